What follows belongs to an exercise in optimizing a design on an open flow for small area, a short achievable clock period and few clock cycles per item; a production flow would make more cautious choices. RTL that was checked went through simulation tests only; none was proved equivalent to the original. Runs are listed by start time; runs that overlapped did not see each other's results, and the first one shown may already differ from the original design. The series may have gaps, and a smaller design here may also do less where the tests do not look. The RTL of runs 2 to 7 was laid out without a check of its function.

File: design/flow/design.v
`timescale 1ns/10ps
package aer_pkg;
    typedef logic [$clog2(16)-1:0]  pre_addr_t;
    typedef logic [$clog2(8)-1:0] post_addr_t;
    typedef struct packed {
        logic      tick;
        pre_addr_t addr;
    } aer_in_t;
    typedef post_addr_t aer_out_t;
endpackage
`timescale 1ns/10ps
package neuron_pkg;
    typedef logic signed [8-1:0] weight_t;
    typedef logic [8*8-1:0] weight_row_t;
    typedef logic signed [12-1:0] membrane_t;
    typedef logic [$clog2(8+1)-1:0] spike_cnt_t;
    typedef logic [$clog2(8*8*8+1)-1:0] goodness_t;
endpackage
`timescale 1ns/10ps
module aer_receiver
(
    input  logic    CLK,
    input  logic    rst,
    input  aer_pkg::aer_in_t aer_in_addr,
    input  logic    aer_in_req,
    output logic    aer_in_ack,
    output aer_pkg::aer_in_t ev_data,
    output logic    ev_valid,
    input  logic    ev_ready
);
    typedef enum logic {
        RX_IDLE,     
        RX_ACK       
    } rx_state_t;
    rx_state_t state;
    assign ev_valid   = (state == RX_IDLE) && aer_in_req;
    assign ev_data    = aer_in_addr;     
    assign aer_in_ack = (state == RX_ACK);
    always_ff @(posedge CLK) begin
        if (rst) begin
            state <= RX_IDLE;
        end else begin
            case (state)
                RX_IDLE: begin
                    if (ev_valid && ev_ready) begin
                        state <= RX_ACK;     
                    end
                end
                RX_ACK: begin
                    if (!aer_in_req) begin
                        state <= RX_IDLE;    
                    end
                end
                default: state <= RX_IDLE;
            endcase
        end
    end
endmodule
`timescale 1ns/10ps
module event_fifo
#(
    parameter int  WIDTH     = 5,
    parameter int  DEPTH     = 4
) (
    input  logic     CLK,
    input  logic     rst,
    input  logic [WIDTH-1:0] in_data,
    input  logic     in_valid,
    output logic     in_ready,
    output logic [WIDTH-1:0] out_data,
    output logic     out_valid,
    input  logic     out_ready
);
    localparam int PTR_W = (DEPTH > 1) ? $clog2(DEPTH) : 1;
    logic [WIDTH-1:0]           buffer [DEPTH];
    logic [PTR_W-1:0]           wr_ptr;
    logic [PTR_W-1:0]           rd_ptr;
    logic [$clog2(DEPTH+1)-1:0] count;      
    logic                       push;
    logic                       pop;
    assign in_ready  = (count != DEPTH);
    assign out_valid = (count != 0);
    assign out_data  = buffer[rd_ptr];      
    assign push      = in_valid && in_ready;
    assign pop       = out_valid && out_ready;
    always_ff @(posedge CLK) begin
        if (push) begin
            buffer[wr_ptr] <= in_data;
        end
    end
    always_ff @(posedge CLK) begin
        if (rst) begin
            wr_ptr <= '0;
            rd_ptr <= '0;
            count  <= '0;
        end else begin
            if (push) begin
                wr_ptr <= (wr_ptr == PTR_W'(DEPTH-1)) ? '0 : wr_ptr + 1'b1;
            end
            if (pop) begin
                rd_ptr <= (rd_ptr == PTR_W'(DEPTH-1)) ? '0 : rd_ptr + 1'b1;
            end
            count <= count + push - pop;     
        end
    end
endmodule
`timescale 1ns/10ps
module synapse_array
(
    input  logic        CLK,
    input  logic        rst,
    input  logic        prog_en,
    input  aer_pkg::pre_addr_t   prog_pre,
    input  aer_pkg::post_addr_t  prog_post,
    input  neuron_pkg::weight_t     prog_weight,
    input  aer_pkg::aer_in_t     ev_data,
    input  logic        ev_valid,
    output logic        ev_ready,
    output logic        syn_tick,
    output neuron_pkg::weight_row_t syn_row,
    output logic        syn_valid,
    input  logic        syn_ready
);
    neuron_pkg::weight_row_t weights [16];     
    logic        take;
    always_ff @(posedge CLK) begin
        if (prog_en) begin
            weights[prog_pre][prog_post*8 +: 8] <= prog_weight;     
        end
    end
    assign ev_ready = !syn_valid || syn_ready;   
    assign take     = ev_valid && ev_ready;
    always_ff @(posedge CLK) begin
        if (rst) begin
            syn_valid <= 1'b0;
        end else if (take) begin
            syn_valid <= 1'b1;
        end else if (syn_ready) begin
            syn_valid <= 1'b0;
        end
    end
    always_ff @(posedge CLK) begin
        if (take) begin
            syn_tick <= ev_data.tick;
            if (!ev_data.tick) begin
                syn_row <= weights[ev_data.addr];    
            end
        end
    end
endmodule
`timescale 1ns/10ps
module neuron_array
(
    input  logic        CLK,
    input  logic        rst,
    input  logic        syn_tick,
    input  neuron_pkg::weight_row_t syn_row,
    input  logic        syn_valid,
    output logic        syn_ready,
    output aer_pkg::aer_out_t    spike_addr,
    output logic        spike_valid,
    input  logic        spike_ready,
    output logic        sample_done,
    output neuron_pkg::goodness_t   goodness
);
    localparam neuron_pkg::membrane_t MEM_MAX = {1'b0, {(12-1){1'b1}}};
    typedef enum logic {
        NA_IDLE,     
        NA_SCAN      
    } na_state_t;
    na_state_t  state;
    neuron_pkg::membrane_t  mem     [8];
    neuron_pkg::spike_cnt_t cnt     [8];
    neuron_pkg::spike_cnt_t cnt_nxt [8];
    aer_pkg::post_addr_t scan_idx;
    logic [$clog2(8+1)-1:0] tick_cnt;
    logic       fire;
    logic       step;
    logic       last_step;
    neuron_pkg::goodness_t  good_sum;
    function automatic neuron_pkg::membrane_t clamp_add(neuron_pkg::membrane_t m, neuron_pkg::weight_t w);
        logic signed [12:0] s;   
        s = m + w;
        if (s < 0) begin
            clamp_add = {12{1'b0}};
        end else if (s > MEM_MAX) begin
            clamp_add = MEM_MAX;
        end else begin
            clamp_add = s[12-1:0];
        end
    endfunction
    assign syn_ready   = (state == NA_IDLE);     
    assign fire        = (state == NA_SCAN) && (mem[scan_idx] >= 64);
    assign spike_valid = fire;
    assign spike_addr  = scan_idx;
    assign step        = (state == NA_SCAN) && (!fire || spike_ready);   
    assign last_step   = step && (scan_idx == aer_pkg::post_addr_t'(8-1));
    always_comb begin
        good_sum = '0;
        for (int i = 0; i < 8; i++) begin
            cnt_nxt[i] = cnt[i];
            if (step && fire && scan_idx == i && cnt[i] != '1) begin
                cnt_nxt[i] = cnt[i] + 1'b1;      
            end
            good_sum = good_sum + neuron_pkg::goodness_t'(cnt_nxt[i]) * neuron_pkg::goodness_t'(cnt_nxt[i]);
        end
    end
    always_ff @(posedge CLK) begin
        if (rst) begin
            state       <= NA_IDLE;
            scan_idx    <= '0;
            tick_cnt    <= '0;
            sample_done <= 1'b0;
            goodness    <= '0;
            for (int i = 0; i < 8; i++) begin
                mem[i] <= '0;
                cnt[i] <= '0;
            end
        end else begin
            sample_done <= 1'b0;
            case (state)
                NA_IDLE: begin
                    if (syn_valid && syn_tick) begin
                        state    <= NA_SCAN;
                        scan_idx <= '0;
                        tick_cnt <= tick_cnt + 1'b1;
                    end else if (syn_valid) begin
                        for (int i = 0; i < 8; i++) begin
                            mem[i] <= clamp_add(mem[i], syn_row[i*8 +: 8]);
                        end
                    end
                end
                NA_SCAN: begin
                    if (step) begin
                        if (fire) begin
                            mem[scan_idx] <= '0;     
                        end
                        for (int i = 0; i < 8; i++) begin
                            cnt[i] <= cnt_nxt[i];
                        end
                        scan_idx <= scan_idx + 1'b1;
                    end
                    if (last_step) begin
                        state <= NA_IDLE;
                        if (tick_cnt == 8) begin
                            sample_done <= 1'b1;
                            goodness    <= good_sum;
                            tick_cnt    <= '0;
                            for (int i = 0; i < 8; i++) begin
                                mem[i] <= '0;
                                cnt[i] <= '0;
                            end
                        end
                    end
                end
                default: state <= NA_IDLE;
            endcase
        end
    end
endmodule
`timescale 1ns/10ps
module aer_transmitter
(
    input  logic     CLK,
    input  logic     rst,
    input  aer_pkg::aer_out_t spike_addr,
    input  logic     spike_valid,
    output logic     spike_ready,
    output aer_pkg::aer_out_t aer_out_addr,
    output logic     aer_out_req,
    input  logic     aer_out_ack
);
    typedef enum logic [1:0] {
        TX_IDLE,     
        TX_REQ,      
        TX_WAIT      
    } tx_state_t;
    tx_state_t state;
    aer_pkg::aer_out_t  addr_q;
    assign spike_ready  = (state == TX_IDLE);
    assign aer_out_req  = (state == TX_REQ);
    assign aer_out_addr = addr_q;    
    always_ff @(posedge CLK) begin
        if (rst) begin
            state <= TX_IDLE;
        end else begin
            case (state)
                TX_IDLE: begin
                    if (spike_valid) begin
                        state <= TX_REQ;     
                    end
                end
                TX_REQ: begin
                    if (aer_out_ack) begin
                        state <= TX_WAIT;
                    end
                end
                TX_WAIT: begin
                    if (!aer_out_ack) begin
                        state <= TX_IDLE;    
                    end
                end
                default: state <= TX_IDLE;
            endcase
        end
    end
    always_ff @(posedge CLK) begin
        if (spike_valid && spike_ready) begin
            addr_q <= spike_addr;
        end
    end
endmodule
`timescale 1ns/10ps
module snn_ff_core
(
    input  logic       CLK,
    input  logic       rst,
    input  logic [4:0] aer_in_addr,     
    input  logic       aer_in_req,
    output logic       aer_in_ack,
    input  logic       prog_en,
    input  logic [3:0] prog_pre,
    input  logic [2:0] prog_post,
    input  logic [7:0] prog_weight,
    output logic [2:0] aer_out_addr,
    output logic       aer_out_req,
    input  logic       aer_out_ack,
    output logic       sample_done,
    output logic [9:0] goodness
);
    aer_pkg::aer_in_t     rx_data;
    logic        rx_valid, rx_ready;
    aer_pkg::aer_in_t     q_in_data;
    logic        q_in_valid, q_in_ready;
    logic        syn_tick, syn_valid, syn_ready;
    neuron_pkg::weight_row_t syn_row;
    aer_pkg::aer_out_t    spike_addr;
    logic        spike_valid, spike_ready;
    aer_pkg::aer_out_t    q_out_data;
    logic        q_out_valid, q_out_ready;
    aer_receiver u_rx (
        .CLK(CLK), .rst(rst),
        .aer_in_addr(aer_in_addr), .aer_in_req(aer_in_req), .aer_in_ack(aer_in_ack),
        .ev_data(rx_data), .ev_valid(rx_valid), .ev_ready(rx_ready)
    );
    event_fifo #(.WIDTH(5), .DEPTH(4)) u_in_fifo (
        .CLK(CLK), .rst(rst),
        .in_data(rx_data), .in_valid(rx_valid), .in_ready(rx_ready),
        .out_data(q_in_data), .out_valid(q_in_valid), .out_ready(q_in_ready)
    );
    synapse_array u_syn (
        .CLK(CLK), .rst(rst),
        .prog_en(prog_en), .prog_pre(prog_pre), .prog_post(prog_post),
        .prog_weight(prog_weight),
        .ev_data(q_in_data), .ev_valid(q_in_valid), .ev_ready(q_in_ready),
        .syn_tick(syn_tick), .syn_row(syn_row), .syn_valid(syn_valid),
        .syn_ready(syn_ready)
    );
    neuron_array u_neur (
        .CLK(CLK), .rst(rst),
        .syn_tick(syn_tick), .syn_row(syn_row), .syn_valid(syn_valid),
        .syn_ready(syn_ready),
        .spike_addr(spike_addr), .spike_valid(spike_valid), .spike_ready(spike_ready),
        .sample_done(sample_done), .goodness(goodness)
    );
    event_fifo #(.WIDTH(3), .DEPTH(4)) u_out_fifo (
        .CLK(CLK), .rst(rst),
        .in_data(spike_addr), .in_valid(spike_valid), .in_ready(spike_ready),
        .out_data(q_out_data), .out_valid(q_out_valid), .out_ready(q_out_ready)
    );
    aer_transmitter u_tx (
        .CLK(CLK), .rst(rst),
        .spike_addr(q_out_data), .spike_valid(q_out_valid), .spike_ready(q_out_ready),
        .aer_out_addr(aer_out_addr), .aer_out_req(aer_out_req), .aer_out_ack(aer_out_ack)
    );
endmodule
File: design/flow/constraint.sdc
create_clock -name core_clock -period 9.0 [get_ports {CLK}]
set_input_delay 1.8000 -clock core_clock [delete_from_list [all_inputs] [get_ports {CLK}]]
set_output_delay 1.8000 -clock core_clock [all_outputs]
set_load 0.01 [all_outputs]
File: design/flow/run.sh
#!/bin/bash
# synth_recipe.tcl (not shown) runs the flow's synth.tcl, then flattens the netlist and writes it again
# the make line also repeats each setting of config.mk as NAME=value (left out here)
make -C /OpenROAD-flow-scripts/flow DESIGN_CONFIG=/design/flow/config.mk WORK_HOME=/design/flow/orfs CLKGATE_MAP_FILE= SYNTH_SCRIPT=/design/flow/synth_recipe.tcl finish
File: design/flow/config.mk
export PLATFORM = sky130hd
export DESIGN_NAME = snn_ff_core
export DESIGN_NICKNAME = snn_ff_core
export VERILOG_FILES = /design/flow/design.v
export SDC_FILE = /design/flow/constraint.sdc
export NUM_CORES = 4
export LEC_CHECK = 0
export CAP_MARGIN = 20
export CORE_MARGIN = 2
export CORE_UTILIZATION = 40
export SLEW_MARGIN = 20
==> summary.md, run 1 <==
| Metric | Value |
|---|---|
| Final Util | `45.1%` |
| Crit path max fanout | `16` |
| Run status | `complete, no violations` |
| DP HPWL | `89600 µm` |
| Critical setup path kind | `reg2reg` |
| DP Area | `61100 µm²` |
| Multi-input logic area | `20300 µm²` |
| Main flop type after synthesis | `edfxtp_1` |
| Setup Skew | `0.0399 ns` |
| Post-CTS Hold Fix Bufs | `0` |
| Netlist Area Pre-Place | `58600 µm²` |
| Fmax | `124 MHz` |
| Largest net degree at the start of global routing | `125` |
| Drt via density | `5.61` |
| Layout fillers | `12.6k` |
| Post-synthesis sequential area ratio | `63.4%` |
| CTS tree | `built` |
| Clock transition at path regs | `0.06 ns` |
| Port buffer count | `40` |
| Post-route setup TNS | `0 ns` |
| Most frequent CP cell | `fa_1` |
| Final RePlAce weighted congestion | `0.848` |
| Gates resized, CTS repair | `0` |
| First-pass GRT wire length | `210000 µm` |
| Worst-Margin Slew | `1.11 ns` |
| Vias | `33.7k` |
| Iteration-0 DRC Markers | `2567` |
| CTS Sinks | `1294` |
| Hold Vio Cnt, Final | `0` |
| Post-synth EDFFs | `1124` |
| Critical path's largest stage delay | `0.60 ns` |
| FFs w/ async S/R, synth | `0%` |
| Initial Util | `40.3%` |
| Clock Latency Late Sink | `0.77 ns` |
| Post-CTS setup buffer count | `0` |
| Max_cap viols | `0` |
| Post-Synthesis Cells | `3953` |
| Synth unique cells | `90` |
| Share of cells above drive strength 1 | `13.9%` |
| Die width | `387 µm` |
| Worst Hold Class | `reg2reg` |
| Number of clock buffers inserted by TritonCTS | `138` |
| GRT Residual Overflow | `0` |
| Vias in the first global route | `33.5k` |
| Die Span Y | `387 µm` |
| Crit path DAT | `8.72 ns` |
| Buffers from clock root to sink, at most | `3` |
| Seq cells post-synth | `1294` |
| CP Data Required Time | `9.65 ns` |
| DRC errors left | `0` |
| Slowest-stage cell, CP | `mux4_2` |
| CP Launch Type | `flip-flop` |
| Most frequent cells in the layout | `edfxtp_1, nor2_1, mux4_2, a21oi_1, nand2_1` |
| Synth Warn # | `8` |
| Synthesized Nets | `4199` |
| Crit path capture type | `flip-flop` |
| Area grow syn2layout | `11.9%` |
| WL/cell | `22.9 µm` |
| First-pass DRT Iterations | `5` |
| Tcrit/Tclk final | `89.6%` |
| Total global-route track usage | `18.4%` |
| Worst hold slack | `0.455 ns` |
| Net count, final | `4238` |
| Fin area | `65600 µm²` |
| Max_slew headroom | `25.6%` |
| Inserted Diodes | `0` |
| Commonest non-fill, non-tap cell in the layout | `edfxtp_1` |
| Die area | `150000 µm²` |
| Num ports | `41` |
| Seq. cell area | `37200 µm²` |
| Final Critical Period | `8.07 ns` |
| Clock Root Buffer | `clkbuf_16` |
| # rows | `140` |
| Post-Route WL | `138000 µm` |
| H-tree levels | `4` |
| Core area | `146000 µm²` |
| Mapped Avg Cell Area | `14.8 µm²` |
| RSZ-0062 raised after global routing | `false` |
| Number of antenna violations at the first check in global routing | `4` |
| Final Max Tran Viols | `0` |
| Antenna Nets Post-Route | `0` |
| Final setup violation count | `0` |
-- state kept, by name, indices dropped and copies added (netlist names), 3 cells and up, named ones only --
signal / cells
u_neur.scan_idx: 3
u_out_fifo.count: 3
u_neur.goodness: 10
u_neur.tick_cnt: 4
u_in_fifo.buffer: 20
u_tx.addr_q: 3
u_neur.mem: 96
u_neur.cnt: 32
u_out_fifo.buffer: 12
u_syn.weights: 1024
u_in_fifo.count: 3
u_syn.syn_row: 64
-- worst paths after layout --
kind	startpoint	end	slack, ns	cells past startpoint
setup reg to reg	u_neur.mem[1][6]	u_neur.goodness[9]	0.93	28
setup / recovery	u_neur.mem[1][6]	u_neur.goodness[9]	0.93	28
hold / removal	u_neur.goodness[7]	u_neur.goodness[7]	0.45	2
hold reg to reg	u_neur.goodness[7]	u_neur.goodness[7]	0.45	2
-- stage by stage --
step           std cells  setup slack [ns]
5_1_grt             6017             0.283
3_5_place_dp        5769             0.886
3_3_place_gp        5767             0.754
4_1_cts             6017             0.883
6_report            6017             0.934
2_1_floorplan       3953              1.76
-- layout make-up --
type,instances,share of cell area [%]
flip-flops and latches,1294,56.6
multi-input cells,2349,31.0
clock buffers,171,5.66
well taps,1917,3.66
repair buffers,93,1.27
clock inverters,77,1.14
inverters,116,0.664
-- critical path: cells and delay by family, from the launching register on --
kind / cells / cell delay, ns
buf+inv: 3 / 0.30
xor+xnor: 2 / 0.42
compound gates: 7 / 1.73
mux: 1 / 0.60
flops: 1 / 0.33
fa+ha+maj: 6 / 2.69
simple gates: 9 / 1.85
-- synth_stat cells (6+ instances only) --
cell type	number	share of area [%]
a21oi_1	258	2.2
fa_1	57	1.9
clkbuf_1	131	0.84
nor4_1	19	0.20
o21ai_0	76	0.65
nand3b_1	11	0.14
nor2b_1	87	0.93
ha_1	164	3.5
buf_1	16	0.10
a31oi_1	11	0.12
or2_2	15	0.16
edfxtp_1	1124	58
nor2_1	307	2.0
nand2_1	202	1.3
a221oi_1	40	0.60
xnor2_1	63	0.94
and4_1	6	0.090
mux2i_1	78	1.3
o2bb2ai_1	28	0.42
nand3_1	94	0.80
o21a_1	23	0.29
nand4_1	10	0.11
a2111oi_0	7	0.10
inv_1	114	0.73
a21o_1	50	0.64
and2_1	40	0.43
and3_1	36	0.38
a211oi_1	90	1.2
buf_2	43	0.37
o21bai_1	8	0.10
or3_1	14	0.15
mux4_2	265	10
nor3_1	89	0.76
nand4b_1	8	0.12
xor2_1	38	0.57
dfxtp_1	170	5.8
o211ai_1	20	0.26
nand2b_1	25	0.27
-- logic make-up after synthesis --
logic type | after synthesis | share of synthesized area [%]
flops | 1294 | 63.4
simple gates | 988 | 8.15
compound gates | 694 | 7.81
mux | 345 | 11.6
buf+inv | 310 | 2.12
fa+ha+maj | 221 | 5.45
xor+xnor | 101 | 1.51
-- routing by layer --
layer | track usage (%) | wire length, µm | up-vias
li1 | - | - | 15485
met1 | 25.8 | 61800 | 17183
met2 | 29.0 | 64800 | 843
met3 | 3.32 | 7510 | 211
met5 | 0 | 22 | -
met4 | 5.90 | 3830 | 4
Testbench counts, summed over its fixed seeds: cycles 58,981, samples 384.
Power of run 1 is not shown: the default activity estimate is doubtful for this run.
==> run 2, diff against run 1 <==
==> design/flow/design.v (replaced) <==
`timescale 1ns/10ps
package aer_pkg;
    typedef logic [$clog2(16)-1:0]  pre_addr_t;
    typedef logic [$clog2(8)-1:0] post_addr_t;
    typedef struct packed {
        logic      tick;
        pre_addr_t addr;
    } aer_in_t;
    typedef post_addr_t aer_out_t;
endpackage
`timescale 1ns/10ps
package neuron_pkg;
    typedef logic signed [8-1:0] weight_t;
    typedef logic [8*8-1:0] weight_row_t;
    typedef logic signed [12-1:0] membrane_t;
    typedef logic [$clog2(8+1)-1:0] spike_cnt_t;
    typedef logic [$clog2(8*8*8+1)-1:0] goodness_t;
endpackage
`timescale 1ns/10ps
`timescale 1ns/10ps
`timescale 1ns/10ps
`timescale 1ns/10ps
`timescale 1ns/10ps
`timescale 1ns/10ps
module snn_ff_core
(
    input  logic       CLK,
    input  logic       rst,
    input  logic [4:0] aer_in_addr,     
    input  logic       aer_in_req,
    output logic       aer_in_ack,
    input  logic       prog_en,
    input  logic [3:0] prog_pre,
    input  logic [2:0] prog_post,
    input  logic [7:0] prog_weight,
    output logic [2:0] aer_out_addr,
    output logic       aer_out_req,
    input  logic       aer_out_ack,
    output logic       sample_done,
    output logic [9:0] goodness
);
    localparam int NPRE  = 16;
    localparam int NPOST = 8;
    localparam int QD    = 2;                
    logic [NPOST*8-1:0] weights [NPRE];
    always_ff @(posedge CLK) begin
        if (prog_en) begin
            weights[prog_pre][prog_post*8 +: 8] <= prog_weight;
        end
    end
    logic            in_rdy;         
    logic            wv;             
    logic            wt;             
    logic [NPRE-1:0] wsel;           
    logic            take;
    logic            go;             
    assign aer_in_ack = aer_in_req & in_rdy;
    assign take       = aer_in_req & in_rdy;
    always_ff @(posedge CLK) begin
        if (take) begin
            wt <= aer_in_addr[4];
            for (int p = 0; p < NPRE; p++) wsel[p] <= (aer_in_addr[3:0] == 4'(p));
        end
    end
    logic [10:0]        mem    [NPOST];
    logic [10:0]        mem_ev [NPOST];
    logic [NPOST-1:0]   fmask;
    logic [NPOST*8-1:0] row;
    logic [2:0]         tick_no;
    logic               last;        
    always_comb begin
        row = '0;
        for (int p = 0; p < NPRE; p++) begin
            row = row | (weights[p] & {NPOST*8{wsel[p]}});
        end
    end
    always_comb begin
        for (int i = 0; i < NPOST; i++) begin
            logic [11:0] s;
            s = {1'b0, mem[i]} + {{4{row[i*8+7]}}, row[i*8 +: 8]};
            if (s[11]) mem_ev[i] = row[i*8+7] ? 11'd0 : 11'd2047;
            else       mem_ev[i] = s[10:0];
            fmask[i] = |mem[i][10:6];
        end
    end
    assign last = (tick_no == 3'(8 - 1));
    logic [NPOST-1:0] hm;            
    logic             hl;            
    logic             hv;            
    logic [2:0]       ha;            
    logic [NPOST:0]   qe [QD];       
    logic [$clog2(QD+1)-1:0] qn;
    logic             ack_q;
    logic             sent;          
    logic             push;
    logic             qfull;
    logic [NPOST-1:0] hm_rest, hm_n;
    logic             hl_n;
    logic [$clog2(QD+1)-1:0] qn_n;
    logic             done_now;      
    logic             pop, byp, pushq;
    logic [2:0]       ha_n;
    assign aer_out_req  = hv & ~aer_out_ack;
    assign aer_out_addr = ha;
    assign sent         = aer_out_ack & ~ack_q & hv;
    assign qfull = (qn == QD);
    assign go    = wv & (~wt | ~qfull | ~(|fmask | last));
    assign push  = go & wt & (|fmask | last);
    always_comb begin
        hm_rest  = sent ? (hm & (hm - 1'b1)) : hm;
        done_now = (hm_rest == '0) && hl;
        pop      = (hm_rest == '0) && (qn != 0);
        byp      = (hm_rest == '0) && (qn == 0) && push;
        pushq    = push && !byp;
        qn_n     = qn - pop + pushq;
        if (pop) begin
            hm_n = qe[0][NPOST-1:0];
            hl_n = qe[0][NPOST];
        end else if (byp) begin
            hm_n = fmask;
            hl_n = last;
        end else begin
            hm_n = hm_rest;
            hl_n = hl && !done_now;
        end
        ha_n = '0;
        for (int i = NPOST - 1; i >= 0; i--) begin
            if (hm_n[i]) ha_n = 3'(i);
        end
    end
    always_ff @(posedge CLK) begin
        if (rst) begin
            hm    <= '0;
            hl    <= 1'b0;
            hv    <= 1'b0;
            qn    <= '0;
            ack_q <= 1'b0;
        end else begin
            hm    <= hm_n;
            hl    <= hl_n;
            hv    <= |hm_n;
            qn    <= qn_n;
            ack_q <= aer_out_ack;
        end
        ha <= ha_n;
    end
    always_ff @(posedge CLK) begin
        for (int i = 0; i < QD; i++) begin
            if (pushq && qn - pop == $bits(qn)'(i)) qe[i] <= {last, fmask};
            else if (pop && i < QD - 1)               qe[i] <= qe[i + 1];
        end
    end
    always_ff @(posedge CLK) begin
        if (rst) begin
            wv      <= 1'b0;
            in_rdy  <= 1'b1;
            tick_no <= '0;
            for (int i = 0; i < NPOST; i++) mem[i] <= '0;
        end else begin
            wv     <= take | (wv & ~go);
            in_rdy <= ~(take ? (aer_in_addr[4] & (qn_n == QD))
                             : (wv & ~go & wt & (qn_n == QD)));
            if (go) begin
                if (!wt) begin
                    for (int i = 0; i < NPOST; i++) mem[i] <= mem_ev[i];
                end else begin
                    tick_no <= tick_no + 1'b1;
                    for (int i = 0; i < NPOST; i++) begin
                        if (fmask[i] || last) mem[i] <= '0;
                    end
                end
            end
        end
    end
    logic       s1;              
    logic [2:0] sq;              
    logic       fin;             
    logic [2:0] cnt [NPOST];     
    logic [9:0] gsum;
    assign goodness = gsum;
    always_ff @(posedge CLK) begin
        sq <= ha;
        if (rst) begin
            s1          <= 1'b0;
            fin         <= 1'b0;
            sample_done <= 1'b0;
            gsum        <= '0;
            for (int i = 0; i < NPOST; i++) cnt[i] <= '0;
        end else begin
            s1          <= sent;
            fin         <= done_now;
            sample_done <= fin;
            if (sample_done) begin
                gsum <= '0;
                for (int i = 0; i < NPOST; i++) cnt[i] <= '0;
            end else if (s1) begin
                gsum    <= gsum + {6'd0, cnt[sq], 1'b1};
                cnt[sq] <= cnt[sq] + 1'b1;
            end
        end
    end
endmodule
--- a/design/flow/config.mk
+++ b/design/flow/config.mk
@@ -5,7 +5,9 @@
 export SDC_FILE = /design/flow/constraint.sdc
 export NUM_CORES = 4
 export LEC_CHECK = 0
+export ABC_CLOCK_PERIOD_IN_PS = 4000
 export CAP_MARGIN = 20
 export CORE_MARGIN = 2
 export CORE_UTILIZATION = 40
+export SETUP_SLACK_MARGIN = 5
 export SLEW_MARGIN = 20
==> summary.md, run 2 <==
| Metric | Value |
|---|---|
| Max_slew headroom | `18.9%` |
| Layout fillers | `10.3k` |
| Total global-route track usage | `22.8%` |
| DRC errors left | `0` |
| Post-synth EDFFs | `1083` |
| Mapped Avg Cell Area | `15.1 µm²` |
| Max_cap viols | `0` |
| Die width | `353 µm` |
| Drt via density | `6.15` |
| Largest net degree at the start of global routing | `65` |
| Vias in the first global route | `29.5k` |
| Number of antenna violations at the first check in global routing | `7` |
| Synth top area cells | `edfxtp_1, dfxtp_1, a221oi_1, a22o_1, ha_1` |
| RSZ-0062 raised after global routing | `true` |
| Port buffer count | `40` |
| Post-synth top area share | `66.9%` |
| Seq cells post-synth | `1208` |
| Synth Warn # | `4` |
| FF-to-FF path depth | `13` |
| Number of clock buffers inserted by TritonCTS | `117` |
| CP Launch Type | `primary input` |
| Synthesized Nets | `3365` |
| Max reg flops | `1024` |
| Final RePlAce weighted congestion | `0.853` |
| First-pass GRT wire length | `208000 µm` |
| Commonest non-fill, non-tap cell in the layout | `edfxtp_1` |
| Worst reg2reg startpoint | `wsel[11]` |
| Post-route setup TNS | `0 ns` |
| Setup Skew | `0.0802 ns` |
| Iteration-0 DRC Markers | `4505` |
| CP Launch Point | `prog_en` |
| Worst Hold Class | `reg2reg` |
| Top-count cell post-synth | `edfxtp_1` |
| Crit path capture type | `flip-flop` |
| Most frequent cells in the layout | `edfxtp_1, a22o_1, a221oi_1, nand2_1, clkbuf_16` |
| Post-CTS Hold Fix Bufs | `0` |
| WL/cell | `29.8 µm` |
| Seq. cell area | `35000 µm²` |
| Inserted Diodes | `0` |
| Initial Util | `40.4%` |
| Die Span Y | `353 µm` |
| Top Registers | `weights: 1024 flops, mem: 88 flops, cnt: 24 flops` |
| Die area | `124000 µm²` |
| Hold Vio Cnt, Final | `0` |
| RR Endpoint | `mem[7][2]` |
| Multi-input logic area | `13800 µm²` |
| Final Max Tran Viols | `0` |
| Post-synth top area cell | `edfxtp_1` |
| CTS Sinks | `1208` |
| # rows | `127` |
| Clock transition at path regs | `0.06 ns` |
| Final setup violation count | `0` |
| Post-Synthesis Cells | `3226` |
| Crit path DAT | `4.61 ns` |
| DP HPWL | `87800 µm` |
| Hold Crit Start | `ha[1]` |
| Worst-Margin Slew | `1.21 ns` |
| Run status | `complete, no violations` |
| Antenna Nets Post-Route | `0` |
| Crit path max fanout | `16` |
| CP Data Required Time | `9.36 ns` |
| Biggest register | `weights` |
| Net count, final | `3477` |
| Post-synth top cells | `edfxtp_1, nor2_1, a221oi_1, a22o_1, nand2_1` |
| CTS tree | `built` |
| Clock Latency Late Sink | `0.75 ns` |
| Num ports | `41` |
| Fmax | `235 MHz` |
| Core area | `120000 µm²` |
| Share of cells above drive strength 1 | `15.8%` |
| Clock Root Buffer | `clkbuf_16` |
| GRT Residual Overflow | `0` |
| Netlist Area Pre-Place | `48600 µm²` |
| Post-Route WL | `150000 µm` |
| R2R setup slack | `5.07 ns` |
| Crit path capture | `weights[6][41]` |
| Tcrit/Tclk final | `47.2%` |
| Buffers from clock root to sink, at most | `3` |
| H-tree levels | `3` |
| Vias | `31.1k` |
| Main flop type after synthesis | `edfxtp_1` |
| Area grow syn2layout | `17.1%` |
| FFs w/ async S/R, synth | `0%` |
| First-pass DRT Iterations | `6` |
| Cells on Worst Hold Path | `0` |
| Post-synthesis sequential area ratio | `72.0%` |
| Synth unique cells | `78` |
| Critical setup path kind | `in2reg` |
| Final Critical Period | `4.25 ns` |
run 2: worst min-delay path by stage:
stage	to
2_1_floorplan	sq[0]
3_5_place_dp	sq[0]
6_report	sq[1]
3_3_place_gp	sq[2]
4_1_cts	sq[0]
5_1_grt	sq[0]
run 2: metal layers:
layer  vias to the layer above  global-route usage (%)  share of wire, %  routed length (µm)
met5                         -                       0            0.0073                  11
met4                         2                    7.62               3.4                5090
met3                       287                    4.36                10               15200
met2                      1725                    36.6                47               70300
met1                     15766                    31.1                40               59900
li1                      13283                       -                 -                   -
run 2: logic make-up (layout without fill, tap and decap cells):
group           count (synthesis)  after routing  synth area share (%)
compound gates                853            854                  13.9
flops                        1208           1208                  72.0
fa+ha+maj                     117            117                  3.13
buf+inv                       205            418                  1.60
simple gates                  746            747                  7.44
mux                            19             19                 0.548
xor+xnor                       78             78                  1.40
run 2: critical path, stage by stage:
cell             delay (ns)
clkdlybuf4s50_1        0.88
nor2b_2                0.50
nand3_2                0.64
nor2_2                 0.77
run 2: what timing repair did:
action,4_1_cts,5_1_grt
setup buffers,14,20
gates resized for setup,176,155
pin swaps,4,20
endpoints found under the setup margin,945,1310
hold endpoints to repair,0,0
cloned,7,10
run 2: per-stage QoR:
step	cells	area [µm²]	setup WS [ns]	utilization, %	hold slack [ns]
5_1_grt	5053	57000	4.77	47.4	0.383
6_report	5053	57000	4.75	47.4	0.366
3_3_place_gp	4780	51000	3.73	42.4	0.357
4_1_cts	5023	55900	4.76	46.5	0.372
3_5_place_dp	4780	51000	3.77	42.4	0.353
2_1_floorplan	3226	48700	4.87	-	0.382
run 2: layout make-up:
| cell class | instances | share of cell area (%) |
|---|---|---|
| Sequential cell | 1208 | 61.5 |
| Multi-Input combinational cell | 1815 | 24.2 |
| Clock buffer | 137 | 5.45 |
| Tap cell | 1612 | 3.54 |
| Timing Repair Buffer | 142 | 3.34 |
| Clock inverter | 85 | 1.68 |
| Inverter | 54 | 0.356 |
Power of run 2 is not shown: the default activity estimate is doubtful for this run.
==> run 3, diff against run 2 <==
--- a/design/flow/config.mk
+++ b/design/flow/config.mk
@@ -5,7 +5,6 @@
 export SDC_FILE = /design/flow/constraint.sdc
 export NUM_CORES = 4
 export LEC_CHECK = 0
-export ABC_CLOCK_PERIOD_IN_PS = 4000
 export CAP_MARGIN = 20
 export CORE_MARGIN = 2
 export CORE_UTILIZATION = 40
==> summary.md, run 3 <==
| Metric | Value |
|---|---|
| Adder-cell share of the synthesized area | `3.13%` |
| Die area | `124000 µm²` |
| Post-Synthesis Cells | `3226` |
| CP Launch Type | `primary input` |
| Netlist Area Pre-Place | `48600 µm²` |
| First-pass GRT wire length | `208000 µm` |
| Setup Skew | `0.0802 ns` |
| Post-synth top cells | `edfxtp_1, nor2_1, a221oi_1, a22o_1, nand2_1` |
| Total global-route track usage | `22.8%` |
| Post-route setup TNS | `0 ns` |
| Main combinational cell family by area after synthesis | `compound AO/OA/AOI/OAI gates` |
| Area grow syn2layout | `17.1%` |
| Synth top area cells | `edfxtp_1, dfxtp_1, a221oi_1, a22o_1, ha_1` |
| Max reg flops | `1024` |
| Synth Warn # | `4` |
| Number of antenna violations at the first check in global routing | `7` |
| Post-Route WL | `150000 µm` |
| Seq. cell area | `35000 µm²` |
| Max_cap viols | `0` |
| Share of cells above drive strength 1 | `15.8%` |
| Synthesized Nets | `3365` |
| Commonest non-fill, non-tap cell in the layout | `edfxtp_1` |
| Clock Root Buffer | `clkbuf_16` |
| Vias in the first global route | `29.5k` |
| Clock Latency Late Sink | `0.75 ns` |
| Worst-Margin Slew | `1.21 ns` |
| Final setup violation count | `0` |
| Worst Hold Class | `reg2reg` |
| # rows | `127` |
| CTS Sinks | `1208` |
| Post-synthesis sequential area ratio | `72.0%` |
| Hold Vio Cnt, Final | `0` |
| H-tree levels | `3` |
| Inserted Diodes | `0` |
| Compound-Gate Fraction of Synth Area | `13.9%` |
| Multi-input logic area | `13800 µm²` |
| First-pass DRT Iterations | `6` |
| Num ports | `41` |
| Worst hold slack | `0.366 ns` |
| Buffers from clock root to sink, at most | `3` |
| Die Span Y | `353 µm` |
| DP HPWL | `87800 µm` |
| Drt via density | `6.15` |
| Antenna Nets Post-Route | `0` |
| Crit path DAT | `4.61 ns` |
| Layout fillers | `10.3k` |
| Post-synth top area cell | `edfxtp_1` |
| Synth unique cells | `78` |
| Post-synth top area share | `66.9%` |
| XOR/XNOR Fraction of Synth Area | `1.40%` |
| Critical setup path kind | `in2reg` |
| Cells on Worst Hold Path | `0` |
| Port buffer count | `40` |
| Setup slack after layout | `4.75 ns` |
| Final RePlAce weighted congestion | `0.853` |
| Crit path max fanout | `16` |
| Mapped Avg Cell Area | `15.1 µm²` |
| Run status | `complete, no violations` |
| Biggest register | `weights` |
| Top-count cell post-synth | `edfxtp_1` |
| WL/cell | `29.8 µm` |
| Post-CTS Hold Fix Bufs | `0` |
| Vias | `31.1k` |
| CP Data Required Time | `9.36 ns` |
| Main flop type after synthesis | `edfxtp_1` |
| Iteration-0 DRC Markers | `4505` |
| Max_slew headroom | `18.9%` |
| Initial Util | `40.4%` |
| Tcrit/Tclk final | `47.2%` |
| GRT Residual Overflow | `0` |
| Post-place setup slack | `3.77 ns` |
| CTS tree | `built` |
| FFs w/ async S/R, synth | `0%` |
| Mux cell area share after synthesis | `0.548%` |
| Simple-gate share of the synthesized area | `7.44%` |
| Top Registers | `weights: 1024 flops, mem: 88 flops, cnt: 24 flops` |
| Fmax | `235 MHz` |
| Core area | `120000 µm²` |
| Number of clock buffers inserted by TritonCTS | `117` |
| Seq cells post-synth | `1208` |
| Most frequent cells in the layout | `edfxtp_1, a22o_1, a221oi_1, nand2_1, clkbuf_16` |
| DRC errors left | `0` |
| FF-to-FF path depth | `13` |
| Net count, final | `3477` |
| Clock transition at path regs | `0.06 ns` |
| Die width | `353 µm` |
| Final Max Tran Viols | `0` |
| Post-synth EDFFs | `1083` |
| Largest net degree at the start of global routing | `65` |
| Final Critical Period | `4.25 ns` |
| Crit path capture type | `flip-flop` |
| RSZ-0062 raised after global routing | `true` |
[run 3: repair_timing]
| item | 4_1_cts | 5_1_grt |
|---|---|---|
| endpoints found under the setup margin | 945 | 1310 |
| pin swaps | 4 | 20 |
| setup buffers | 14 | 20 |
| hold endpoints to repair | 0 | 0 |
| cloned | 7 | 10 |
| resized for setup | 176 | 155 |
[run 3: cells by family after synthesis]
logic type                 after synthesis
xor gates and xnor gates                78
DFF                                   1208
adders and majority gates              117
AOI/OAI and AO/OA                      853
muxes                                   19
buffers and inverters                  205
and+or+nand+nor                        746
[run 3: layer usage]
metal	vias to the layer above	track usage, %	part of all wire [%]
met2	1725	36.6	47
met5	-	0	0.0073
li1	13283	-	-
met4	2	7.62	3.4
met1	15766	31.1	40
met3	287	4.36	10
[run 3: cell type report]
type	instances	area share (%)
Sequential cell	1208	61.5
Inverter	54	0.356
Multi-Input combinational cell	1815	24.2
Timing Repair Buffer	142	3.34
Clock inverter	85	1.68
Clock buffer	137	5.45
Tap cell	1612	3.54
[run 3: worst max-delay path, cell delays in order]
cell and delay [ns]:
clkdlybuf4s50_1 0.88, nor2b_2 0.50, nand3_2 0.64, nor2_2 0.77
[run 3: path summary, 6_finish.rpt]
check | start | slack [ns] | to
max | prog_en | 4.75 | weights[6][41]
min | ha[1] | 0.37 | sq[1]
max reg2reg | wsel[11] | 5.07 | mem[7][2]
min reg2reg | ha[1] | 0.37 | sq[1]
[run 3: through the flow]
step                instances  area, µm²  util, %
floorplan                3226      48700        -
global placement         4780      51000     42.4
detailed placement       4780      51000     42.4
CTS                      5023      55900     46.5
global route             5053      57000     47.4
finish                   5053      57000     47.4
Power of run 3 is not shown: the default activity estimate is doubtful for this run.
==> run 4, diff against run 3 <==
--- a/design/flow/design.v
+++ b/design/flow/design.v
@@ -43,9 +43,17 @@
     localparam int NPOST = 8;
     localparam int QD    = 2;                
     logic [NPOST*8-1:0] weights [NPRE];
-    always_ff @(posedge CLK) begin
-        if (prog_en) begin
-            weights[prog_pre][prog_post*8 +: 8] <= prog_weight;
+    logic               pe_q;
+    logic [3:0]         pp_q;
+    logic [2:0]         pq_q;
+    logic [7:0]         pw_q;
+    always_ff @(posedge CLK) begin
+        pe_q <= prog_en & ~rst;
+        pp_q <= prog_pre;
+        pq_q <= prog_post;
+        pw_q <= prog_weight;
+        if (pe_q) begin
+            weights[pp_q][pq_q*8 +: 8] <= pw_q;
         end
     end
     logic            in_rdy;         
==> summary.md, run 4 <==
| Metric | Value |
|---|---|
| Adder-cell share of the synthesized area | `3.13%` |
| Synth unique cells | `77` |
| Num ports | `41` |
| Cells on Worst Hold Path | `0` |
| Iteration-0 DRC Markers | `3883` |
| Seq cells post-synth | `1224` |
| Post-synth EDFFs | `1083` |
| Hold Vio Cnt, Final | `0` |
| DP HPWL | `80900 µm` |
| Vias | `31.1k` |
| RSZ-0062 raised after global routing | `true` |
| Critical path's largest stage delay | `0.15 ns` |
| Max_cap viols | `0` |
| Post-Route WL | `145000 µm` |
| Largest net degree at the start of global routing | `65` |
| Worst Hold Class | `reg2reg` |
| Buffers from clock root to sink, at most | `3` |
| R2R setup slack | `5.05 ns` |
| Post-synth top area share | `66.1%` |
| Synthesized Nets | `3452` |
| Number of clock buffers inserted by TritonCTS | `118` |
| Netlist Area Pre-Place | `49200 µm²` |
| First-pass DRT Iterations | `6` |
| Clock Latency Late Sink | `0.73 ns` |
| Post-synth top cells | `edfxtp_1, nor2_1, a22o_1, a221oi_1, nand2_1` |
| Slowest-stage cell, CP | `buf_12` |
| Top cell family by delay on the critical path | `buffers and inverters` |
| DRC errors left | `0` |
| FFs w/ async S/R, synth | `0%` |
| Crit path capture type | `output pin` |
| Final setup violation count | `0` |
| Synth top area cells | `edfxtp_1, dfxtp_1, a22o_1, a221oi_1, ha_1` |
| Final Max Tran Viols | `0` |
| Tcrit/Tclk final | `45.9%` |
| Top-count cell post-synth | `edfxtp_1` |
| Post-synthesis sequential area ratio | `71.8%` |
| Core area | `122000 µm²` |
| Main flop type after synthesis | `edfxtp_1` |
| Critical setup path kind | `in2out` |
| Commonest non-fill, non-tap cell in the layout | `edfxtp_1` |
| Post-route setup TNS | `0 ns` |
| Clock Root Buffer | `clkbuf_16` |
| Net count, final | `3569` |
| WL/cell | `28.1 µm` |
| Final Critical Period | `4.13 ns` |
| Placed insts | `4888` |
| Max_slew headroom | `20.1%` |
| Compound-Gate Fraction of Synth Area | `13.8%` |
| XOR/XNOR Fraction of Synth Area | `1.41%` |
| Simple-gate share of the synthesized area | `7.69%` |
| Port buffer count | `40` |
| RR Endpoint | `mem[7][0]` |
| Area grow syn2layout | `15.6%` |
| Main combinational cell family by area after synthesis | `compound AO/OA/AOI/OAI gates` |
| Die area | `126000 µm²` |
| WP buf/inv | `4` |
| Final RePlAce weighted congestion | `0.817` |
| First-pass GRT wire length | `207000 µm` |
| CTS Sinks | `1224` |
| Max reg flops | `1024` |
| Crit-path cells | `buf_6 -> nand2_4 -> clkinvlp_4 -> buf_12 -> buf_6` |
| Synth Warn # | `4` |
| Hold Crit Start | `ha[1]` |
| Fmax | `242 MHz` |
| Non-filler cells, final | `5166` |
| Mapped Avg Cell Area | `14.9 µm²` |
| Layout fillers | `10.5k` |
| Worst-Margin Slew | `1.19 ns` |
| Crit path DAT | `2.33 ns` |
| Die width | `355 µm` |
| Antenna Nets Post-Route | `0` |
| Top Registers | `weights: 1024 flops, mem: 88 flops, cnt: 24 flops` |
| Die Span Y | `355 µm` |
| CP Launch Type | `primary input` |
| Run status | `complete, no violations` |
| Number of antenna violations at the first check in global routing | `6` |
| Post-synth top area cell | `edfxtp_1` |
| # rows | `128` |
| Drt via density | `6.03` |
| Most frequent cells in the layout | `edfxtp_1, nor2_1, a22o_1, a221oi_1, nand2_1` |
| Post-Synthesis Cells | `3314` |
| CP Data Required Time | `7.20 ns` |
| Mux cell area share after synthesis | `0.470%` |
| Total global-route track usage | `22.4%` |
| Crit path max fanout | `2` |
| Biggest register | `weights` |
| Clock transition at path regs | `0.06 ns` |
| Setup Skew | `0.0447 ns` |
| FF-to-FF path depth | `12` |
| H-tree levels | `3` |
| CTS tree | `built` |
| Worst reg2reg startpoint | `wsel[9]` |
| Hold worst-path end | `sq[1]` |
| Initial Util | `40.4%` |
| Most frequent CP cell | `buf_6` |
| Vias in the first global route | `29.9k` |
| Share of cells above drive strength 1 | `12.4%` |
| GRT Residual Overflow | `0` |
==> run 4: cell types whose count changed after synthesis, sizes merged, moves of 10 or more <==
cell / delta
o21ai: +13
a221oi: -13
dfxtp: +16
nor3: -11
and3: -10
and2: +10
nor2: +40
==> run 4: cells by family after synthesis <==
family	Yosys count
xor gates and xnor gates	79
DFF	1224
adders and majority gates	119
buffers and inverters	218
and+or+nand+nor	790
muxes	15
AOI/OAI and AO/OA	869
==> run 4: final cells by class <==
| type | count | area, µm² | share of cell area (%) |
|---|---|---|---|
| sequential | 1224 | 35300 | 62.1 |
| antenna | 9 | 22.5 | 0.0396 |
| clock inverter | 65 | 852 | 1.50 |
| timing repair buffer | 154 | 1640 | 2.89 |
| inverter | 61 | 234 | 0.411 |
| multi-input combinational | 1872 | 13500 | 23.8 |
| clock buffer | 156 | 3260 | 5.73 |
| tap | 1625 | 2030 | 3.57 |
==> run 4: what timing repair did <==
item,in CTS,in global routing
hold buffers,0,0
pin swaps,7,19
endpoints found under the setup margin,119,88
gates resized for setup,82,60
setup buffers,24,17
cloned,3,2
==> run 4: worst max path at each step <==
stage / startpoint / endpoint / slack, ns / cells past startpoint
floorplan: aer_out_ack / qe[0][7] / 4.89 / 11
global placement: aer_out_ack / qe[0][5] / 3.51 / 11
detailed placement: aer_out_ack / qe[0][3] / 3.49 / 11
CTS: aer_in_req / aer_in_ack / 4.88 / 5
global route: aer_in_req / aer_in_ack / 4.85 / 5
finish: aer_in_req / aer_in_ack / 4.87 / 5
==> run 4: per-stage QoR <==
stage	hold WS, ns	setup WS [ns]	utilization [%]	cell area [µm²]
3_5_place_dp	0.338	3.49	42.4	51700
3_3_place_gp	0.343	3.51	42.4	51700
4_1_cts	0.351	4.88	46.2	56400
5_1_grt	0.362	4.85	46.7	56900
6_report	0.350	4.87	46.7	56900
2_1_floorplan	0.382	4.89	-	49300
==> run 4: per-layer routing <==
layer | wire length [µm] | vias up | GRT usage [%]
met5 | 16 | - | 0
met4 | 3900 | 2 | 6.92
met3 | 12700 | 267 | 4.10
met2 | 67700 | 1454 | 35.9
met1 | 61000 | 15907 | 31.2
li1 | - | 13501 | -
Power of run 4 is not shown: the default activity estimate is doubtful for this run.
==> run 5, diff against run 4 <==
--- a/design/flow/config.mk
+++ b/design/flow/config.mk
@@ -8,5 +8,7 @@
 export CAP_MARGIN = 20
 export CORE_MARGIN = 2
 export CORE_UTILIZATION = 40
+export CTS_BUF_LIST = sky130_fd_sc_hd__clkbuf_4 sky130_fd_sc_hd__clkbuf_8
+export CTS_CLUSTER_SIZE = 20
 export SETUP_SLACK_MARGIN = 5
 export SLEW_MARGIN = 20
==> summary.md, run 5 <==
| Metric | Value |
|---|---|
| DRC errors left | `0` |
| Clock transition at path regs | `0.06 ns` |
| CP Launch Type | `primary input` |
| Port buffer count | `40` |
| Worst hold slack | `0.350 ns` |
| Final setup violation count | `0` |
| Area grow syn2layout | `15.3%` |
| Clock Root Buffer | `clkbuf_8` |
| Crit-path cells | `buf_6 -> nand2_4 -> clkinvlp_4 -> buf_12 -> buf_6` |
| Main flop type after synthesis | `edfxtp_1` |
| Critical path's largest stage delay | `0.14 ns` |
| Vias | `31.6k` |
| CTS tree | `built` |
| Top cell family by delay on the critical path | `buffers and inverters` |
| Layout fillers | `10.6k` |
| Initial Util | `40.4%` |
| Worst-Margin Slew | `1.25 ns` |
| CP Data Required Time | `7.20 ns` |
| Netlist Area Pre-Place | `49200 µm²` |
| Max_slew headroom | `16.3%` |
| Commonest non-fill, non-tap cell in the layout | `edfxtp_1` |
| Critical setup path kind | `in2out` |
| Post-synth top area cell | `edfxtp_1` |
| Buffers from clock root to sink, at most | `3` |
| Most frequent CP cell | `buf_6` |
| Post-Synthesis Cells | `3314` |
| Top-count cell post-synth | `edfxtp_1` |
| Most frequent cells in the layout | `edfxtp_1, nor2_1, a22o_1, a221oi_1, clkbuf_8` |
| Die area | `126000 µm²` |
| Iteration-0 DRC Markers | `3938` |
| Clock Latency Late Sink | `0.91 ns` |
| First-pass GRT wire length | `208000 µm` |
| Mapped Avg Cell Area | `14.9 µm²` |
| DP HPWL | `80900 µm` |
| Crit path DAT | `2.31 ns` |
| Net count, final | `3631` |
| Post-route setup TNS | `0 ns` |
| Crit path max fanout | `2` |
| Number of clock buffers inserted by TritonCTS | `188` |
| Final Critical Period | `4.11 ns` |
| Number of antenna violations at the first check in global routing | `9` |
| CTS Sinks | `1224` |
| Post-synth top cells | `edfxtp_1, nor2_1, a22o_1, a221oi_1, nand2_1` |
| Seq cells post-synth | `1224` |
| Die Span Y | `355 µm` |
| Final RePlAce weighted congestion | `0.817` |
| FFs w/ async S/R, synth | `0%` |
| H-tree levels | `4` |
| Slowest-stage cell, CP | `buf_12` |
| Tcrit/Tclk final | `45.7%` |
| Seq. cell area | `35300 µm²` |
| Final Util | `46.6%` |
| Die width | `355 µm` |
| Post-synth top area share | `66.1%` |
| WP buf/inv | `4` |
| WL/cell | `27.7 µm` |
| Core area | `122000 µm²` |
| Largest net degree at the start of global routing | `65` |
| Setup Skew | `0.0683 ns` |
| Post-CTS Hold Fix Bufs | `0` |
| Synth unique cells | `77` |
| Biggest register | `weights` |
| # rows | `128` |
| Worst Hold Class | `reg2reg` |
| GRT Residual Overflow | `0` |
| RSZ-0062 raised after global routing | `true` |
| Hold Vio Cnt, Final | `0` |
| Max reg flops | `1024` |
| Run status | `complete, no violations` |
| Max_cap viols | `0` |
| Post-Route WL | `147000 µm` |
| Num ports | `41` |
| Synthesized Nets | `3452` |
| Post-synth EDFFs | `1083` |
| Synth Warn # | `4` |
| Antenna Nets Post-Route | `0` |
| Crit path capture type | `output pin` |
| Drt via density | `5.99` |
| Synth top area cells | `edfxtp_1, dfxtp_1, a22o_1, a221oi_1, ha_1` |
| Share of cells above drive strength 1 | `15.2%` |
| First-pass DRT Iterations | `6` |
| Final Max Tran Viols | `0` |
| Post-synthesis sequential area ratio | `71.8%` |
| Total global-route track usage | `22.7%` |
| Vias in the first global route | `30.6k` |
| Multi-input logic area | `13500 µm²` |
| Fmax | `243 MHz` |
| Top Registers | `weights: 1024 flops, mem: 88 flops, cnt: 24 flops` |
==> run 5: cell counts after synthesis <==
No cell type changed its count.
==> run 5: cells by family after synthesis <==
| group | count (synthesis) | synth area share (%) |
|---|---|---|
| flip-flops | 1224 | 71.8 |
| AO/OA/AOI/OAI | 869 | 13.8 |
| AND/OR/NAND/NOR | 790 | 7.69 |
| buffers and inverters | 218 | 1.71 |
| adder cells (fa/ha/maj) | 119 | 3.13 |
| XOR/XNOR | 79 | 1.41 |
| multiplexers | 15 | 0.470 |
==> run 5: repair_timing <==
action                                  in CTS  in global routing
setup buffers                               21                 11
endpoints found under the setup margin     117                 92
hold endpoints to repair                     0                  0
gates cloned                                 3                  3
resized for setup                           85                 53
pin swaps                                    6                 17
==> run 5: worst paths after layout <==
path	slack (ns)	from	cells after the start	to
setup / recovery	4.89	aer_in_req	5	aer_in_ack
hold / removal	0.35	ha[1]	0	sq[1]
setup reg to reg	5.07	wsel[2]	13	mem[7][0]
hold reg to reg	0.35	ha[1]	0	sq[1]
==> run 5: layout make-up <==
| type | instances | area share, % |
|---|---|---|
| tap | 1625 | 3.58 |
| clock buffer | 261 | 5.68 |
| inverter | 61 | 0.412 |
| multi-input combinational | 1873 | 23.8 |
| antenna | 14 | 0.0617 |
| timing repair buffer | 145 | 2.73 |
| sequential | 1224 | 62.3 |
| clock inverter | 81 | 1.42 |
==> run 5: per-stage QoR <==
stage | setup WS [ns] | area (µm²) | cells
final | 4.89 | 56800 | 5284
after global routing | 4.85 | 56700 | 5271
after CTS | 4.88 | 56300 | 5254
after detailed placement | 3.49 | 51700 | 4888
after global placement | 3.51 | 51700 | 4886
after floorplan | 4.89 | 49300 | 3314
==> run 5: per-layer routing <==
metal	track usage [%]	routed length, µm	share of wire (%)
met3	4.65	13500	9.2
met4	9.03	4880	3.3
met5	0	13	0.0089
met2	35.5	67500	46
met1	31.1	60700	41
Power of run 5 is not shown: the default activity estimate is doubtful for this run.
==> run 6, diff against run 5 <==
--- a/design/flow/design.v
+++ b/design/flow/design.v
@@ -65,10 +65,8 @@
     assign aer_in_ack = aer_in_req & in_rdy;
     assign take       = aer_in_req & in_rdy;
     always_ff @(posedge CLK) begin
-        if (take) begin
-            wt <= aer_in_addr[4];
-            for (int p = 0; p < NPRE; p++) wsel[p] <= (aer_in_addr[3:0] == 4'(p));
-        end
+        if (take) wt <= aer_in_addr[4];
+        for (int p = 0; p < NPRE; p++) wsel[p] <= (aer_in_addr[3:0] == 4'(p));
     end
     logic [10:0]        mem    [NPOST];
     logic [10:0]        mem_ev [NPOST];
==> design/flow/config.mk (replaced) <==
export PLATFORM = sky130hd
export DESIGN_NAME = snn_ff_core
export DESIGN_NICKNAME = snn_ff_core
export VERILOG_FILES = /design/flow/design.v
export SDC_FILE = /design/flow/constraint.sdc
export NUM_CORES = 4
export LEC_CHECK = 0
export CAP_MARGIN = 20
export CORE_MARGIN = 2
export CORE_UTILIZATION = 60
export SETUP_SLACK_MARGIN = 5
export SLEW_MARGIN = 20
==> summary.md, run 6 <==
| Metric | Value |
|---|---|
| Run status | `complete, no violations` |
| Share of cells above drive strength 1 | `12.4%` |
| Total global-route track usage | `34.2%` |
| CTS Sinks | `1224` |
| Multi-input logic area | `13100 µm²` |
| Buffers from clock root to sink, at most | `3` |
| Post-synth top cells | `edfxtp_1, nor2_1, a221oi_1, a22o_1, dfxtp_1` |
| Post-synth top area share | `65.7%` |
| CP Data Required Time | `9.58 ns` |
| Clock Root Buffer | `clkbuf_16` |
| Final Max Tran Viols | `0` |
| Vias in the first global route | `30.2k` |
| Final Critical Period | `3.93 ns` |
| Post-Route WL | `147000 µm` |
| Synth top area cells | `edfxtp_1, dfxtp_1, a221oi_1, a22o_1, ha_1` |
| CTS tree | `built` |
| Seq. cell area | `35200 µm²` |
| Top-count cell post-synth | `edfxtp_1` |
| Post-route setup TNS | `0 ns` |
| Die area | `83600 µm²` |
| Core area | `80500 µm²` |
| Largest net degree at the start of global routing | `47` |
| Synthesized Nets | `3370` |
| Net count, final | `3495` |
| Main flop type after synthesis | `edfxtp_1` |
| Clock transition at path regs | `0.06 ns` |
| Post-synth EDFFs | `1067` |
| Crit path capture type | `flip-flop` |
| Tcrit/Tclk final | `43.7%` |
| Post-synth top area cell | `edfxtp_1` |
| Max_slew headroom | `15.0%` |
| Port buffer count | `40` |
| Fmax | `254 MHz` |
| WL/cell | `32.4 µm` |
| Number of clock buffers inserted by TritonCTS | `120` |
| Most frequent cells in the layout | `edfxtp_1, nor2_1, a221oi_1, a22o_1, dfxtp_1` |
| Worst Hold Class | `reg2reg` |
| Final Util | `69.6%` |
| Number of antenna violations at the first check in global routing | `7` |
| DRC errors left | `0` |
| CP Launch Type | `flip-flop` |
| Clock Latency Late Sink | `0.71 ns` |
| First-pass GRT wire length | `204000 µm` |
| Die Span Y | `289 µm` |
| First-pass DRT Iterations | `6` |
| Synth unique cells | `73` |
| Hold Vio Cnt, Final | `0` |
| Slowest-stage cell, CP | `dfxtp_4` |
| Crit path DAT | `4.51 ns` |
| Synth Warn # | `4` |
| Area grow syn2layout | `14.9%` |
| Layout fillers | `5308` |
| Final setup violation count | `0` |
| # rows | `104` |
| Setup Skew | `0.0267 ns` |
| Max reg flops | `1024` |
| Crit-path cells | `buf_12 -> a22oi_1 -> nand2_1 -> or3_4 -> ha_1 -> a21o_1 -> a21oi_2 -> o211ai_1 -> and3_1 -> o31a_1 -> nor3_4 -> nor2_2 -> a221o_1` |
| Final RePlAce weighted congestion | `0.828` |
| Seq cells post-synth | `1224` |
| Vias | `31.6k` |
| Num ports | `41` |
| DP HPWL | `80600 µm` |
| Drt via density | `6.96` |
| Max_cap viols | `0` |
| Crit path max fanout | `34` |
| Initial Util | `60.6%` |
| Antenna Nets Post-Route | `0` |
| H-tree levels | `3` |
| Iteration-0 DRC Markers | `3905` |
| Critical setup path kind | `reg2reg` |
| Biggest register | `weights` |
| FFs w/ async S/R, synth | `0%` |
| Mapped Avg Cell Area | `15.1 µm²` |
| Netlist Area Pre-Place | `48800 µm²` |
| Commonest non-fill, non-tap cell in the layout | `edfxtp_1` |
| Worst-Margin Slew | `1.28 ns` |
| Post-Synthesis Cells | `3230` |
| Post-synthesis sequential area ratio | `72.1%` |
| Critical path's largest stage delay | `0.53 ns` |
| RSZ-0062 raised after global routing | `true` |
| Post-CTS Hold Fix Bufs | `0` |
| Die width | `289 µm` |
| Top Registers | `weights: 1024 flops, mem: 88 flops, cnt: 24 flops` |
| GRT Residual Overflow | `0` |
-- run 6: what timing repair did --
action / in CTS / in global routing
setup buffers: 51 / 22
cloned: 2 / 3
resized for setup: 75 / 56
setup endpoints to repair: 112 / 82
pin swaps: 5 / 16
-- run 6: worst paths after layout --
path / start / endpoint / slack [ns] / cells after the start
setup / recovery: wsel[8] / mem[3][1] / 5.07 / 13
hold / removal: ha[2] / sq[2] / 0.37 / 0
setup reg to reg: wsel[8] / mem[3][1] / 5.07 / 13
hold reg to reg: ha[2] / sq[2] / 0.37 / 0
-- run 6: kinds of logic after synthesis --
kind of cell / synth area share, %
mux: 0.403
buf+inv: 1.76
xor+xnor: 1.44
simple gates: 7.25
compound gates: 13.9
flops: 72.1
fa+ha+maj: 3.17
-- run 6: through the flow --
step	cells	instance area [µm²]	hold slack (ns)	setup slack [ns]
finish	4537	56100	0.369	5.07
global route	4522	56000	0.374	4.94
CTS	4491	55300	0.369	4.92
detailed placement	4209	50300	0.361	3.66
global placement	4207	50300	0.348	3.69
floorplan	3230	48900	0.382	4.90
-- run 6: per-layer routing --
layer	track usage [%]	up-vias	routed length [µm]
met5	0	-	13
met4	14.0	2	5810
met3	7.67	380	16300
met2	54.0	1950	69200
met1	46.5	15957	55800
li1	-	13282	-
-- run 6: layout make-up --
type	instances	share of cell area, %
Multi-Input combinational cell	1788	23.4
Clock buffer	158	5.91
Clock inverter	71	1.56
Inverter	63	0.422
Tap cell	1060	2.37
Timing Repair Buffer	158	3.43
Antenna cell	15	0.0669
Sequential cell	1224	62.9
-- run 6: worst max-delay path, delay by kind of cell, from the launching register on --
kind                     cells  cell delay, ns
AO/OA/AOI/OAI                6            1.53
AND/OR/NAND/NOR              5            1.14
flip-flops                   1            0.53
adder cells (fa/ha/maj)      1            0.30
buffers and inverters        1            0.29
Power of run 6 is not shown: the default activity estimate is doubtful for this run.
==> run 7, diff against run 6 <==
--- a/design/flow/design.v
+++ b/design/flow/design.v
@@ -42,18 +42,56 @@
     localparam int NPRE  = 16;
     localparam int NPOST = 8;
     localparam int QD    = 2;                
-    logic [NPOST*8-1:0] weights [NPRE];
-    logic               pe_q;
-    logic [3:0]         pp_q;
-    logic [2:0]         pq_q;
-    logic [7:0]         pw_q;
-    always_ff @(posedge CLK) begin
-        pe_q <= prog_en & ~rst;
-        pp_q <= prog_pre;
-        pq_q <= prog_post;
-        pw_q <= prog_weight;
-        if (pe_q) begin
-            weights[pp_q][pq_q*8 +: 8] <= pw_q;
+    logic [NPOST*8-1:0] st [NPRE];
+    logic [3:0]         ph;
+    logic       bv, av;          
+    logic [3:0] bj;              
+    logic [2:0] aj;              
+    logic [2:0] bq, aq;          
+    logic [7:0] bw, aw;          
+    always_ff @(posedge CLK) begin
+        ph <= ph + 1'b1;
+        bj <= prog_pre + ph + 4'd2;
+        bq <= prog_post;
+        bw <= prog_weight;
+        aj <= bj[3:1] + 3'd1;
+        aq <= bq;
+        aw <= bw;
+        if (rst) begin
+            bv <= 1'b0;
+            av <= 1'b0;
+        end else begin
+            bv <= prog_en;
+            av <= bv & bj[0];
+        end
+    end
+    logic [NPOST-1:0] selb [NPRE/2];
+    logic [NPOST-1:0] sela [NPRE/2];
+    always_comb begin
+        for (int m = 0; m < NPRE / 2; m++) begin
+            for (int q = 0; q < NPOST; q++) begin
+                selb[m][q] = bv && !bj[0] && bj[3:1] == 3'(m) && bq == 3'(q);
+                sela[m][q] = av && aj == 3'(m) && aq == 3'(q) && !selb[m][q];
+            end
+        end
+    end
+    logic [7:0] st_in [NPRE/2][NPOST];
+    for (genvar m = 0; m < NPRE / 2; m++) begin : g_inj
+        for (genvar q = 0; q < NPOST; q++) begin : g_q
+            snn_aoi222 #(.W(8)) u_inj (
+                .a(sela[m][q]), .da((m % 2 == 1) ? aw : ~aw),
+                .b(selb[m][q]), .db((m % 2 == 1) ? bw : ~bw),
+                .c(!sela[m][q] && !selb[m][q]), .dc(st[(2*m+NPRE-1)%NPRE][q*8 +: 8]),
+                .y(st_in[m][q])
+            );
+        end
+    end
+    always_ff @(posedge CLK) begin
+        for (int m = 0; m < NPRE / 2; m++) begin
+            st[2*m+1] <= st[2*m];
+            for (int q = 0; q < NPOST; q++) begin
+                st[2*m][q*8 +: 8] <= st_in[m][q];
+            end
         end
     end
     logic            in_rdy;         
@@ -64,9 +102,12 @@
     logic            go;             
     assign aer_in_ack = aer_in_req & in_rdy;
     assign take       = aer_in_req & in_rdy;
+    logic [3:0] rpos;
+    assign rpos = aer_in_addr[3:0] + ph + 4'd1;
     always_ff @(posedge CLK) begin
         if (take) wt <= aer_in_addr[4];
-        for (int p = 0; p < NPRE; p++) wsel[p] <= (aer_in_addr[3:0] == 4'(p));
+        for (int p = 0; p < NPRE; p++) wsel[p] <= (rpos == 4'(p));
+        wneg <= rpos[1];
     end
     logic [10:0]        mem    [NPOST];
     logic [10:0]        mem_ev [NPOST];
@@ -74,11 +115,16 @@
     logic [NPOST*8-1:0] row;
     logic [2:0]         tick_no;
     logic               last;        
-    always_comb begin
-        row = '0;
+    logic               wneg;        
+    logic [NPOST*8-1:0] row_t, row_n;
+    always_comb begin
+        row_t = '0;
+        row_n = '0;
         for (int p = 0; p < NPRE; p++) begin
-            row = row | (weights[p] & {NPOST*8{wsel[p]}});
-        end
+            if ((p / 2) % 2 == 1) row_n = row_n | (st[p] & {NPOST*8{wsel[p]}});
+            else                  row_t = row_t | (st[p] & {NPOST*8{wsel[p]}});
+        end
+        row = row_t | ({NPOST*8{wneg}} & ~row_n);
     end
     always_comb begin
         for (int i = 0; i < NPOST; i++) begin
@@ -164,8 +210,8 @@
             for (int i = 0; i < NPOST; i++) mem[i] <= '0;
         end else begin
             wv     <= take | (wv & ~go);
-            in_rdy <= ~(take ? (aer_in_addr[4] & (qn_n == QD))
-                             : (wv & ~go & wt & (qn_n == QD)));
+            in_rdy <= ~prog_en & ~(take ? (aer_in_addr[4] & (qn_n == QD))
+                                        : (wv & ~go & wt & (qn_n == QD)));
             if (go) begin
                 if (!wt) begin
                     for (int i = 0; i < NPOST; i++) mem[i] <= mem_ev[i];
@@ -206,3 +252,15 @@
         end
     end
 endmodule
+module snn_aoi222 #(parameter int W = 8)
+(
+    input  logic         a,
+    input  logic [W-1:0] da,
+    input  logic         b,
+    input  logic [W-1:0] db,
+    input  logic         c,
+    input  logic [W-1:0] dc,
+    output logic [W-1:0] y
+);
+    assign y = ~(({W{a}} & da) | ({W{b}} & db) | ({W{c}} & dc));
+endmodule
--- a/design/flow/config.mk
+++ b/design/flow/config.mk
@@ -10,3 +10,4 @@
 export CORE_UTILIZATION = 60
 export SETUP_SLACK_MARGIN = 5
 export SLEW_MARGIN = 20
+export SYNTH_HIERARCHICAL = 1
==> summary.md, run 7 <==
| Metric | Value |
|---|---|
| Worst hold slack | `0.342 ns` |
| Drt via density | `8.09` |
| Final RePlAce weighted congestion | `0.979` |
| Non-filler cells, final | `5134` |
| DRC errors left | `0` |
| First-pass DRT Iterations | `17` |
| GRT Residual Overflow | `0` |
| Most frequent cells in the layout | `dfxtp_1, a222oi_1, nor2_1, nand2_1, a22oi_1` |
| Setup Skew | `0.0406 ns` |
| FFs w/ async S/R, synth | `0%` |
| DP Area | `46900 µm²` |
| Die area | `78000 µm²` |
| Fin area | `51900 µm²` |
| Net count, final | `4218` |
| Core area | `74700 µm²` |
| Biggest register | `st` |
| Multi-input logic area | `18800 µm²` |
| Seq cells post-synth | `1244` |
| Main flop type after synthesis | `dfxtp_1` |
| Crit path max fanout | `10` |
| Hold Vio Cnt, Final | `0` |
| WP buf/inv | `0` |
| CTS tree | `built` |
| Post-synthesis sequential area ratio | `55.7%` |
| Num ports | `41` |
| Post-synth top area cell | `dfxtp_1` |
| Clock Latency Late Sink | `0.72 ns` |
| Cells on Worst Hold Path | `0` |
| CP Data Required Time | `9.57 ns` |
| Synth Warn # | `20` |
| Max reg flops | `1024` |
| Worst-Margin Slew | `1.33 ns` |
| Post-synth top area share | `52.9%` |
| Post-route setup TNS | `0 ns` |
| FF-to-FF path depth | `5` |
| Crit path capture type | `flip-flop` |
| Die Span Y | `279 µm` |
| Die width | `279 µm` |
| CP Launch Type | `flip-flop` |
| Total global-route track usage | `45.9%` |
| First-pass GRT wire length | `265000 µm` |
| Critical path's largest stage delay | `1.15 ns` |
| Fmax | `244 MHz` |
| Placed insts | `4878` |
| Post-Route WL | `186000 µm` |
| Synth top area cells | `dfxtp_1, a222oi_1, ha_1, edfxtp_1, a22oi_1` |
| # rows | `100` |
| H-tree levels | `3` |
| Number of antenna violations at the first check in global routing | `4` |
| Iteration-0 DRC Markers | `10.6k` |
| CTS Sinks | `1244` |
| DP HPWL | `107000 µm` |
| R2R setup slack | `4.90 ns` |
| Inserted Diodes | `0` |
| Synthesized Nets | `4192` |
| Post-synth EDFFs | `43` |
| Critical setup path kind | `reg2reg` |
| Top cell family by delay on the critical path | `simple AND/OR/NAND/NOR gates` |
| RSZ-0062 raised after global routing | `true` |
| Post-synth top cells | `dfxtp_1, a222oi_1, nor2_1, nand2_1, a22oi_1` |
| Share of cells above drive strength 1 | `11.9%` |
| Mapped Avg Cell Area | `11.3 µm²` |
| Post-Synthesis Cells | `4038` |
| Area grow syn2layout | `14.2%` |
| Final setup violation count | `0` |
| Largest net degree at the start of global routing | `50` |
| Tcrit/Tclk final | `45.6%` |
| Initial Util | `60.9%` |
| Port buffer count | `40` |
| Max_slew headroom | `11.4%` |
| Final Max Tran Viols | `0` |
| Crit path DAT | `4.67 ns` |
| Max_cap viols | `0` |
| Worst reg2reg startpoint | `bv` |
| Vias in the first global route | `41.1k` |
| Number of clock buffers inserted by TritonCTS | `120` |
| Slowest-stage cell, CP | `nor2_1` |
| WL/cell | `36.1 µm` |
| Worst Hold Class | `reg2reg` |
| Run status | `complete, no violations` |
| Vias | `41.6k` |
| Top-count cell post-synth | `dfxtp_1` |
| Synth unique cells | `72` |
| Clock Root Buffer | `clkbuf_16` |
| Top Registers | `st: 1024 flops, mem: 88 flops, cnt: 24 flops` |
| Buffers from clock root to sink, at most | `3` |
| Antenna Nets Post-Route | `0` |
| Final Critical Period | `4.10 ns` |
| Netlist Area Pre-Place | `45500 µm²` |
| Commonest non-fill, non-tap cell in the layout | `dfxtp_1` |
| Crit-path cells | `nor2b_1 -> nand3_1 -> nor2_1 -> a21oi_1 -> a222oi_1` |
| Hold Crit Start | `st[14][21]` |
| RR Endpoint | `st[10][26]` |
| Layout fillers | `5467` |
| Clock transition at path regs | `0.06 ns` |
| Hold worst-path end | `st[15][21]` |
| Seq. cell area | `25400 µm²` |
run 7: changes by cell type in the layout (fill, tap and decap cells not counted), moves of 67 or more:
cell      delta
dfxtp_1   +1037
edfxtp_1  -1024
a222oi_1   +576
a22o_1     -100
a221oi_1    -87
a22oi_1     +67
run 7: cell families after synthesis:
logic type,Yosys count,share of synthesized area [%]
and+or+nand+nor,777,8.33
DFF,1244,55.7
xor gates and xnor gates,91,1.75
adders and majority gates,129,3.73
muxes,17,0.460
buffers and inverters,389,3.60
AOI/OAI and AO/OA,1391,26.4
run 7: worst max path at each step:
stage / from / to / slack (ns) / depth (start not counted)
after floorplan: aer_out_ack / qe[0][1] / 4.80 / 10
after global placement: aer_out_ack / qe[0][8] / 3.82 / 10
after detailed placement: aer_out_ack / qe[0][4] / 3.63 / 10
after CTS: wsel[7] / mem[4][0] / 5.00 / 13
after global routing: bv / st[10][0] / 4.95 / 5
final: bv / st[10][26] / 4.90 / 5
run 7: area by class of cell:
class / count / share of cell area (%)
Inverter: 92 / 0.665
Clock buffer: 176 / 6.90
Multi-Input combinational cell: 2405 / 36.2
Tap cell: 969 / 2.34
Sequential cell: 1244 / 48.9
Clock inverter: 47 / 1.27
Timing Repair Buffer: 201 / 3.71
run 7: metrics by stage:
stage	util, %	worst slack [ns]
3_5_place_dp	62.8	3.63
3_3_place_gp	62.7	3.82
5_1_grt	69.5	4.95
2_1_floorplan	-	4.80
4_1_cts	69.1	5.00
6_report	69.5	4.90
run 7: worst register-to-register path, delay by kind of cell (launching register included):
family             cells  cell delay, ns
and+or+nand+nor        3            2.43
DFF                    1            0.60
AOI/OAI and AO/OA      2            0.96
run 7: what timing repair did:
item,in CTS,in global routing
cloned,0,0
pin swaps,4,2
setup buffers,25,6
hold endpoints to repair,0,0
resized for setup,75,48
hold buffers,0,0
setup endpoints to repair,120,100
run 7: layer usage:
metal	GRT usage [%]	up-vias	wire length, µm
li1	-	16622	-
met1	57.0	19677	63800
met2	66.1	4212	76400
met3	18.6	1031	31300
met4	29.4	10	13800
met5	0.625	-	155
Power of run 7 is not shown: the default activity estimate is doubtful for this run.
==> run 8, diff against run 7 <==
--- a/design/flow/design.v
+++ b/design/flow/design.v
@@ -42,6 +42,7 @@
     localparam int NPRE  = 16;
     localparam int NPOST = 8;
     localparam int QD    = 2;                
+    localparam int QW    = $clog2(QD + 1);
     logic [NPOST*8-1:0] st [NPRE];
     logic [3:0]         ph;
     logic       bv, av;          
@@ -98,6 +99,8 @@
     logic            wv;             
     logic            wt;             
     logic [NPRE-1:0] wsel;           
+    logic [1:0]      wpos;           
+    logic            wfirst;         
     logic            take;
     logic            go;             
     assign aer_in_ack = aer_in_req & in_rdy;
@@ -106,32 +109,46 @@
     assign rpos = aer_in_addr[3:0] + ph + 4'd1;
     always_ff @(posedge CLK) begin
         if (take) wt <= aer_in_addr[4];
-        for (int p = 0; p < NPRE; p++) wsel[p] <= (rpos == 4'(p));
-        wneg <= rpos[1];
+        if (take) begin
+            wpos <= rpos[1:0];
+            for (int p = 0; p < NPRE; p++) wsel[p] <= (rpos == 4'(p));
+        end else begin
+            wpos <= wpos + 1'b1;
+            wsel <= {wsel[NPRE-2:0], wsel[NPRE-1]};
+        end
+        wfirst <= take & ~aer_in_addr[4];
     end
     logic [10:0]        mem    [NPOST];
-    logic [10:0]        mem_ev [NPOST];
     logic [NPOST-1:0]   fmask;
-    logic [NPOST*8-1:0] row;
+    localparam int NH = NPOST / 2;
+    logic [NH*8-1:0]    row;         
+    logic               hodd;        
+    logic [10:0]        mem_h  [NH];
+    logic [10:0]        mem_hn [NH];
     logic [2:0]         tick_no;
     logic               last;        
-    logic               wneg;        
-    logic [NPOST*8-1:0] row_t, row_n;
+    logic            wneg;           
+    logic [NH*8-1:0] row_t, row_n;
+    assign wneg = wpos[1];
+    assign hodd = wpos[0];
     always_comb begin
         row_t = '0;
         row_n = '0;
         for (int p = 0; p < NPRE; p++) begin
-            if ((p / 2) % 2 == 1) row_n = row_n | (st[p] & {NPOST*8{wsel[p]}});
-            else                  row_t = row_t | (st[p] & {NPOST*8{wsel[p]}});
-        end
-        row = row_t | ({NPOST*8{wneg}} & ~row_n);
-    end
-    always_comb begin
+            if ((p / 2) % 2 == 1) row_n = row_n | (st[p][(p%2)*NH*8 +: NH*8] & {NH*8{wsel[p]}});
+            else                  row_t = row_t | (st[p][(p%2)*NH*8 +: NH*8] & {NH*8{wsel[p]}});
+        end
+        row = row_t | ({NH*8{wneg}} & ~row_n);
+    end
+    always_comb begin
+        for (int i = 0; i < NH; i++) begin
+            logic [11:0] s;
+            mem_h[i] = hodd ? mem[i + NH] : mem[i];
+            s = {1'b0, mem_h[i]} + {{4{row[i*8+7]}}, row[i*8 +: 8]};
+            if (s[11]) mem_hn[i] = row[i*8+7] ? 11'd0 : 11'd2047;
+            else       mem_hn[i] = s[10:0];
+        end
         for (int i = 0; i < NPOST; i++) begin
-            logic [11:0] s;
-            s = {1'b0, mem[i]} + {{4{row[i*8+7]}}, row[i*8 +: 8]};
-            if (s[11]) mem_ev[i] = row[i*8+7] ? 11'd0 : 11'd2047;
-            else       mem_ev[i] = s[10:0];
             fmask[i] = |mem[i][10:6];
         end
     end
@@ -141,14 +158,14 @@
     logic             hv;            
     logic [2:0]       ha;            
     logic [NPOST:0]   qe [QD];       
-    logic [$clog2(QD+1)-1:0] qn;
+    logic [QW-1:0]    qn;
     logic             ack_q;
     logic             sent;          
     logic             push;
     logic             qfull;
     logic [NPOST-1:0] hm_rest, hm_n;
     logic             hl_n;
-    logic [$clog2(QD+1)-1:0] qn_n;
+    logic [QW-1:0]    qn_n;
     logic             done_now;      
     logic             pop, byp, pushq;
     logic [2:0]       ha_n;
@@ -156,7 +173,7 @@
     assign aer_out_addr = ha;
     assign sent         = aer_out_ack & ~ack_q & hv;
     assign qfull = (qn == QD);
-    assign go    = wv & (~wt | ~qfull | ~(|fmask | last));
+    assign go    = wv & (wt ? (~qfull | ~(|fmask | last)) : ~wfirst);
     assign push  = go & wt & (|fmask | last);
     always_comb begin
         hm_rest  = sent ? (hm & (hm - 1'b1)) : hm;
@@ -198,7 +215,7 @@
     end
     always_ff @(posedge CLK) begin
         for (int i = 0; i < QD; i++) begin
-            if (pushq && qn - pop == $bits(qn)'(i)) qe[i] <= {last, fmask};
+            if (pushq && qn - pop == QW'(i)) qe[i] <= {last, fmask};
             else if (pop && i < QD - 1)               qe[i] <= qe[i + 1];
         end
     end
@@ -212,10 +229,14 @@
             wv     <= take | (wv & ~go);
             in_rdy <= ~prog_en & ~(take ? (aer_in_addr[4] & (qn_n == QD))
                                         : (wv & ~go & wt & (qn_n == QD)));
+            if (wv && !wt) begin
+                for (int i = 0; i < NH; i++) begin
+                    if (hodd) mem[i + NH] <= mem_hn[i];
+                    else      mem[i]      <= mem_hn[i];
+                end
+            end
             if (go) begin
-                if (!wt) begin
-                    for (int i = 0; i < NPOST; i++) mem[i] <= mem_ev[i];
-                end else begin
+                if (wt) begin
                     tick_no <= tick_no + 1'b1;
                     for (int i = 0; i < NPOST; i++) begin
                         if (fmask[i] || last) mem[i] <= '0;
--- a/design/flow/config.mk
+++ b/design/flow/config.mk
@@ -7,7 +7,7 @@
 export LEC_CHECK = 0
 export CAP_MARGIN = 20
 export CORE_MARGIN = 2
-export CORE_UTILIZATION = 60
+export CORE_UTILIZATION = 50
 export SETUP_SLACK_MARGIN = 5
 export SLEW_MARGIN = 20
 export SYNTH_HIERARCHICAL = 1
==> summary.md, run 8 <==
| Metric | Value |
|---|---|
| Tcrit/Tclk final | `45.0%` |
| Worst hold slack | `0.303 ns` |
| Commonest non-fill, non-tap cell in the layout | `dfxtp_1` |
| Worst Hold Class | `reg2reg` |
| Final Max Tran Viols | `0` |
| Hold Vio Cnt, Final | `0` |
| Inserted Diodes | `0` |
| Clock Latency Late Sink | `0.72 ns` |
| Layout fillers | `6676` |
| Core area | `82100 µm²` |
| Net count, final | `3699` |
| Crit path max fanout | `10` |
| Post-Synthesis Cells | `3549` |
| RR Endpoint | `st[10][43]` |
| Crit path DAT | `4.61 ns` |
| Synth unique cells | `73` |
| Biggest register | `st` |
| GRT Residual Overflow | `0` |
| Drt via density | `7.34` |
| CP Launch Point | `bv` |
| Worst reg2reg startpoint | `bv` |
| Post-place setup slack | `3.42 ns` |
| CTS Sinks | `1246` |
| DP Area | `43000 µm²` |
| Mapped Avg Cell Area | `11.7 µm²` |
| Post-synth EDFFs | `43` |
| Post-synth top area share | `58.1%` |
| Critical path's largest stage delay | `1.12 ns` |
| Post-route setup TNS | `0 ns` |
| Area grow syn2layout | `15.9%` |
| DP HPWL | `99300 µm` |
| Synthesized Nets | `3647` |
| Slowest-stage cell, CP | `nor2_1` |
| Die area | `85200 µm²` |
| Antenna Nets Post-Route | `0` |
| Vias | `35.0k` |
| Seq cells post-synth | `1246` |
| Initial Util | `50.5%` |
| Post-synth top area cell | `dfxtp_1` |
| CP Launch Type | `flip-flop` |
| Max reg flops | `1024` |
| Setup slack after layout | `4.95 ns` |
| Number of antenna violations at the first check in global routing | `6` |
| Synth top area cells | `dfxtp_1, a222oi_1, edfxtp_1, nor2_1, ha_1` |
| WL/cell | `34.1 µm` |
| Crit-path cells | `nor2b_1 -> nand3_1 -> nor2_1 -> a21oi_1 -> a222oi_1` |
| Total global-route track usage | `36.4%` |
| Die Span Y | `292 µm` |
| Final RePlAce weighted congestion | `0.941` |
| Largest net degree at the start of global routing | `51` |
| Top-count cell post-synth | `dfxtp_1` |
| Max_slew headroom | `10.7%` |
| R2R setup slack | `4.95 ns` |
| Num ports | `41` |
| Main flop type after synthesis | `dfxtp_1` |
| Final setup violation count | `0` |
| Netlist Area Pre-Place | `41400 µm²` |
| CTS tree | `built` |
| FF-to-FF path depth | `5` |
| # rows | `105` |
| Clock Root Buffer | `clkbuf_16` |
| RSZ-0062 raised after global routing | `true` |
| Vias in the first global route | `34.3k` |
| Post-synthesis sequential area ratio | `61.2%` |
| Top Registers | `st: 1024 flops, mem: 88 flops, cnt: 24 flops` |
| First-pass DRT Iterations | `11` |
| Max_cap viols | `0` |
| Die width | `292 µm` |
| Post-CTS Hold Fix Bufs | `0` |
| Worst-Margin Slew | `1.34 ns` |
| Buffers from clock root to sink, at most | `3` |
| Crit path capture | `st[10][43]` |
| Crit path capture type | `flip-flop` |
| Fin area | `48000 µm²` |
| Synth Warn # | `22` |
| Run status | `complete, no violations` |
| FFs w/ async S/R, synth | `0%` |
| CP Data Required Time | `9.56 ns` |
| Post-synth top cells | `dfxtp_1, a222oi_1, nor2_1, nand2_1, clkbuf_2` |
| Fmax | `247 MHz` |
| Most frequent cells in the layout | `dfxtp_1, a222oi_1, nor2_1, nand2_1, clkbuf_16` |
| Critical setup path kind | `reg2reg` |
| Post-Route WL | `163000 µm` |
| Number of clock buffers inserted by TritonCTS | `118` |
| Iteration-0 DRC Markers | `8062` |
| Share of cells above drive strength 1 | `14.1%` |
| Setup Skew | `0.0470 ns` |
| Clock transition at path regs | `0.06 ns` |
| Port buffer count | `40` |
| H-tree levels | `3` |
| First-pass GRT wire length | `229000 µm` |
| Final Critical Period | `4.05 ns` |
| DRC errors left | `0` |
run 8: final cells by class:
type	instances	area [µm²]	area share (%)
flip-flops and latches	1246	25400	52.9
clock buffers	172	3500	7.28
inverters	74	283	0.589
repair buffers	178	1620	3.37
clock inverters	46	637	1.33
multi-input cells	1983	15300	31.8
well taps	1070	1340	2.79
run 8: cells by family after synthesis:
| group | after synthesis | synth area share [%] |
|---|---|---|
| mux | 58 | 1.55 |
| fa+ha+maj | 79 | 2.48 |
| simple gates | 695 | 7.73 |
| compound gates | 1101 | 22.7 |
| xor+xnor | 48 | 1.01 |
| flops | 1246 | 61.2 |
| buf+inv | 322 | 3.32 |
run 8: how the worst min path moves through the flow:
stage	start	to	slack [ns]	cells after the start
after floorplan	st[10][32]	st[11][32]	0.31	0
after global placement	st[6][62]	st[7][62]	0.31	0
after detailed placement	st[12][40]	st[13][40]	0.31	0
after CTS	st[4][43]	st[5][43]	0.29	0
after global routing	st[4][43]	st[5][43]	0.30	0
final	st[4][43]	st[5][43]	0.30	0
run 8: through the flow:
step | instances | utilization [%]
CTS | 4738 | 57.7
detailed placement | 4509 | 52.4
floorplan | 3549 | -
global placement | 4508 | 52.3
finish | 4769 | 58.5
global route | 4769 | 58.5
run 8: worst max-delay path: cells and delay by family, from the launching register on:
family          cells  cell delay (ns)
compound gates      2             1.11
flops               1             0.34
simple gates        3             2.45
run 8: layer usage:
| metal | wire length (µm) | vias to the layer above | global-route usage [%] |
|---|---|---|---|
| met4 | 9060 | 12 | 18.0 |
| li1 | - | 14293 | - |
| met2 | 70400 | 3091 | 55.3 |
| met1 | 58600 | 16935 | 45.9 |
| met3 | 24300 | 673 | 12.8 |
| met5 | 76 | - | 0 |
run 8: repair_timing:
item                                    CTS  global route
pin swaps                                14            40
cloned                                    1             3
endpoints found under the setup margin  109           105
endpoints found under the hold margin     0             0
setup buffers                            10            27
gates resized for setup                  57            78
Testbench counts for the RTL of run 8, summed over its fixed seeds: cycles 31,437, samples 384.
Power of run 8 is not shown: the default activity estimate is doubtful for this run.
==> run 9, diff against run 8 <==
--- a/design/flow/design.v
+++ b/design/flow/design.v
@@ -50,21 +50,17 @@
     logic [2:0] aj;              
     logic [2:0] bq, aq;          
     logic [7:0] bw, aw;          
+    assign bv = prog_en;
+    assign bj = prog_pre + ph + 4'd1;
+    assign bq = prog_post;
+    assign bw = prog_weight;
     always_ff @(posedge CLK) begin
         ph <= ph + 1'b1;
-        bj <= prog_pre + ph + 4'd2;
-        bq <= prog_post;
-        bw <= prog_weight;
         aj <= bj[3:1] + 3'd1;
         aq <= bq;
         aw <= bw;
-        if (rst) begin
-            bv <= 1'b0;
-            av <= 1'b0;
-        end else begin
-            bv <= prog_en;
-            av <= bv & bj[0];
-        end
+        if (rst) av <= 1'b0;
+        else     av <= bv & bj[0];
     end
     logic [NPOST-1:0] selb [NPRE/2];
     logic [NPOST-1:0] sela [NPRE/2];
@@ -227,8 +223,8 @@
             for (int i = 0; i < NPOST; i++) mem[i] <= '0;
         end else begin
             wv     <= take | (wv & ~go);
-            in_rdy <= ~prog_en & ~(take ? (aer_in_addr[4] & (qn_n == QD))
-                                        : (wv & ~go & wt & (qn_n == QD)));
+            in_rdy <= ~(take ? (aer_in_addr[4] & (qn_n == QD))
+                             : (wv & ~go & wt & (qn_n == QD)));
             if (wv && !wt) begin
                 for (int i = 0; i < NH; i++) begin
                     if (hodd) mem[i + NH] <= mem_hn[i];
--- a/design/flow/config.mk
+++ b/design/flow/config.mk
@@ -8,6 +8,9 @@
 export CAP_MARGIN = 20
 export CORE_MARGIN = 2
 export CORE_UTILIZATION = 50
+export CTS_BUF_LIST = sky130_fd_sc_hd__clkbuf_8
+export CTS_CLUSTER_DIAMETER = 60
+export CTS_CLUSTER_SIZE = 16
 export SETUP_SLACK_MARGIN = 5
 export SLEW_MARGIN = 20
 export SYNTH_HIERARCHICAL = 1
==> summary.md, run 9 <==
| Metric | Value |
|---|---|
| Run status | `finished with violations` |
| SO Viols | `max-capacitance violations, max-slew violations` |
| Post-place setup slack | `2.71 ns` |
| Total global-route track usage | `38.8%` |
| Synth unique cells | `86` |
| Post-Synthesis Cells | `3484` |
| Commonest non-fill, non-tap cell in the layout | `dfxtp_1` |
| Fin area | `46900 µm²` |
| Fmax | `246 MHz` |
| Die width | `291 µm` |
| Worst-Margin Slew | `1.49 ns` |
| CP Data Required Time | `9.62 ns` |
| Share of cells above drive strength 1 | `18.7%` |
| Netlist Area Pre-Place | `41100 µm²` |
| Most frequent cells in the layout | `dfxtp_1, a222oi_1, nand2_1, buf_4, nor2_1` |
| GRT Residual Overflow | `0` |
| Top-count cell post-synth | `dfxtp_1` |
| Clock Root Buffer | `clkbuf_8` |
| Crit path DAT | `4.70 ns` |
| Final setup violation count | `0` |
| RSZ-0062 raised after global routing | `false` |
| Crit path capture type | `flip-flop` |
| Vias | `35.4k` |
| Worst hold slack | `0.324 ns` |
| Hold Vio Cnt, Final | `0` |
| Seq cells post-synth | `1230` |
| Synthesized Nets | `3581` |
| Post-synth top area cell | `dfxtp_1` |
| Met3 routed WL | `26200 µm` |
| Initial Util | `50.3%` |
| Post-synth top cells | `dfxtp_1, a222oi_1, nor2_1, nand2_1, clkbuf_2` |
| Max_slew headroom | `-0.00746%` |
| Top Registers | `st: 1024 flops, mem: 88 flops, cnt: 24 flops` |
| Core area | `81700 µm²` |
| DP Area | `42600 µm²` |
| Biggest register | `st` |
| Met2 wire len | `72200 µm` |
| First-pass DRT Iterations | `15` |
| Num ports | `41` |
| Multi-input logic area | `16600 µm²` |
| Final Critical Period | `4.07 ns` |
| WP buf/inv | `3` |
| Post-synthesis sequential area ratio | `60.9%` |
| FFs w/ async S/R, synth | `0%` |
| CTS tree | `built` |
| Post-Route WL | `172000 µm` |
| Seq. cell area | `25100 µm²` |
| Post-route setup TNS | `0 ns` |
| Max reg flops | `1024` |
| Mapped Avg Cell Area | `11.8 µm²` |
| Number of clock buffers inserted by TritonCTS | `95` |
| Iteration-0 DRC Markers | `9327` |
| Max_cap viols | `1` |
| Setup slack after layout | `4.93 ns` |
| Area grow syn2layout | `13.9%` |
| Number of antenna violations at the first check in global routing | `3` |
| Die Span Y | `291 µm` |
| Clock Latency Late Sink | `0.80 ns` |
| Tcrit/Tclk final | `45.2%` |
| Clock transition at path regs | `0.10 ns` |
| Slowest-stage cell, CP | `a222oi_1` |
| CTS Sinks | `1230` |
| Setup Skew | `0.0745 ns` |
| DP HPWL | `106000 µm` |
| Final Max Tran Viols | `1` |
| First-pass GRT wire length | `238000 µm` |
| Top cell family by delay on the critical path | `buffers and inverters` |
| Post-CTS Hold Fix Bufs | `0` |
| Vias in the first global route | `33.3k` |
| M1 wire length | `59700 µm` |
| Largest net degree at the start of global routing | `35` |
| Uppermost layer routed | `met5` |
| Layout fillers | `6642` |
| Critical path's largest stage delay | `0.51 ns` |
| Worst Hold Class | `reg2reg` |
| Antenna Nets Post-Route | `0` |
| Die area | `84600 µm²` |
| Drt via density | `7.58` |
| Final RePlAce weighted congestion | `0.959` |
| # rows | `105` |
| Crit-path cells | `clkdlybuf4s50_1 -> ha_1 -> nor2b_1 -> o21ai_0 -> nand2b_1 -> xor2_2 -> inv_2 -> nand4_1 -> buf_4 -> nor2_4 -> nor3_4 -> a222oi_1` |
| Crit path max fanout | `10` |
| Critical setup path kind | `in2reg` |
| H-tree levels | `3` |
| Post-synth EDFFs | `43` |
| Synth Warn # | `22` |
| Post-synth top area share | `57.8%` |
| Buffers from clock root to sink, at most | `3` |
| Synth top area cells | `dfxtp_1, a222oi_1, edfxtp_1, ha_1, nor2_1` |
| Main flop type after synthesis | `dfxtp_1` |
| Port buffer count | `40` |
| WL/cell | `36.9 µm` |
| DRC errors left | `0` |
| Net count, final | `3660` |
| CP Launch Type | `primary input` |
-- run 9: changes by cell type after synthesis, sizes merged, moves of 14 or more --
cell / change
o21ai: +32
o22ai: -29
nor2: -25
nand2: -22
dfxtp: -16
a22o: +14
a31oi: -14
-- run 9: area by class of cell --
cell class | count | area share [%]
Antenna cell | 1 | 0.00534
Clock buffer | 99 | 2.91
Clock inverter | 33 | 0.633
Inverter | 65 | 0.531
Multi-Input combinational cell | 1951 | 35.5
Sequential cell | 1230 | 53.5
Tap cell | 1070 | 2.86
Timing Repair Buffer | 220 | 4.08
-- run 9: worst paths after layout --
path / from / endpoint / slack, ns / cells after the start
max: prog_pre[1] / st[2][33] / 4.93 / 12
min: st[14][45] / st[15][45] / 0.32 / 0
max reg2reg: wsel[0] / mem[1][8] / 5.03 / 13
min reg2reg: st[14][45] / st[15][45] / 0.32 / 0
-- run 9: through the flow --
step | std cells | utilization [%]
after floorplan | 3484 | -
after detailed placement | 4428 | 52.1
after CTS | 4603 | 55.9
after global routing | 4669 | 57.4
after global placement | 4426 | 52.0
final | 4669 | 57.4
-- run 9: cells by family after synthesis --
| group | count (synthesis) | synth area share [%] |
|---|---|---|
| flip-flops | 1230 | 60.9 |
| multiplexers | 67 | 1.92 |
| XOR/XNOR | 47 | 1.00 |
| adder cells (fa/ha/maj) | 77 | 2.44 |
| AO/OA/AOI/OAI | 1092 | 22.8 |
| AND/OR/NAND/NOR | 667 | 7.69 |
| buffers and inverters | 304 | 3.22 |
-- run 9: repair_timing --
item / CTS / global route
setup buffers: 42 / 64
resized for setup: 269 / 138
pin swaps: 37 / 96
setup endpoints to repair: 600 / 570
cloned: 1 / 0
-- run 9: metal layers --
layer	vias up	global-route usage (%)
met5	-	0
met4	4	25.5
met3	905	13.4
met2	3323	57.4
met1	17017	48.0
li1	14125	-
-- run 9: worst register-to-register path, cell delays in order (launching register included) --
cell and delay, ns:
dfxtp_1 0.32, buf_6 0.25, a22o_1 0.34, a221oi_2 0.33, nand4_1 0.45, ha_1 0.53, nand3_1 0.10, a2bb2oi_2 0.17
a211oi_2 0.30, o21a_1 0.20, o21ai_2 0.10, and2_1 0.22, maj3_2 0.32, a211oi_1 0.22
Testbench counts for the RTL of run 9, summed over its fixed seeds: cycles 31,429, samples 384.
Power of run 9 is not shown: the default activity estimate is doubtful for this run.
==> run 10, diff against run 9 <==
--- a/design/flow/config.mk
+++ b/design/flow/config.mk
@@ -5,12 +5,12 @@
 export SDC_FILE = /design/flow/constraint.sdc
 export NUM_CORES = 4
 export LEC_CHECK = 0
-export CAP_MARGIN = 20
+export CAP_MARGIN = 30
 export CORE_MARGIN = 2
 export CORE_UTILIZATION = 50
 export CTS_BUF_LIST = sky130_fd_sc_hd__clkbuf_8
 export CTS_CLUSTER_DIAMETER = 60
 export CTS_CLUSTER_SIZE = 16
 export SETUP_SLACK_MARGIN = 5
-export SLEW_MARGIN = 20
+export SLEW_MARGIN = 30
 export SYNTH_HIERARCHICAL = 1
==> summary.md, run 10 <==
| Metric | Value |
|---|---|
| Run status | `complete, no violations` |
| Port buffer count | `40` |
| Final Max Tran Viols | `0` |
| Crit path capture type | `flip-flop` |
| FFs w/ async S/R, synth | `0%` |
| CTS Sinks | `1230` |
| Antenna Nets Post-Route | `0` |
| Synthesized Nets | `3581` |
| Met2 Resource Use GR | `57.5%` |
| Netlist Area Pre-Place | `41100 µm²` |
| Post-route setup TNS | `0 ns` |
| Global routing usage on met1 | `48.8%` |
| Final RePlAce weighted congestion | `0.959` |
| Main flop type after synthesis | `dfxtp_1` |
| Max_slew headroom | `27.6%` |
| Post-Route WL | `172000 µm` |
| Core area | `81700 µm²` |
| Clock transition at path regs | `0.11 ns` |
| Multi-input logic area | `16500 µm²` |
| Post-synthesis sequential area ratio | `60.9%` |
| CP Launch Type | `flip-flop` |
| Biggest register | `st` |
| Initial Util | `50.3%` |
| Total global-route track usage | `38.9%` |
| Synth unique cells | `86` |
| Post-synth top area share | `57.8%` |
| Drt via density | `7.59` |
| Top-count cell post-synth | `dfxtp_1` |
| Crit path DAT | `4.68 ns` |
| Synth Warn # | `22` |
| Post-synth top cells | `dfxtp_1, a222oi_1, nor2_1, nand2_1, clkbuf_2` |
| Worst Hold Class | `reg2reg` |
| Post-synth EDFFs | `43` |
| Mapped Avg Cell Area | `11.8 µm²` |
| Share of cells above drive strength 1 | `17.4%` |
| Layout fillers | `6718` |
| Seq cells post-synth | `1230` |
| Number of antenna violations at the first check in global routing | `3` |
| Final setup violation count | `0` |
| Crit path max fanout | `33` |
| Buffers from clock root to sink, at most | `3` |
| Top Registers | `st: 1024 flops, mem: 88 flops, cnt: 24 flops` |
| Final Critical Period | `3.98 ns` |
| Worst-Margin Slew | `1.08 ns` |
| Largest net degree at the start of global routing | `35` |
| Post-Synthesis Cells | `3484` |
| Critical setup path kind | `reg2reg` |
| DP HPWL | `106000 µm` |
| Vias in the first global route | `33.4k` |
| Die width | `291 µm` |
| Most frequent cells in the layout | `dfxtp_1, a222oi_1, nand2_1, nor2_1, buf_4` |
| Busiest grt layer | `met2` |
| Post-synth top area cell | `dfxtp_1` |
| Area grow syn2layout | `12.8%` |
| RSZ-0062 raised after global routing | `true` |
| H-tree levels | `3` |
| CP Data Required Time | `9.71 ns` |
| Iteration-0 DRC Markers | `9595` |
| Hold Vio Cnt, Final | `0` |
| Grt met3 use | `12.6%` |
| First-pass GRT wire length | `239000 µm` |
| Number of clock buffers inserted by TritonCTS | `94` |
| Vias | `35.1k` |
| Commonest non-fill, non-tap cell in the layout | `dfxtp_1` |
| CTS tree | `built` |
| WL/cell | `37.1 µm` |
| DRC errors left | `0` |
| Die Span Y | `291 µm` |
| Die area | `84600 µm²` |
| Seq. cell area | `25100 µm²` |
| Max_cap viols | `0` |
| Tcrit/Tclk final | `44.2%` |
| Max reg flops | `1024` |
| # rows | `105` |
| Post-CTS Hold Fix Bufs | `0` |
| Clock Root Buffer | `clkbuf_8` |
| Setup Skew | `0.0633 ns` |
| Synth top area cells | `dfxtp_1, a222oi_1, edfxtp_1, ha_1, nor2_1` |
| Net count, final | `3613` |
| Num ports | `41` |
| Fmax | `251 MHz` |
| GRT Residual Overflow | `0` |
| Clock Latency Late Sink | `0.80 ns` |
| First-pass DRT Iterations | `14` |
[run 10: cell types whose count changed in the layout (fill, tap and decap cells not counted), moves of 4 or more]
cell     previous run  this run
buf_4             155       108
nor2_4             69        65
nor2_2              2         6
a21oi_1            48        55
nor3_4             55        48
a21oi_2            59        52
nor3_2             13        21
[run 10: area by class of cell]
class / count / area share, %
repair buffers: 174 / 3.39
well taps: 1070 / 2.89
flip-flops and latches: 1230 / 54.0
clock inverters: 38 / 0.628
diodes: 2 / 0.0108
multi-input cells: 1951 / 35.6
inverters: 65 / 0.548
clock buffers: 97 / 2.88
[run 10: repair_timing]
item / 4_1_cts / 5_1_grt
pin swaps: 40 / 47
setup buffers: 37 / 18
resized for setup: 287 / 96
cloned: 1 / 0
setup endpoints to repair: 599 / 548
[run 10: through the flow]
step | instance area (µm²) | cells | hold slack [ns] | util, % | setup WS, ns
after global placement | 42500 | 4426 | 0.310 | 52.0 | 2.81
after floorplan | 41300 | 3484 | 0.310 | - | 4.85
after global routing | 46400 | 4626 | 0.309 | 56.8 | 4.96
after detailed placement | 42600 | 4431 | 0.312 | 52.2 | 2.97
final | 46400 | 4627 | 0.309 | 56.8 | 5.02
after CTS | 45800 | 4604 | 0.314 | 56.0 | 4.88
[run 10: worst paths after layout]
path                  start   endpoint  slack, ns  cells past startpoint
setup reg to reg    wsel[0]  mem[1][8]       5.02                     13
hold / removal    st[6][57]  st[7][57]       0.31                      0
setup / recovery    wsel[0]  mem[1][8]       5.02                     13
hold reg to reg   st[6][57]  st[7][57]       0.31                      0
[run 10: critical path, stage by stage, from the launching register on]
cell and delay, ns:
dfxtp_1 0.32, buf_6 0.26, a22o_1 0.32, a221oi_2 0.31
nand4_1 0.43, ha_1 0.56, nand3_1 0.15, a2bb2oi_4 0.19
a211oi_2 0.28, o21a_1 0.24, o21ai_4 0.09, and2_1 0.21
maj3_2 0.32, a211oi_1 0.22
[run 10: routing by layer]
metal | routed length, µm | vias to the layer above | part of all wire, %
met5 | 52 | - | 0.030
met3 | 26500 | 858 | 15
met4 | 13300 | 3 | 7.8
met1 | 59300 | 16827 | 35
li1 | - | 14021 | -
met2 | 72400 | 3398 | 42
[run 10: kinds of logic after synthesis]
group,synth area share [%]
compound gates,22.8
xor+xnor,1.00
flops,60.9
simple gates,7.69
fa+ha+maj,2.44
mux,1.92
buf+inv,3.22
Power of run 10 is not shown: the default activity estimate is doubtful for this run.
==> run 11, diff against run 10 <==
--- a/design/flow/design.v
+++ b/design/flow/design.v
@@ -50,17 +50,22 @@
     logic [2:0] aj;              
     logic [2:0] bq, aq;          
     logic [7:0] bw, aw;          
-    assign bv = prog_en;
-    assign bj = prog_pre + ph + 4'd1;
-    assign bq = prog_post;
-    assign bw = prog_weight;
     always_ff @(posedge CLK) begin
         ph <= ph + 1'b1;
+        bj <= prog_pre + ph + 4'd2;
+        bq <= prog_post;
+        bw <= prog_weight;
         aj <= bj[3:1] + 3'd1;
         aq <= bq;
         aw <= bw;
-        if (rst) av <= 1'b0;
-        else     av <= bv & bj[0];
+        if (rst) begin
+            bv <= 1'b0;
+            av <= 1'b0;
+        end else begin
+            bv <= prog_en;
+            av <= bv & bj[0] & ~(prog_en && prog_post == bq &&
+                                 prog_pre + ph + 4'd2 == bj + 4'd1);
+        end
     end
     logic [NPOST-1:0] selb [NPRE/2];
     logic [NPOST-1:0] sela [NPRE/2];
@@ -68,7 +73,7 @@
         for (int m = 0; m < NPRE / 2; m++) begin
             for (int q = 0; q < NPOST; q++) begin
                 selb[m][q] = bv && !bj[0] && bj[3:1] == 3'(m) && bq == 3'(q);
-                sela[m][q] = av && aj == 3'(m) && aq == 3'(q) && !selb[m][q];
+                sela[m][q] = av && aj == 3'(m) && aq == 3'(q);
             end
         end
     end
@@ -223,8 +228,8 @@
             for (int i = 0; i < NPOST; i++) mem[i] <= '0;
         end else begin
             wv     <= take | (wv & ~go);
-            in_rdy <= ~(take ? (aer_in_addr[4] & (qn_n == QD))
-                             : (wv & ~go & wt & (qn_n == QD)));
+            in_rdy <= ~prog_en & ~(take ? (aer_in_addr[4] & (qn_n == QD))
+                                        : (wv & ~go & wt & (qn_n == QD)));
             if (wv && !wt) begin
                 for (int i = 0; i < NH; i++) begin
                     if (hodd) mem[i + NH] <= mem_hn[i];
==> summary.md, run 11 <==
| Metric | Value |
|---|---|
| Post-synth top cells | `dfxtp_1, a222oi_1, nor2_1, nand2_1, clkbuf_2` |
| FFs w/ async S/R, synth | `0%` |
| Vias | `34.1k` |
| Max reg flops | `1024` |
| Setup slack after layout | `4.96 ns` |
| Post-synth top area share | `58.0%` |
| Clock Latency Late Sink | `0.76 ns` |
| Clock Root Buffer | `clkbuf_8` |
| Clock transition at path regs | `0.10 ns` |
| Post-Synthesis Cells | `3507` |
| RSZ-0062 raised after global routing | `false` |
| CP Data Required Time | `9.63 ns` |
| Die width | `292 µm` |
| Vias in the first global route | `33.9k` |
| Multi-input logic area | `15100 µm²` |
| Synth Warn # | `22` |
| Worst reg2reg startpoint | `wpos[1]` |
| Post-place setup slack | `3.54 ns` |
| Max_cap viols | `0` |
| Commonest non-fill, non-tap cell in the layout | `dfxtp_1` |
| Final RePlAce weighted congestion | `0.965` |
| Share of cells above drive strength 1 | `11.4%` |
| Mapped Avg Cell Area | `11.8 µm²` |
| R2R setup slack | `4.96 ns` |
| Fmax | `248 MHz` |
| Buffers from clock root to sink, at most | `3` |
| Most frequent cells in the layout | `dfxtp_1, a222oi_1, nor2_1, nand2_1, buf_4` |
| Top-count cell post-synth | `dfxtp_1` |
| Net count, final | `3634` |
| Post-route setup TNS | `0 ns` |
| Worst-Margin Slew | `1.14 ns` |
| DRC errors left | `0` |
| Final Max Tran Viols | `0` |
| Biggest register | `st` |
| Largest net degree at the start of global routing | `36` |
| Crit path max fanout | `33` |
| Crit path capture type | `flip-flop` |
| Non-filler cells, final | `4646` |
| Crit path DAT | `4.67 ns` |
| Num ports | `41` |
| Top Registers | `st: 1024 flops, mem: 88 flops, cnt: 24 flops` |
| Worst Hold Class | `reg2reg` |
| GRT Residual Overflow | `0` |
| Tcrit/Tclk final | `44.8%` |
| Area grow syn2layout | `9.03%` |
| Worst hold slack | `0.315 ns` |
| Final setup violation count | `0` |
| Hold Crit Start | `st[10][33]` |
| FF-to-FF path depth | `14` |
| Synth unique cells | `89` |
| Total global-route track usage | `35.4%` |
| Final Critical Period | `4.04 ns` |
| Antenna Nets Post-Route | `0` |
| Number of antenna violations at the first check in global routing | `1` |
| Initial Util | `50.5%` |
| Layout fillers | `6952` |
| Post-synth EDFFs | `43` |
| CTS Sinks | `1246` |
| WL/cell | `33.9 µm` |
| Post-synthesis sequential area ratio | `61.2%` |
| DP HPWL | `97900 µm` |
| Hold Vio Cnt, Final | `0` |
| Seq. cell area | `25400 µm²` |
| Main flop type after synthesis | `dfxtp_1` |
| First-pass GRT wire length | `224000 µm` |
| Seq cells post-synth | `1246` |
| Setup Skew | `0.0430 ns` |
| CTS tree | `built` |
| CP Launch Type | `flip-flop` |
| Post-CTS Hold Fix Bufs | `0` |
| Drt via density | `7.34` |
| Netlist Area Pre-Place | `41500 µm²` |
| First-pass DRT Iterations | `14` |
| Iteration-0 DRC Markers | `7778` |
| Run status | `complete, no violations` |
| Post-synth top area cell | `dfxtp_1` |
| Cells on Worst Hold Path | `0` |
| Critical setup path kind | `reg2reg` |
| Post-Route WL | `157000 µm` |
| RR Endpoint | `mem[5][3]` |
| Number of clock buffers inserted by TritonCTS | `94` |
| Synth top area cells | `dfxtp_1, a222oi_1, nor2_1, edfxtp_1, ha_1` |
| Die Span Y | `292 µm` |
| Hold worst-path end | `st[11][33]` |
| # rows | `105` |
| Synthesized Nets | `3606` |
| Die area | `85300 µm²` |
| Placed insts | `4496` |
| Max_slew headroom | `24.2%` |
| H-tree levels | `3` |
| Port buffer count | `40` |
| Core area | `82100 µm²` |
==> run 11: changes by cell type after synthesis, moves of 12 or more <==
| cell | before | now |
|---|---|---|
| nor2_1 | 202 | 345 |
| a21oi_1 | 109 | 43 |
| nor3_1 | 90 | 41 |
| o21ai_0 | 76 | 48 |
| o2bb2ai_1 | 1 | 21 |
| a22o_1 | 78 | 61 |
| dfxtp_1 | 1187 | 1203 |
| nand2_1 | 165 | 150 |
| nand3_1 | 39 | 26 |
| xnor2_1 | 30 | 42 |
==> run 11: logic make-up (layout without fill, tap and decap cells) <==
| group | after synthesis | after routing | share of synthesized area (%) |
|---|---|---|---|
| adder cells (fa/ha/maj) | 82 | 82 | 2.55 |
| other | 0 | 3 | 0 |
| flip-flops | 1246 | 1246 | 61.2 |
| multiplexers | 67 | 67 | 2.01 |
| AO/OA/AOI/OAI | 1022 | 1022 | 21.8 |
| AND/OR/NAND/NOR | 724 | 725 | 7.96 |
| buffers and inverters | 305 | 370 | 3.18 |
| XOR/XNOR | 61 | 61 | 1.29 |
==> run 11: area by class of cell <==
type                       count  share of cell area (%)
antenna                        3                  0.0166
timing repair buffer         167                    3.14
sequential                  1246                    56.2
clock buffer                  97                    2.95
multi-input combinational   1957                    33.3
inverter                      69                   0.578
clock inverter                37                   0.907
tap                         1070                    2.96
==> run 11: per-layer routing <==
metal	up-vias	track usage [%]	part of all wire [%]
li1	13962	-	-
met2	2918	54.4	43
met1	16510	44.7	37
met5	-	0	0
met4	0	20.9	6.7
met3	713	9.84	13
==> run 11: critical path: stages (launching register included) <==
cell      delay [ns]
dfxtp_1         0.34
buf_4           0.61
nand3_1         0.25
a221oi_1        0.35
a21oi_1         0.18
buf_4           0.23
inv_1           0.20
ha_1            0.29
o21a_1          0.17
o41ai_4         0.09
o21ai_1         0.14
a31o_2          0.30
and2_1          0.20
o21ai_0         0.23
a2bb2o_1        0.30
==> run 11: metrics by stage <==
| step | util (%) | cell area [µm²] |
|---|---|---|
| CTS | 54.7 | 45000 |
| finish | 55.1 | 45200 |
| global route | 55.1 | 45200 |
| floorplan | - | 41500 |
| global placement | 52.5 | 43100 |
| detailed placement | 52.5 | 43100 |
==> run 11: worst max-delay path by stage <==
stage | from | endpoint | slack (ns) | cells after the start
global route | wpos[1] | mem[5][3] | 4.97 | 14
global placement | aer_in_req | aer_in_ack | 3.59 | 4
floorplan | aer_out_ack | qe[0][2] | 4.72 | 11
finish | wpos[1] | mem[5][3] | 4.96 | 14
detailed placement | aer_in_req | aer_in_ack | 3.54 | 4
CTS | aer_in_req | aer_in_ack | 4.86 | 4
==> run 11: repair_timing <==
action / 4_1_cts / 5_1_grt
setup endpoints to repair: 113 / 86
endpoints found under the hold margin: 0 / 0
resized for setup: 38 / 46
gates cloned: 1 / 1
setup buffers: 3 / 7
pin swaps: 3 / 14
Testbench counts for the RTL of run 11, summed over its fixed seeds: cycles 31,437, samples 384.
Power of run 11 is not shown: the default activity estimate is doubtful for this run.
==> run 12, diff against run 11 <==
--- a/design/flow/design.v
+++ b/design/flow/design.v
@@ -97,6 +97,8 @@
         end
     end
     logic            in_rdy;         
+    logic            in_ackd;        
+    logic            in_acken;       
     logic            wv;             
     logic            wt;             
     logic [NPRE-1:0] wsel;           
@@ -104,7 +106,7 @@
     logic            wfirst;         
     logic            take;
     logic            go;             
-    assign aer_in_ack = aer_in_req & in_rdy;
+    assign aer_in_ack = aer_in_req & in_acken;
     assign take       = aer_in_req & in_rdy;
     logic [3:0] rpos;
     assign rpos = aer_in_addr[3:0] + ph + 4'd1;
@@ -220,16 +222,23 @@
             else if (pop && i < QD - 1)               qe[i] <= qe[i + 1];
         end
     end
+    logic rdy_n, ackd_n;
+    assign ackd_n = take | (in_ackd & aer_in_req);
+    assign rdy_n  = ~ackd_n & ~prog_en & ~(take ? (aer_in_addr[4] & (qn_n == QD))
+                      : (wv & ~go & wt & (qn_n == QD)));
     always_ff @(posedge CLK) begin
         if (rst) begin
             wv      <= 1'b0;
             in_rdy  <= 1'b1;
+            in_ackd <= 1'b0;
+            in_acken <= 1'b1;
             tick_no <= '0;
             for (int i = 0; i < NPOST; i++) mem[i] <= '0;
         end else begin
             wv     <= take | (wv & ~go);
-            in_rdy <= ~prog_en & ~(take ? (aer_in_addr[4] & (qn_n == QD))
-                                        : (wv & ~go & wt & (qn_n == QD)));
+            in_ackd  <= ackd_n;
+            in_rdy   <= rdy_n;
+            in_acken <= rdy_n | ackd_n;
             if (wv && !wt) begin
                 for (int i = 0; i < NH; i++) begin
                     if (hodd) mem[i + NH] <= mem_hn[i];
==> summary.md, run 12 <==
| Metric | Value |
|---|---|
| Run status | `complete, no violations` |
| Worst Hold Class | `reg2reg` |
| Netlist Area Pre-Place | `41400 µm²` |
| FFs w/ async S/R, synth | `0%` |
| Buffers from clock root to sink, at most | `3` |
| # rows | `105` |
| Net count, final | `3653` |
| Post-Route WL | `157000 µm` |
| Area grow syn2layout | `9.07%` |
| Mapped Avg Cell Area | `11.7 µm²` |
| Final Max Tran Viols | `0` |
| M1 wire length | `60300 µm` |
| CTS tree | `built` |
| Clock Root Buffer | `clkbuf_8` |
| Largest net degree at the start of global routing | `39` |
| Max_slew headroom | `25.4%` |
| Final setup violation count | `0` |
| Placed insts | `4516` |
| Layout fillers | `6930` |
| Crit path DAT | `2.18 ns` |
| Met3 routed WL | `21500 µm` |
| Max_cap viols | `0` |
| First-pass DRT Iterations | `20` |
| DP HPWL | `100000 µm` |
| Antenna Nets Post-Route | `0` |
| Drt via density | `7.24` |
| Post-synthesis sequential area ratio | `61.4%` |
| Initial Util | `50.5%` |
| Vias | `33.9k` |
| CP Data Required Time | `7.20 ns` |
| H-tree levels | `3` |
| Setup slack after layout | `5.02 ns` |
| Synth top area cells | `dfxtp_1, a222oi_1, nor2_1, edfxtp_1, ha_1` |
| Top Registers | `st: 1024 flops, mem: 88 flops, cnt: 24 flops` |
| Top-count cell post-synth | `dfxtp_1` |
| Main flop type after synthesis | `dfxtp_1` |
| Post-route setup TNS | `0 ns` |
| Max reg flops | `1024` |
| Final Util | `55.0%` |
| Core area | `82000 µm²` |
| Post-synth EDFFs | `43` |
| Met2 wire len | `66000 µm` |
| Hold Vio Cnt, Final | `0` |
| Cells on Worst Hold Path | `0` |
| Crit path capture type | `output pin` |
| GRT Residual Overflow | `0` |
| Num ports | `41` |
| Seq cells post-synth | `1248` |
| Biggest register | `st` |
| Post-synth top area cell | `dfxtp_1` |
| Post-synth top area share | `58.3%` |
| Tcrit/Tclk final | `44.2%` |
| Number of antenna violations at the first check in global routing | `3` |
| CP Launch Type | `primary input` |
| Fmax | `251 MHz` |
| Final RePlAce weighted congestion | `0.964` |
| Final Critical Period | `3.98 ns` |
| Non-filler cells, final | `4676` |
| Post-synth top cells | `dfxtp_1, a222oi_1, nor2_1, nand2_1, clkbuf_2` |
| First-pass GRT wire length | `221000 µm` |
| Clock transition at path regs | `0.10 ns` |
| Die width | `292 µm` |
| DRC errors left | `0` |
| Post-place setup slack | `3.80 ns` |
| Die Span Y | `292 µm` |
| Post-CTS Hold Fix Bufs | `0` |
| Uppermost layer routed | `met5` |
| Port buffer count | `40` |
| RSZ-0062 raised after global routing | `true` |
| CTS Sinks | `1248` |
| Worst-Margin Slew | `1.11 ns` |
| Share of cells above drive strength 1 | `11.0%` |
| Most frequent cells in the layout | `dfxtp_1, a222oi_1, nor2_1, nand2_1, clkbuf_8` |
| Total global-route track usage | `35.3%` |
| Synthesized Nets | `3642` |
| Number of clock buffers inserted by TritonCTS | `97` |
| Die area | `85000 µm²` |
| Post-Synthesis Cells | `3543` |
| Clock Latency Late Sink | `0.78 ns` |
| Synth unique cells | `75` |
| Commonest non-fill, non-tap cell in the layout | `dfxtp_1` |
| Critical setup path kind | `in2out` |
| Crit path max fanout | `3` |
| Iteration-0 DRC Markers | `7952` |
| Synth Warn # | `22` |
| Vias in the first global route | `32.6k` |
| FF-to-FF path depth | `16` |
| Setup Skew | `0.0529 ns` |
| WL/cell | `33.5 µm` |
run 12: cell types whose count changed after synthesis, sizes merged, moves of 7 or more:
cell     delta
o21ai      +13
nand2      +56
xor2        +7
nor2        +9
nor3       -17
a221oi      +7
a21oi       +8
a22oi       -8
o2bb2ai    -19
nand3      +26
run 12: layout make-up:
class,instances,area (µm²),area share (%)
sequential,1248,25400,56.4
antenna,8,20.0,0.0444
clock buffer,107,1470,3.26
multi-input combinational,1997,15000,33.2
timing repair buffer,143,1250,2.77
inverter,67,254,0.563
tap,1070,1340,2.97
clock inverter,36,378,0.838
run 12: kinds of logic after synthesis:
group | after synthesis | share of synthesized area, %
buf+inv | 298 | 3.11
mux | 66 | 1.82
compound gates | 1002 | 21.4
fa+ha+maj | 80 | 2.51
xor+xnor | 62 | 1.31
simple gates | 787 | 8.41
flops | 1248 | 61.4
run 12: metrics by stage:
step                hold slack, ns  cell area (µm²)
global route                 0.329            45100
global placement             0.310            42900
CTS                          0.319            44900
finish                       0.323            45100
detailed placement           0.312            42900
floorplan                    0.310            41500
run 12: worst max-delay path, cell delays in order:
cell	delay (ns)
buf_2	0.11
and2_1	0.13
buf_2	0.14
run 12: what timing repair did:
action	CTS	global route
setup buffers	6	2
pin swaps	6	13
gates resized for setup	46	42
endpoints found under the setup margin	115	66
run 12: metal layers:
| layer | vias to the layer above | track usage, % |
|---|---|---|
| met5 | - | 0.737 |
| li1 | 13945 | - |
| met3 | 546 | 10.5 |
| met4 | 2 | 17.3 |
| met1 | 16591 | 47.3 |
| met2 | 2783 | 51.9 |
run 12: final timing paths:
check	startpoint	to	slack (ns)
worst min-delay path	st[14][46]	st[15][46]	0.32
worst max-delay path	aer_in_req	aer_in_ack	5.02
worst min register to register	st[14][46]	st[15][46]	0.32
worst max register to register	wsel[11]	mem[6][6]	5.07
Testbench counts for the RTL of run 12, summed over its fixed seeds: cycles 31,437, samples 384.
Power of run 12 is not shown: the default activity estimate is doubtful for this run.
==> run 13, diff against run 12 <==
--- a/design/flow/config.mk
+++ b/design/flow/config.mk
@@ -7,7 +7,7 @@
 export LEC_CHECK = 0
 export CAP_MARGIN = 30
 export CORE_MARGIN = 2
-export CORE_UTILIZATION = 50
+export CORE_UTILIZATION = 48
 export CTS_BUF_LIST = sky130_fd_sc_hd__clkbuf_8
 export CTS_CLUSTER_DIAMETER = 60
 export CTS_CLUSTER_SIZE = 16
==> summary.md, run 13 <==
| Metric | Value |
|---|---|
| Run status | `complete, no violations` |
| Post-CTS Hold Fix Bufs | `0` |
| Synthesized Nets | `3642` |
| CP Data Required Time | `7.20 ns` |
| FFs w/ async S/R, synth | `0%` |
| Final setup violation count | `0` |
| Netlist Area Pre-Place | `41400 µm²` |
| WL/cell | `32.0 µm` |
| Uppermost layer routed | `met5` |
| Commonest non-fill, non-tap cell in the layout | `dfxtp_1` |
| Max_cap viols | `0` |
| First-pass DRT Iterations | `10` |
| Drt via density | `7.10` |
| Post-Route WL | `153000 µm` |
| Initial Util | `48.5%` |
| Cells on Worst Hold Path | `0` |
| DRC errors left | `0` |
| Worst hold slack | `0.306 ns` |
| Number of clock buffers inserted by TritonCTS | `94` |
| RSZ-0062 raised after global routing | `true` |
| Clock transition at path regs | `0.10 ns` |
| Seq cells post-synth | `1248` |
| Critical setup path kind | `in2out` |
| Area grow syn2layout | `9.39%` |
| H-tree levels | `3` |
| Main flop type after synthesis | `dfxtp_1` |
| Total global-route track usage | `32.9%` |
| Largest net degree at the start of global routing | `51` |
| Tcrit/Tclk final | `44.3%` |
| Clock Root Buffer | `clkbuf_8` |
| Iteration-0 DRC Markers | `7863` |
| Final Max Tran Viols | `0` |
| Post-route setup TNS | `0 ns` |
| Post-synth top area share | `58.3%` |
| Mapped Avg Cell Area | `11.7 µm²` |
| Worst Hold Class | `reg2reg` |
| Multi-input logic area | `14900 µm²` |
| Slowest-stage cell, CP | `and2_4` |
| Worst reg2reg startpoint | `wsel[5]` |
| CTS Sinks | `1248` |
| Top-count cell post-synth | `dfxtp_1` |
| Max_slew headroom | `28.3%` |
| CTS tree | `built` |
| Crit-path cells | `buf_4 -> and2_4 -> buf_6` |
| First-pass GRT wire length | `219000 µm` |
| Hold Crit Start | `st[12][35]` |
| Clock Latency Late Sink | `0.76 ns` |
| Seq. cell area | `25400 µm²` |
| WP buf/inv | `2` |
| Met3 routed WL | `20600 µm` |
| Die width | `298 µm` |
| Vias | `33.8k` |
| CP Launch Type | `primary input` |
| Buffers from clock root to sink, at most | `3` |
| M1 wire length | `57000 µm` |
| Most frequent cells in the layout | `dfxtp_1, a222oi_1, nor2_1, nand2_1, buf_4` |
| FF-to-FF path depth | `15` |
| Crit path DAT | `2.19 ns` |
| Fmax | `251 MHz` |
| Share of cells above drive strength 1 | `11.2%` |
| Num ports | `41` |
| Biggest register | `st` |
| Synth Warn # | `22` |
| Layout fillers | `7309` |
| Port buffer count | `40` |
| Setup Skew | `0.0416 ns` |
| Crit path capture type | `output pin` |
| Final Critical Period | `3.99 ns` |
| Vias in the first global route | `33.0k` |
| DP HPWL | `97100 µm` |
| Number of antenna violations at the first check in global routing | `4` |
| Final RePlAce weighted congestion | `0.931` |
| Post-synth EDFFs | `43` |
| GRT Residual Overflow | `0` |
| Max reg flops | `1024` |
| Post-synth top area cell | `dfxtp_1` |
| Hold worst-path end | `st[13][35]` |
| Post-synthesis sequential area ratio | `61.4%` |
| Die Span Y | `298 µm` |
| Hold Vio Cnt, Final | `0` |
| Worst-Margin Slew | `1.07 ns` |
| Post-synth top cells | `dfxtp_1, a222oi_1, nor2_1, nand2_1, clkbuf_2` |
| Core area | `85300 µm²` |
| Top Registers | `st: 1024 flops, mem: 88 flops, cnt: 24 flops` |
| Die area | `88500 µm²` |
| # rows | `107` |
| Crit path max fanout | `3` |
| Met2 wire len | `66600 µm` |
| Post-Synthesis Cells | `3543` |
| Net count, final | `3677` |
| Top cell family by delay on the critical path | `buffers and inverters` |
| Critical path's largest stage delay | `0.14 ns` |
| RR Endpoint | `mem[1][5]` |
| R2R setup slack | `5.03 ns` |
| Antenna Nets Post-Route | `0` |
| Synth top area cells | `dfxtp_1, a222oi_1, nor2_1, edfxtp_1, ha_1` |
| Synth unique cells | `75` |
==> run 13: cell counts after synthesis <==
No cell type changed its count.
==> run 13: kinds of logic (layout without fill, tap and decap cells) <==
family / count (synthesis) / count (layout) / synth area share, %
flip-flops: 1248 / 1248 / 61.4
multiplexers: 66 / 66 / 1.82
buffers and inverters: 298 / 372 / 3.11
other: 0 / 3 / 0
adder cells (fa/ha/maj): 80 / 80 / 2.51
XOR/XNOR: 62 / 62 / 1.31
AO/OA/AOI/OAI: 1002 / 1002 / 21.4
AND/OR/NAND/NOR: 787 / 787 / 8.41
==> run 13: through the flow <==
stage	worst slack, ns	cell area [µm²]	util, %	instances
2_1_floorplan	4.78	41500	-	3543
3_3_place_gp	3.79	43100	50.5	4605
3_5_place_dp	3.65	43100	50.5	4605
4_1_cts	4.88	44900	52.7	4747
5_1_grt	4.91	45200	53.1	4762
6_report	5.01	45200	53.1	4764
==> run 13: what timing repair did <==
item | CTS | global route
gates cloned | 0 | 0
setup buffers | 7 | 14
pin swaps | 6 | 19
setup endpoints to repair | 104 | 98
gates resized for setup | 34 | 57
==> run 13: metal layers <==
metal	vias up	GRT usage, %
li1	14012	-
met1	16436	42.5
met2	2793	50.5
met3	566	9.11
met4	4	16.4
met5	-	0
==> run 13: cell type report <==
type / count / area share, %
Tap cell: 1144 / 3.16
Timing Repair Buffer: 170 / 3.24
Inverter: 67 / 0.561
Multi-Input combinational cell: 1997 / 33.0
Sequential cell: 1248 / 56.2
Antenna cell: 3 / 0.0166
Clock inverter: 30 / 0.655
Clock buffer: 105 / 3.19
==> run 13: worst max path at each step <==
stage	start	endpoint	cells after the start
floorplan	aer_out_ack	in_acken	14
global placement	aer_out_ack	qe[0][1]	11
detailed placement	aer_out_ack	qe[0][1]	11
CTS	aer_in_req	aer_in_ack	3
global route	wsel[9]	mem[1][5]	15
finish	aer_in_req	aer_in_ack	3
Power of run 13 is not shown: the default activity estimate is doubtful for this run.

==> afterwards: timing with drivers on the ports <==
The flow's constraints put no driver on any port. The routed layouts listed below were extracted and timed again, unchanged, in two steps.
Step 1 sets driving cells, clkbuf_16 on the clock port and buf_2 on the other inputs (assumed; they add their load-dependent delay and slew).
Step 2 also shifts input and output timing later by t, the mid clock arrival at the registers, as if the neighbouring blocks saw the same clock.
Three values: ideal, step 1, step 2; two values: the first two.
run | shift t [ns] | setup slack, ns | hold WS [ns] | worst setup path at the end | worst data-port slew with drivers (ns)
run 1 | 0.831 | 0.934 / 0.934 / 0.934 | 0.455 / 0.455 / 0.455 | register to register | 0.10
run 2 | 0.778 | 4.749 / 4.790 / 4.012 | 0.366 / 0.366 / 0.366 | input to register | 0.06
run 3 | 0.778 | 4.749 / 4.790 / 4.012 | 0.366 / 0.366 / 0.366 | input to register | 0.06
run 4 | 0.774 | 4.871 / 4.831 / 4.431 | 0.350 / 0.350 / 0.350 | input to register | 0.06
run 5 | 0.947 | 4.886 / 4.846 / 4.363 | 0.350 / 0.350 / 0.350 | input to register | 0.06
run 6 | 0.768 | 5.069 / 5.049 / 4.345 | 0.369 / 0.369 / 0.369 | input to register | 0.05
run 7 | 0.766 | 4.896 / 4.896 / 4.354 | 0.342 / 0.342 / 0.342 | input to register | 0.06
run 8 | 0.767 | 4.952 / 4.952 / 4.468 | 0.303 / 0.303 / 0.303 | input to register | 0.08
run 9 | 0.821 | 4.929 / 4.957 / 4.143 | 0.324 / 0.324 / 0.324 | input to register | 0.09
run 10 | 0.845 | 5.022 / 4.964 / 4.220 | 0.309 / 0.309 / 0.309 | input to register | 0.09
run 11 | 0.802 | 4.964 / 4.964 / 4.390 | 0.315 / 0.315 / 0.315 | input to register | 0.04
run 12 | 0.813 | 5.022 / 5.002 / 4.425 | 0.323 / 0.323 / 0.323 | input to register | 0.04
run 13 | 0.803 | 5.015 / 4.983 / 4.466 | 0.306 / 0.306 / 0.306 | input to register | 0.04
For run 10, which loses most, drivers alone change the setup slack by -0.058 ns; drivers and shift together by -0.802 ns.
